From an optimization exercise on the open Yosys and OpenROAD flow, aimed at small area; shortcuts taken in it are not production practice. RTL that was checked went through simulation tests only; none was proved equivalent to the original. Runs are listed by start time; runs that overlapped did not see each other's results, and the first one shown may already differ from the original design. Not every run is shown, and edits may drop behaviour that the tests do not exercise. Function not checked in run 1: the RTL went through the layout flow alone. Power is estimated from default activity; no workload was simulated. The flow treats the clock pin as an ideal source, which a real chip does not have.

===== flow/design.v =====
package font_cell_sched_pkg;
    localparam int unsigned C_COLS   = 16;
    localparam int unsigned C_ROWS   = 12;
    localparam int unsigned C_CELL_W = 5;
    localparam int unsigned C_CELLS  = C_COLS * C_ROWS;
    typedef enum logic {
        IDLE  = 1'b0,
        CLEAR = 1'b1
    } state_e;
endpackage
module font_cell_rr_arb (
    input  logic       clk,
    input  logic       rst,
    input  logic       en,
    input  logic [1:0] req,
    output logic [1:0] gnt
);
    logic ptr_q;
    always_comb begin
        gnt = 2'b00;
        if (en) begin
            case (req)
                2'b01:   gnt = 2'b01;
                2'b10:   gnt = 2'b10;
                2'b11:   gnt = ptr_q ? 2'b10 : 2'b01;
                default: gnt = 2'b00;
            endcase
        end
    end
    always_ff @(posedge clk) begin
        if (rst) begin
            ptr_q <= 1'b0;
        end else if (gnt[0]) begin
            ptr_q <= 1'b1;
        end else if (gnt[1]) begin
            ptr_q <= 1'b0;
        end
    end
endmodule
module font_cell_sched #(
    parameter logic [8:0]  C_VLOAD = 9'd0,
    parameter int unsigned C_CELLS = font_cell_sched_pkg::C_CELLS
) (
    input  logic                          CK_i,
    input  logic                          RST_i,
    input  logic                          PX_CK_EE_i,
    input  logic [8:0]                    VCTRs_i,
    input  logic                          A_VLD_i,
    output logic                          A_RDY_o,
    input  logic [7:0]                    A_IDXs_i,
    input  logic [4:0]                    A_CODEs_i,
    input  logic                          B_VLD_i,
    output logic                          B_RDY_o,
    input  logic [7:0]                    B_IDXs_i,
    input  logic [4:0]                    B_CODEs_i,
    input  logic                          CLR_i,
    output logic [C_CELLS*font_cell_sched_pkg::C_CELL_W-1:0] DATss_o,
    output logic                          LOAD_o,
    output logic                          BUSY_o,
    output logic                          ERR_o
);
    localparam int unsigned C_CELL_W = font_cell_sched_pkg::C_CELL_W;
    localparam int unsigned AW = $clog2(C_CELLS);
    localparam logic [AW-1:0] LAST = AW'(C_CELLS - 1);
    font_cell_sched_pkg::state_e state_q;
    logic [AW-1:0]   cnt_q;
    logic            pend_q;
    logic            load_q;
    logic            err_q;
    logic [8:0]      vprev_q;
    logic [C_CELL_W-1:0] shadow_q [C_CELLS];
    logic [C_CELL_W-1:0] disp_q   [C_CELLS];
    logic            idle;
    logic            arb_en;
    logic [1:0]      gnt;
    logic            wr_en;
    logic            wr_ok;
    logic [7:0]      wr_idx;
    logic [4:0]      wr_code;
    logic            commit_evt;
    logic            do_commit;
    assign idle   = (state_q == font_cell_sched_pkg::IDLE);
    assign arb_en = idle && !RST_i;
    font_cell_rr_arb u_arb (
        .clk (CK_i),
        .rst (RST_i),
        .en  (arb_en),
        .req ({B_VLD_i, A_VLD_i}),
        .gnt (gnt)
    );
    assign A_RDY_o = gnt[0];
    assign B_RDY_o = gnt[1];
    assign wr_en   = |gnt;
    assign wr_idx  = gnt[1] ? B_IDXs_i  : A_IDXs_i;
    assign wr_code = gnt[1] ? B_CODEs_i : A_CODEs_i;
    assign wr_ok   = 32'(wr_idx) < C_CELLS;
    assign commit_evt = PX_CK_EE_i && (VCTRs_i == C_VLOAD) && (VCTRs_i != vprev_q);
    assign do_commit  = idle && (commit_evt || pend_q);
    always_ff @(posedge CK_i) begin
        if (RST_i) begin
            state_q <= font_cell_sched_pkg::IDLE;
            cnt_q   <= '0;
            pend_q  <= 1'b0;
            load_q  <= 1'b0;
            err_q   <= 1'b0;
            vprev_q <= '0;
        end else begin
            load_q <= do_commit;
            if (PX_CK_EE_i) begin
                vprev_q <= VCTRs_i;
            end
            if (wr_en && !wr_ok) begin
                err_q <= 1'b1;
            end
            case (state_q)
                font_cell_sched_pkg::IDLE: begin
                    pend_q <= 1'b0;
                    if (CLR_i) begin
                        state_q <= font_cell_sched_pkg::CLEAR;
                        cnt_q   <= '0;
                    end
                end
                font_cell_sched_pkg::CLEAR: begin
                    if (commit_evt) begin
                        pend_q <= 1'b1;
                    end
                    if (cnt_q == LAST) begin
                        state_q <= font_cell_sched_pkg::IDLE;
                        cnt_q   <= '0;
                    end else begin
                        cnt_q <= cnt_q + 1'b1;
                    end
                end
                default: state_q <= font_cell_sched_pkg::IDLE;
            endcase
        end
    end
    always_ff @(posedge CK_i) begin
        if (RST_i) begin
            for (int i = 0; i < C_CELLS; i++) begin
                shadow_q[i] <= '0;
                disp_q[i]   <= '0;
            end
        end else begin
            if (do_commit) begin
                for (int i = 0; i < C_CELLS; i++) begin
                    disp_q[i] <= shadow_q[i];
                end
            end
            if (idle) begin
                if (wr_en && wr_ok) begin
                    shadow_q[wr_idx[AW-1:0]] <= wr_code;
                end
            end else begin
                shadow_q[cnt_q] <= '0;
            end
        end
    end
    always_comb begin
        DATss_o = '0;
        for (int i = 0; i < C_CELLS; i++) begin
            DATss_o[i*C_CELL_W +: C_CELL_W] = disp_q[i];
        end
    end
    assign LOAD_o = load_q;
    assign BUSY_o = (state_q == font_cell_sched_pkg::CLEAR);
    assign ERR_o  = err_q;
endmodule

===== flow/config.mk =====
export PLATFORM = sky130hd
export DESIGN_NAME = font_cell_sched
export DESIGN_NICKNAME = font_cell_sched
export VERILOG_FILES = /design/flow/design.v
export SDC_FILE = /design/flow/constraint.sdc
export NUM_CORES = 4
export LEC_CHECK = 0
export CAP_MARGIN = 20
export CORE_MARGIN = 2
export CORE_UTILIZATION = 40
export SLEW_MARGIN = 20

===== flow/run.sh =====
#!/bin/bash
# synth_recipe.tcl (not shown) runs the flow's synth.tcl, then flattens the netlist and writes it again
# the make line also repeats each setting of config.mk as NAME=value (left out here)
make -C /OpenROAD-flow-scripts/flow DESIGN_CONFIG=/design/flow/config.mk WORK_HOME=/design/flow/orfs CLKGATE_MAP_FILE= SYNTH_SCRIPT=/design/flow/synth_recipe.tcl finish

===== flow/constraint.sdc =====
create_clock -name core_clock -period 5.0 [get_ports {CK_i}]
set_input_delay 1.0000 -clock core_clock [delete_from_list [all_inputs] [get_ports {CK_i}]]
set_output_delay 1.0000 -clock core_clock [all_outputs]
set_load 0.01 [all_outputs]

==> results of run 1 <==
## synthesized netlist by cell type, types with 2 or more instances
master / count
o21a_1: 2
and3_1: 13
a31o_2: 7
nor2_2: 2
nor3b_1: 5
a21oi_1: 978
nor4_4: 3
a211oi_1: 3
nand3_1: 37
o21ai_0: 17
buf_4: 2
o311ai_0: 3
clkbuf_1: 381
dfxtp_1: 982
nand2_1: 2033
a21o_1: 80
o22ai_1: 3
mux2i_1: 9
o31ai_1: 3
xor2_1: 10
and2_0: 11
o311a_1: 3
nor4_1: 4
o221a_2: 2
edfxtp_1: 960
nand4_1: 2
a21boi_2: 4
a31oi_1: 4
and2_1: 7
nor3_1: 12
o211ai_1: 3
nor3_4: 2
o21bai_1: 109
nand2b_1: 6
or3b_2: 2
inv_1: 10
buf_1: 13
buf_2: 148
buf_6: 2
nor2_1: 1003
## placed cells by master, fill, tap and decap left out, types with 80 or more instances in the layout
cell             synthesis  final
nand2_1               2033   2024
clkdlybuf4s50_1          0   1004
nor2_1                1003    997
dfxtp_1                982    982
a21oi_1                978    978
edfxtp_1               960    960
buf_4                    2    208
clkbuf_16                0    202
o21bai_1               109    109
a21o_1                  80     80
## kinds of logic (layout without fill, tap and decap cells)
logic type | after synthesis | after routing | share of synthesized area, %
AO/OA/AOI/OAI | 1234 | 1234 | 9.83
XOR/XNOR | 11 | 11 | 0.138
other | 0 | 18 | 0
flip-flops | 1942 | 1942 | 69.2
buffers and inverters | 557 | 1639 | 3.28
adder cells (fa/ha/maj) | 1 | 1 | 0.0179
AND/OR/NAND/NOR | 3154 | 3154 | 17.4
multiplexers | 9 | 9 | 0.129
## power breakdown
group	internal, W	switching, W	total (W)
Combinational	0.000300	0.00100	0.00130
Sequential	0.0170	0.000127	0.0171
Clock	0.00855	0.00647	0.0150
## per-layer routing
layer | vias to the layer above | part of all wire [%] | GRT usage [%]
met5 | - | 0 | 0
met4 | 0 | 7.2 | 19.3
met1 | 26994 | 38 | 36.7
li1 | 24735 | - | -
met2 | 2482 | 46 | 46.7
met3 | 537 | 8.1 | 6.53
## cell type report
type | instances | area [um2] | share of cell area (%)
diodes | 18 | 45.0 | 0.0500
repair buffers | 1255 | 12500 | 13.8
multi-input cells | 4409 | 19500 | 21.7
clock inverters | 80 | 891 | 0.989
clock buffers | 294 | 5720 | 6.35
flip-flops and latches | 1942 | 48500 | 53.8
inverters | 10 | 37.5 | 0.0417
well taps | 2325 | 2910 | 3.23
## state kept, by name, summed over array words and instances (netlist names)
| register | cells |
|---|---|
| pend_q | 1 |
| state_q | 1 |
| err_q | 1 |
| DATss_o | 960 |
| shadow_q | 960 |
| cnt_q | 8 |
| vprev_q | 9 |
| u_arb.ptr_q | 1 |
| load_q | 1 |
## critical path: stages
cell	delay (ns)
clkdlybuf4s50_1	0.70
nor3b_4	0.45
nand2_1	0.25
inv_1	0.16
clkdlybuf4s50_1	0.64
## metrics by stage
step	util (%)	cell area (um2)	hold slack (ns)
after floorplan	-	70100	0.471
after global placement	47.9	83400	0.441
after detailed placement	47.9	83400	0.446
after CTS	51.7	90000	0.454
after global routing	51.8	90100	0.466
final	51.8	90100	0.453
## worst max-delay path by stage
stage / startpoint / to / slack (ns)
after floorplan: RST_i / shadow_q[116][0]$_SDFFCE_PN0P_ / 1.52
after global placement: B_VLD_i / shadow_q[75][3]$_SDFFCE_PN0P_ / 0.18
after detailed placement: B_VLD_i / shadow_q[26][1]$_SDFFCE_PN0P_ / 0.20
after CTS: B_VLD_i / B_RDY_o / 0.80
after global routing: state_q$_SDFF_PP0_ / shadow_q[81][3]$_SDFFCE_PN0P_ / 0.68
final: B_VLD_i / B_RDY_o / 0.79
==> results by group, run 1 <==
Status
  • Status: timing/DRC/antenna clean

Timing
  • Final worst path period share: 84.1%
  • Setup TNS: 0 ns
  • Setup violators final: 0
  • Worst-Margin Slew: ~1 ns
  • Final setup margin: approximately 0.79 ns
  • Clk_skew: 0.0678 ns
  • Final Critical Period: about 4.2 ns
  • Final Max Tran Viols: 0
  • Fmax: between 200 and 250 MHz
  • Slew headroom: between 30% and 40%
  • Fin. Hold Viols: 0
  • Unrepaired setup endpoints after global routing: no

Drt
  • WL/cell: roughly 26 um
  • Vias/cell: between 5 and 6
  • DRT iter0 DRCs: a little over 6,000
  • Total Wirelength: 273 mm
  • Vias: approximately 55,000
  • DRT Pass-1 Iters: 6
  • Detailed-route DRC error count: 0
  • Final ANT Viol Nets: 0

Global route
  • Global-route wire length before repair: around 380 mm
  • Vias in the first global route: between 50,000 and 60,000
  • Largest net degree at the start of global routing: ~210
  • Overall routing resource usage: a little under 30%
  • Total gr overflow: 0
  • Initial antenna violation count: 24

Synthesis
  • Seq cells post-synth: slightly below 2,000
  • Dominant cells by area after synthesis: edfxtp_1 41%, dfxtp_1 28%, nand2_1 11%, a21oi_1 7.0%, nor2_1 5.4%
  • Post-Syn Area: 70,100 um2
  • Synthesized Nets: ~7,000
  • Share of the synthesized area in the top cell type: 41.1%
  • Synthesized instance count: roughly 6,900
  • Ys Warns: 3
  • Cell taking the most area after synthesis: edfxtp_1
  • Post-synth EDFFs: 960
  • Asr flop ratio synth: 0%
  • Sequential area share after synthesis: 69.2%
  • Syn Area/Cell: between 10 and 15 um2
  • Synth cell types: just under 70
  • Ys flop type: dfxtp_1

Hold path
  • Hold depth: 2
  • Hold crit path type: flop to flop
  • Min-Delay Endpoint: DATss_o[715]$_SDFFE_PP0P_
  • Hold_sp: DATss_o[715]$_SDFFE_PP0P_

Clock network
  • CTS clock-pin slew for the worst setup and hold paths: roughly 0.060 ns
  • CTS Hold Bufs: 0
  • Worst-case clock buffer depth: 3
  • CTS tree: built
  • Post-CTS Setup Bufs: 0
  • Clock tree sinks: around 1,900
  • CTS buffer count: between 150 and 200
  • Worst skew pair latency: 0.87 ns
  • H-tree depth: 4
  • Root cell of the clock tree: clkbuf_16
  • Post-cts repair resize count: 0

Critical path
  • WP data required: 4.00 ns
  • Startpoint Class: primary input
  • Register-to-Register Path Depth: 8
  • WS Path Type: primary input to output pin
  • FF-to-FF Start: state_q$_SDFF_PP0_
  • Reg2Reg Setup Slack: between 0.9 and 1 ns
  • Worst R2R End: shadow_q[81][0]$_SDFFCE_PN0P_
  • Critical-path maximum fanout: 9
  • Crit path capture type: output pin
  • WP data arrival: between 3 and 4 ns

Power and ir drop
  • Maximum VDD drop: between 0.0003 and 0.0004 V
  • Pwr dens: between 300 and 400 nW/um2
  • Leakage: 29.5 nW
  • Total Power: 0.0334 W

Die
  • Initial core utilization: roughly 40%
  • Die Span Y: 423 um
  • Die area: roughly 180,000 um2
  • Ports: between 1,000 and 1,500
  • Die width: between 400 and 500 um
  • Row count: 153
  • Core box area: between 150,000 and 200,000 um2

Final layout
  • Layout Nets: around 8,000
  • Layout Cells excl Fill: between 10,000 and 15,000
  • P&R area growth vs syn: 28.6%
  • Layout cell share with drive strength beyond 1: about 7.8%
  • # fillers: around 16,000

Place
  • Port Buf Inserts: approximately 1,000
  • Setup WS pre-CTS: ~0.2 ns
  • GP Congestion: between 0.9 and 1
  • Dpl cells: approximately 9,900
  • Post-DP HPWL: 197 mm

Flow run
  • Max-Cap Viols: 0
==> run 2: changes to the inputs <==
==> flow/design.v (replaced) <==
package font_cell_sched_pkg;
    localparam int unsigned C_COLS   = 16;
    localparam int unsigned C_ROWS   = 12;
    localparam int unsigned C_CELL_W = 5;
    localparam int unsigned C_CELLS  = C_COLS * C_ROWS;
    typedef enum logic {
        IDLE  = 1'b0,
        CLEAR = 1'b1
    } state_e;
endpackage
module font_cell_rr_arb (
    input  logic       clk,
    input  logic       rst,
    input  logic       en,
    input  logic [1:0] req,
    output logic [1:0] gnt
);
    logic ptr_q;
    assign gnt[0] = en & req[0] & (~req[1] | ~ptr_q);
    assign gnt[1] = en & req[1] & (~req[0] |  ptr_q);
    always_ff @(posedge clk) begin
        if (rst) begin
            ptr_q <= 1'b0;
        end else if (gnt[0]) begin
            ptr_q <= 1'b1;
        end else if (gnt[1]) begin
            ptr_q <= 1'b0;
        end
    end
endmodule
module font_cell_sched #(
    parameter logic [8:0]  C_VLOAD = 9'd0,
    parameter int unsigned C_CELLS = font_cell_sched_pkg::C_CELLS
) (
    input  logic                          CK_i,
    input  logic                          RST_i,
    input  logic                          PX_CK_EE_i,
    input  logic [8:0]                    VCTRs_i,
    input  logic                          A_VLD_i,
    output logic                          A_RDY_o,
    input  logic [7:0]                    A_IDXs_i,
    input  logic [4:0]                    A_CODEs_i,
    input  logic                          B_VLD_i,
    output logic                          B_RDY_o,
    input  logic [7:0]                    B_IDXs_i,
    input  logic [4:0]                    B_CODEs_i,
    input  logic                          CLR_i,
    output logic [C_CELLS*font_cell_sched_pkg::C_CELL_W-1:0] DATss_o,
    output logic                          LOAD_o,
    output logic                          BUSY_o,
    output logic                          ERR_o
);
    localparam int unsigned C_CELL_W = font_cell_sched_pkg::C_CELL_W;
    localparam int unsigned AW = $clog2(C_CELLS);
    localparam logic [AW-1:0] LAST = AW'(C_CELLS - 1);
    logic            busy_q;      
    logic [AW-1:0]   cnt_q;       
    logic            pend_q;
    logic            load_q;
    logic            err_q;
    logic            vatl_q;      
    logic            arb_en;
    logic [1:0]      gnt;
    logic            wr_en;
    logic [7:0]      wr_idx;
    logic [4:0]      wr_code;
    logic            at_load;
    logic            commit_evt;
    logic            do_commit;
    logic            clr_last;
    logic            sh_zero;
    logic            dsel_new;
    logic            dsel_old;
    assign arb_en = !busy_q && !RST_i;
    font_cell_rr_arb u_arb (
        .clk (CK_i),
        .rst (RST_i),
        .en  (arb_en),
        .req ({B_VLD_i, A_VLD_i}),
        .gnt (gnt)
    );
    assign A_RDY_o = gnt[0];
    assign B_RDY_o = gnt[1];
    assign wr_en   = |gnt;
    assign wr_idx  = gnt[1] ? B_IDXs_i  : A_IDXs_i;
    assign wr_code = gnt[1] ? B_CODEs_i : A_CODEs_i;
    assign at_load    = (VCTRs_i == C_VLOAD);
    assign commit_evt = PX_CK_EE_i && at_load && !vatl_q;
    assign do_commit  = !busy_q && (commit_evt || pend_q);
    assign clr_last = busy_q && (cnt_q == LAST);
    always_ff @(posedge CK_i) begin
        if (RST_i) begin
            busy_q <= 1'b0;
            pend_q <= 1'b0;
            load_q <= 1'b0;
            err_q  <= 1'b0;
            vatl_q <= (C_VLOAD == 9'd0);
        end else begin
            load_q <= do_commit;
            if (PX_CK_EE_i) begin
                vatl_q <= at_load;
            end
            if (wr_en && !(32'(wr_idx) < C_CELLS)) begin
                err_q <= 1'b1;
            end
            if (!busy_q) begin
                pend_q <= 1'b0;
                if (CLR_i) begin
                    busy_q <= 1'b1;
                end
            end else begin
                if (commit_evt) begin
                    pend_q <= 1'b1;
                end
                if (clr_last) begin
                    busy_q <= 1'b0;
                end
            end
        end
    end
    always_ff @(posedge CK_i) begin
        cnt_q <= busy_q ? cnt_q + 1'b1 : '0;
    end
    assign sh_zero = RST_i || clr_last;
    assign dsel_new = do_commit && !RST_i;
    assign dsel_old = !do_commit && !RST_i;
    for (genvar i = 0; i < C_CELLS; i++) begin : g_cell
        logic wsel;
        logic hsel;
        assign wsel = wr_en && (wr_idx == 8'(i));
        assign hsel = !(wsel || sh_zero);
        font_cell_slot u_slot (
            .clk      (CK_i),
            .wsel     (wsel),
            .hsel     (hsel),
            .code     (wr_code),
            .dsel_new (dsel_new),
            .dsel_old (dsel_old),
            .disp     (DATss_o[i*C_CELL_W +: C_CELL_W])
        );
    end
    assign LOAD_o = load_q;
    assign BUSY_o = busy_q;
    assign ERR_o  = err_q;
endmodule
module font_cell_slot #(
    parameter int unsigned W = font_cell_sched_pkg::C_CELL_W
) (
    input  logic         clk,
    input  logic         wsel,       
    input  logic         hsel,       
    input  logic [W-1:0] code,
    input  logic         dsel_new,   
    input  logic         dsel_old,   
    output logic [W-1:0] disp
);
    logic [W-1:0] shadow_q;
    logic [W-1:0] disp_q;
    always_ff @(posedge clk) begin
        shadow_q <= ({W{wsel}} & code) | ({W{hsel}} & shadow_q);
        disp_q   <= ({W{dsel_new}} & shadow_q) | ({W{dsel_old}} & disp_q);
    end
    assign disp = disp_q;
endmodule
--- a/flow/config.mk
+++ b/flow/config.mk
@@ -9,3 +9,4 @@
 export CORE_MARGIN = 2
 export CORE_UTILIZATION = 40
 export SLEW_MARGIN = 20
+export SYNTH_HIERARCHICAL = 1
==> run 2 against run 1 <==
Via count decreased by 16%. Worst hold slack lost 0.0045 ns. Critical endpoint unchanged. Utilization up 2.7 points. Critical path depth unchanged. Count of clock-buffer cells in the layout grew 4. Synthesized cell count shrank 35%. Still clean on timing, DRC and antenna. First-iteration DRC count down 32%.
==> results by group, run 2 <==
Status
  • Status: timing/DRC/antenna clean

Critical path
  • FF-to-FF Start: busy_q$_SDFF_PP0_
  • Reg2Reg Setup Slack: between 1 and 1.5 ns
  • Worst R2R End: g_cell[50].u_slot.shadow_q[3]$_DFF_P_
  • Crit path capture type: output pin
  • WS Path Type: primary input to output pin
  • WP data arrival: just under 3 ns
  • Critical-path maximum fanout: 21
  • WP data required: about 4 ns
  • Register-to-Register Path Depth: 10
  • Startpoint Class: primary input

Drt
  • Vias/cell: approximately 6
  • Vias: around 46,000
  • Final ANT Viol Nets: 0
  • DRT Pass-1 Iters: 8
  • Total Wirelength: roughly 230 mm
  • Detailed-route DRC error count: 0
  • WL/cell: 29.1 um
  • DRT iter0 DRCs: between 4,000 and 5,000

Synthesis
  • Sequential area share after synthesis: approximately two thirds
  • Cell taking the most area after synthesis: dfxtp_1
  • Seq cells post-synth: around 1,900
  • Syn Area/Cell: about 13 um2
  • Synth top cells by count: 1,934 x dfxtp_1, 1,922 x a22o_1, 198 x a21oi_1, 184 x nor2_1
  • Post-synth EDFFs: 0
  • Most frequent cell after synthesis: dfxtp_1
  • Ys flop type: dfxtp_1
  • Share of the synthesized area in the top cell type: approximately two thirds
  • Synthesized Nets: ~4,500
  • Synthesized instance count: between 4,000 and 5,000
  • Ys Warns: 9
  • Asr flop ratio synth: 0%
  • Post-Syn Area: roughly 60,000 um2
  • Synth cell types: 48
  • Dominant cells by area after synthesis: dfxtp_1 66%, a22o_1 29%, a21oi_1 1.7%, nor2_1 1.2%, buf_2 0.37%

Die
  • Die Span Y: between 300 and 400 um
  • Die area: approximately 150,000 um2
  • Ports: 1,006
  • Core box area: between 100,000 and 150,000 um2
  • Row count: 140
  • Die width: ~390 um
  • Initial core utilization: about two fifths

Global route
  • Total gr overflow: 0
  • Vias in the first global route: around 44,000
  • Largest net degree at the start of global routing: 147
  • Initial antenna violation count: 16
  • Global-route wire length before repair: between 300 and 400 mm
  • Overall routing resource usage: 29.1%

Place
  • Port Buf Inserts: approximately 1,000
  • Post-DP HPWL: roughly 150 mm
  • GP Congestion: approximately 0.83

Clock network
  • Worst skew pair latency: approximately 0.84 ns
  • Worst-case clock buffer depth: 3
  • Post-cts repair resize count: 0
  • Post-CTS Setup Bufs: 0
  • CTS clock-pin slew for the worst setup and hold paths: 0.06 ns
  • Clock tree sinks: 1,934
  • CTS buffer count: roughly 190
  • CTS Hold Bufs: 0
  • H-tree depth: 4
  • Root cell of the clock tree: clkbuf_16
  • CTS tree: built

Power and ir drop
  • Maximum VDD drop: 0.000309 V
  • Total Power: about 0.031 W
  • Leakage: around 30 nW
  • Pwr dens: between 300 and 400 nW/um2

Timing
  • Setup violators final: 0
  • Final Max Tran Viols: 0
  • Unrepaired setup endpoints after global routing: no
  • Fin. Hold Viols: 0
  • Clk_skew: roughly 0.052 ns
  • Final worst path period share: about four fifths
  • Setup TNS: 0 ns
  • Fmax: ~250 MHz
  • Hold Slack: 0.448 ns
  • Slew headroom: between 20% and 30%
  • Final Critical Period: roughly 4.0 ns
  • Worst-Margin Slew: around 1.1 ns

Final layout
  • Layout cell share with drive strength beyond 1: 8.69%
  • Layout Nets: around 5,800
  • Commonest non-fill, non-tap cell in the layout: dfxtp_1
  • Sequential Area: 38,700 um2
  • Multi-input logic area: approximately 20,000 um2
  • Most frequent cells in the layout: 1,934 x dfxtp_1, 1,922 x a22o_1, 1,005 x clkdlybuf4s50_1
  • # fillers: about 12,000
  • P&R area growth vs syn: 34.8%

Flow run
  • Max-Cap Viols: 0

Hold path
  • Hold crit path type: flop to flop
  • Min-Delay Endpoint: g_cell[121].u_slot.disp_q[0]$_DFF_P_
  • Hold_sp: g_cell[121].u_slot.shadow_q[0]$_DFF_P_
  • Hold depth: 1
-- run 2: per-module statistics from Yosys (local to each module, per instance) --
module	cells inside	flops+latches	copies in the design
font_cell_sched	658	13	1
font_cell_slot	20	10	192
font_cell_rr_arb	8	1	1
-- run 2: kinds of logic after synthesis --
group / count (synthesis) / synth area share (%)
simple gates: 280 / 2.34
fa+ha+maj: 1 / 0.0212
flops: 1934 / 65.7
compound gates: 2188 / 31.1
buf+inv: 94 / 0.703
xor+xnor: 3 / 0.0446
mux: 6 / 0.113
-- run 2: routing by layer --
layer / part of all wire (%) / GRT usage, % / vias to the layer above
li1: - / - / 20691
met2: 47 / 46.8 / 1900
met5: 0.027 / 0 / -
met3: 8.9 / 8.88 / 340
met4: 3.6 / 10.4 / 10
met1: 41 / 36.7 / 23126
-- run 2: area by class of cell --
type | instances | share of cell area, %
multi-input combinational | 2478 | 25.5
sequential | 1934 | 48.7
tap | 1917 | 3.02
clock inverter | 42 | 0.698
timing repair buffer | 1156 | 14.7
inverter | 6 | 0.0283
antenna | 6 | 0.0189
clock buffer | 298 | 7.31
-- run 2: stage by stage --
stage / setup slack (ns) / area [um2] / cells / util (%)
2_1_floorplan: -13.90 / 59000 / 4506 / -
3_3_place_gp: 0.301 / 73100 / 7491 / 50.1
3_5_place_dp: 0.330 / 73100 / 7491 / 50.1
4_1_cts: 1.02 / 79400 / 7831 / 54.4
5_1_grt: 0.931 / 79400 / 7834 / 54.4
6_report: 1.02 / 79400 / 7837 / 54.4
-- run 2: worst max path at each step --
stage | start | end | depth (start not counted)
floorplan | VCTRs_i[4] | g_cell[0].u_slot.disp_q[0]$_DFF_P_ | 4
global route | RST_i | B_RDY_o | 5
detailed placement | RST_i | g_cell[50].u_slot.shadow_q[4]$_DFF_P_ | 10
finish | RST_i | B_RDY_o | 5
CTS | RST_i | B_RDY_o | 5
global placement | RST_i | g_cell[50].u_slot.shadow_q[4]$_DFF_P_ | 10
-- run 2: worst max-delay path: stages --
cell	delay (ns)
clkdlybuf4s50_1	0.48
nor2_1	0.25
nand2_1	0.13
a21oi_4	0.41
clkdlybuf4s50_1	0.70
-- run 2: where the power goes --
group	internal [W]	switching, W	leakage, nW
Sequential	0.0154	0.00000906	15.6
Clock	0.00843	0.00608	3.13
Combinational	0.000203	0.000798	11.5
Total	0.0240	0.00689	30.2
==> run 3: changes to the inputs <==
==> flow/flow/run.sh (new file) <==
#!/bin/bash
# The standard layout (standard.sh: standard synthesis through finish), with
# two changes:
# - the port buffers that global placement inserts on every input and output are
#   buf_1 cells instead of the resizer's default pick;
# - clock tree synthesis clusters up to 30 flip-flops per leaf buffer and inserts
#   no dummy loads.
set -o pipefail
bash standard.sh \
  "BUFFER_PORTS_ARGS=-buffer_cell sky130_fd_sc_hd__buf_1" \
  "CTS_ARGS=-sink_clustering_enable -repair_clock_nets -dont_use_dummy_load -sink_clustering_size 30 -sink_clustering_max_diameter 100" \
  finish > standard.log 2>&1
==> flow/standard.sh (new file) <==
#!/bin/bash
# synth_recipe.tcl (not shown) runs the flow's synth.tcl, then flattens the netlist and writes it again
# the make line also repeats each setting of config.mk as NAME=value (left out here)
make -C /OpenROAD-flow-scripts/flow DESIGN_CONFIG=/design/flow/config.mk WORK_HOME=/design/flow/orfs CLKGATE_MAP_FILE= SYNTH_SCRIPT=/design/flow/synth_recipe.tcl "${@:-finish}"
removed: flow/run.sh
==> run 3 against run 2 <==
Still clean. Non-clock buffer count fell by 4. Clock power decreased by 48%. Register-to-register slack lost 0.16 ns. Cell count decreased by 3.4%. Total power shrank 23%. Wire length down 5.4%. Area after synthesis unchanged. Design area fell by 14%. Largest cell class unchanged. Largest power group unchanged.
==> results by group, run 3 <==
Drt
  • DRT iter0 DRCs: about 3,800
  • Vias/cell: between 5 and 6
  • Detailed-route DRC error count: 0
  • WL/cell: 28.5 um
  • DRT Pass-1 Iters: 6
  • Final ANT Viol Nets: 0
  • Vias: about 45,000
  • Total Wirelength: approximately 220 mm

Final layout
  • Layout cell share with drive strength beyond 1: ~5.3%
  • Most frequent cells in the layout: 1,934 x dfxtp_1, 1,922 x a22o_1, 1,005 x buf_1
  • Layout Nets: roughly 5,700
  • Layout Cells excl Fill: about 7,600
  • Commonest non-fill, non-tap cell in the layout: dfxtp_1
  • P&R area growth vs syn: 16.5%

Synthesis
  • Sequential area share after synthesis: 65.7%
  • Syn Area/Cell: ~13 um2
  • Most frequent cell after synthesis: dfxtp_1
  • Post-synth EDFFs: 0
  • Cell taking the most area after synthesis: dfxtp_1
  • Synth cell types: 48
  • Ys Warns: 9
  • Synthesized Nets: about 4,500
  • Post-Syn Area: 58,900 um2
  • Dominant cells by area after synthesis: dfxtp_1 66%, a22o_1 29%, a21oi_1 1.7%, nor2_1 1.2%, buf_2 0.37%
  • Synthesized instance count: roughly 4,500
  • Synth top cells by count: 1,934 x dfxtp_1, 1,922 x a22o_1, 198 x a21oi_1, 184 x nor2_1
  • Asr flop ratio synth: 0%
  • Ys flop type: dfxtp_1
  • Share of the synthesized area in the top cell type: about two thirds
  • Seq cells post-synth: 1,934

Power and ir drop
  • Maximum VDD drop: 0.000224 V
  • NetSw: approximately 0.0055 W
  • Seq pwr share: between 60 and 70%
  • Sw frac: between 20% and 30%
  • Leakage: between 20 and 30 nW
  • Pwr dens: around 350 nW/um2
  • Combinational power share: between 4 and 5%
  • Internal: 0.0184 W
  • Clock share of power: a little under a third

Die
  • Ports: approximately 1,000
  • Die area: 150,000 um2
  • Die Span Y: between 300 and 400 um
  • Core box area: around 150,000 um2
  • Row count: 140
  • Initial core utilization: between 40% and 50%
  • Die width: around 390 um

Place
  • GP Congestion: 0.845
  • Port Buf Inserts: 1,005
  • Dpl cells: roughly 7,500
  • Post-DP HPWL: ~140 mm
  • Setup WS pre-CTS: approximately 0.66 ns

Timing
  • Fin. Hold Viols: 0
  • Final worst path period share: between 70% and 80%
  • Fmax: 259 MHz
  • Final Max Tran Viols: 0
  • Clk_skew: between 0.1 and 0.15 ns
  • Final Critical Period: around 3.9 ns
  • Slew headroom: a little over a quarter
  • Worst-Margin Slew: about 1.1 ns
  • Unrepaired setup endpoints after global routing: no
  • Setup violators final: 0
  • Final setup margin: approximately 1.1 ns
  • Setup TNS: 0 ns

Clock network
  • CTS clock-pin slew for the worst setup and hold paths: 0.11 ns
  • CTS buffer count: between 70 and 80
  • Post-CTS Setup Bufs: 0
  • Post-cts repair resize count: 0
  • Root cell of the clock tree: clkbuf_16
  • CTS Hold Bufs: 0
  • Worst-case clock buffer depth: 3
  • CTS tree: built
  • H-tree depth: 3
  • Worst skew pair latency: roughly 0.7 ns
  • Clock tree sinks: just under 2,000

Critical path
  • Critical-path maximum fanout: 38
  • Startpoint Class: flop
  • Critical path startpoint: busy_q$_SDFF_PP0_
  • Crit path capture type: output pin
  • FF-to-FF Start: busy_q$_SDFF_PP0_
  • WP data required: around 4 ns
  • WP data arrival: 2.86 ns
  • WS Path Type: flop to output pin

Global route
  • Vias in the first global route: roughly 42,000
  • Total gr overflow: 0
  • Largest net degree at the start of global routing: about 140
  • Initial antenna violation count: 11
  • Global-route wire length before repair: about 310 mm
  • Overall routing resource usage: approximately 27%

Status
  • Status: timing/DRC/antenna clean

Hold path
  • Hold crit path type: flop to flop
  • Hold_sp: g_cell[29].u_slot.shadow_q[4]$_DFF_P_

Flow run
  • Max-Cap Viols: 0
run 3: cell counts after synthesis:
No cell type changed its count.
run 3: through the flow:
step	util, %	area (um2)	power, W	hold slack, ns
6_report	47.1	68700	0.0239	0.421
3_5_place_dp	45.7	66700	0.0167	0.438
4_1_cts	47.1	68700	0.0240	0.429
5_1_grt	47.1	68700	0.0246	0.435
3_3_place_gp	45.7	66700	0.0167	0.430
2_1_floorplan	-	59000	0.0162	0.418
run 3: path summary, 6_finish.rpt:
path,to,slack (ns),depth (start not counted)
min,g_cell[29].u_slot.disp_q[4]$_DFF_P_,0.42,1
min reg2reg,g_cell[29].u_slot.disp_q[4]$_DFF_P_,0.42,1
max reg2reg,g_cell[103].u_slot.shadow_q[0]$_DFF_P_,1.21,10
max,B_RDY_o,1.14,6
run 3: cell families after synthesis:
logic type      synth area share (%)
xor+xnor                      0.0446
simple gates                    2.34
compound gates                  31.1
mux                            0.113
buf+inv                        0.703
fa+ha+maj                     0.0212
flops                           65.7
run 3: modules after synthesis, one instance, submodules excluded:
module | cells inside | cell area (um2)
font_cell_slot | 20 | 288
font_cell_sched | 658 | 3620
font_cell_rr_arb | 8 | 55.1
run 3: critical path: stages (launching register included):
cell and delay (ns):
dfxtp_1 0.31, buf_4 0.18, nor2_1 0.27, nand2_1 0.14
a21oi_4 0.64, buf_4 0.40, buf_1 0.19
run 3: area by class of cell:
| cell class | instances | area, um2 |
|---|---|---|
| timing repair buffer | 1152 | 5300 |
| multi-input combinational | 2478 | 20300 |
| sequential | 1934 | 38700 |
| fill | 13245 | 77200 |
| antenna | 3 | 7.51 |
| clock buffer | 78 | 1950 |
| inverter | 6 | 22.5 |
| tap | 1917 | 2400 |
run 3: power groups by stage:
stage / logic, W / clock network, W / registers (W)
6_report: 0.000971 / 0.00749 / 0.0154
3_3_place_gp: 0.000952 / 0 / 0.0158
2_1_floorplan: 0.000418 / 0 / 0.0158
4_1_cts: 0.000961 / 0.00766 / 0.0154
3_5_place_dp: 0.000960 / 0 / 0.0158
5_1_grt: 0.00101 / 0.00815 / 0.0154
run 3: routing by layer:
layer	vias to the layer above	routed length, um	track usage (%)
li1	20259	-	-
met1	22719	91400	36.0
met2	1865	96600	42.1
met3	334	18900	6.96
met4	6	9040	11.0
met5	-	34	0
==> run 4: changes to the inputs <==
--- a/flow/design.v
+++ b/flow/design.v
@@ -122,18 +122,31 @@
         cnt_q <= busy_q ? cnt_q + 1'b1 : '0;
     end
     assign sh_zero = RST_i || clr_last;
+    localparam int unsigned C_COLS = font_cell_sched_pkg::C_COLS;
+    localparam int unsigned C_ROWS = (C_CELLS + C_COLS - 1) / C_COLS;
+    logic [C_ROWS-1:0]   wr_row;
+    logic [C_COLS-1:0]   wr_col;
+    logic [C_ROWS-1:0]   hz_row;    
+    logic [C_COLS-1:0]   hz_col;    
+    logic [C_CELL_W-1:0] wr_rcode [C_ROWS];
+    for (genvar j = 0; j < C_ROWS; j++) begin : g_row
+        assign wr_row[j]   = wr_en && (wr_idx[7:4] == 4'(j));
+        assign hz_row[j]   = wr_row[j] || sh_zero;
+        assign wr_rcode[j] = {C_CELL_W{wr_row[j]}} & wr_code;
+    end
+    for (genvar k = 0; k < C_COLS; k++) begin : g_col
+        assign wr_col[k] = (wr_idx[3:0] == 4'(k));
+        assign hz_col[k] = wr_col[k] || sh_zero;
+    end
     assign dsel_new = do_commit && !RST_i;
     assign dsel_old = !do_commit && !RST_i;
     for (genvar i = 0; i < C_CELLS; i++) begin : g_cell
-        logic wsel;
-        logic hsel;
-        assign wsel = wr_en && (wr_idx == 8'(i));
-        assign hsel = !(wsel || sh_zero);
         font_cell_slot u_slot (
             .clk      (CK_i),
-            .wsel     (wsel),
-            .hsel     (hsel),
-            .code     (wr_code),
+            .wcol     (wr_col[i % C_COLS]),
+            .wcode    (wr_rcode[i / C_COLS]),
+            .hz_row   (hz_row[i / C_COLS]),
+            .hz_col   (hz_col[i % C_COLS]),
             .dsel_new (dsel_new),
             .dsel_old (dsel_old),
             .disp     (DATss_o[i*C_CELL_W +: C_CELL_W])
@@ -147,18 +160,32 @@
     parameter int unsigned W = font_cell_sched_pkg::C_CELL_W
 ) (
     input  logic         clk,
-    input  logic         wsel,       
-    input  logic         hsel,       
-    input  logic [W-1:0] code,
+    input  logic         wcol,       
+    input  logic [W-1:0] wcode,      
+    input  logic         hz_row,     
+    input  logic         hz_col,     
     input  logic         dsel_new,   
     input  logic         dsel_old,   
     output logic [W-1:0] disp
 );
     logic [W-1:0] shadow_q;
     logic [W-1:0] disp_q;
+    logic         hsel;      
+    font_cell_hold u_hold (
+        .hz_row (hz_row),
+        .hz_col (hz_col),
+        .hsel   (hsel)
+    );
     always_ff @(posedge clk) begin
-        shadow_q <= ({W{wsel}} & code) | ({W{hsel}} & shadow_q);
+        shadow_q <= ({W{wcol}} & wcode) | ({W{hsel}} & shadow_q);
         disp_q   <= ({W{dsel_new}} & shadow_q) | ({W{dsel_old}} & disp_q);
     end
     assign disp = disp_q;
 endmodule
+module font_cell_hold (
+    input  logic hz_row,
+    input  logic hz_col,
+    output logic hsel
+);
+    assign hsel = !(hz_row && hz_col);
+endmodule
==> flow/flow/run.sh (replaced) <==
#!/bin/bash
# The standard layout (standard.sh: standard synthesis through finish), with
# two changes:
# - the port buffers that global placement inserts on every input and output are
#   buf_1 cells instead of the resizer's default pick;
# - clock tree synthesis clusters up to 25 flip-flops per leaf buffer and inserts
#   no dummy loads.
set -o pipefail
bash standard.sh \
  "BUFFER_PORTS_ARGS=-buffer_cell sky130_fd_sc_hd__buf_1" \
  "CTS_ARGS=-sink_clustering_enable -repair_clock_nets -dont_use_dummy_load -sink_clustering_size 25 -sink_clustering_max_diameter 100" \
  finish > standard.log 2>&1
--- a/flow/config.mk
+++ b/flow/config.mk
@@ -7,6 +7,6 @@
 export LEC_CHECK = 0
 export CAP_MARGIN = 20
 export CORE_MARGIN = 2
-export CORE_UTILIZATION = 40
+export CORE_UTILIZATION = 65
 export SLEW_MARGIN = 20
 export SYNTH_HIERARCHICAL = 1
==> run 4 against run 3 <==
Still clean on timing, DRC and antenna. Wire length down 3.4%. Clock power up 3.3%. Cell count down 12%. Synthesized cell count down 5.1%. Register-to-register slack worse by 0.36 ns. Highest routed layer unchanged. Largest power group unchanged. Clock skew down 0.052 ns. Global-route usage up 16 points.
==> results by group, run 4 <==
Synthesis
  • Share of the synthesized area in the top cell type: between 60% and 70%
  • Synthesized instance count: approximately 4,300
  • Ys Warns: 11
  • Most frequent cell after synthesis: dfxtp_1
  • Post-Syn Area: slightly below 60,000 um2
  • Synth top cells by count: 1,934 x dfxtp_1, 1,920 x a22o_1, 202 x nand2_1, 37 x nor3_1, 30 x nor3_2
  • Cell taking the most area after synthesis: dfxtp_1
  • Dominant cells by area after synthesis: dfxtp_1 67%, a22o_1 29%, nand2_1 1.3%, nor3_2 0.52%, nor3_1 0.32%
  • Synthesized Nets: 4,316
  • Seq cells post-synth: 1,934
  • Syn Area/Cell: between 10 and 15 um2
  • Post-synth EDFFs: 0
  • Synth cell types: 45
  • Ys flop type: dfxtp_1
  • Sequential area share after synthesis: between 60% and 70%
  • Asr flop ratio synth: 0%

Final layout
  • # fillers: 5,905
  • Most frequent cells in the layout: 1,934 x dfxtp_1, 1,920 x a22o_1, 1,005 x buf_1
  • Commonest non-fill, non-tap cell in the layout: dfxtp_1
  • Layout cell share with drive strength beyond 1: between 6 and 7%
  • Multi-input logic area: slightly below 20,000 um2
  • P&R area growth vs syn: 15.9%
  • Layout Nets: 5,514
  • Sequential Area: ~39,000 um2

Drt
  • Met3 wire length: about 25 mm
  • DRT Pass-1 Iters: 5
  • Met2 WL post-DR: 91.4 mm
  • WL/cell: 31.4 um
  • Vias: about 45,000
  • Metal-1 WL: roughly 80 mm
  • Top sig layer: met5
  • Total Wirelength: 209 mm
  • DRT iter0 DRCs: ~5,400
  • Detailed-route DRC error count: 0
  • Final ANT Viol Nets: 0
  • Vias/cell: around 6.8

Clock network
  • Post-CTS Setup Bufs: 0
  • CTS clock-pin slew for the worst setup and hold paths: ~0.10 ns
  • Worst skew pair latency: approximately 0.7 ns
  • Worst-case clock buffer depth: 3
  • Clock tree sinks: slightly below 2,000
  • CTS buffer count: between 80 and 90
  • CTS Hold Bufs: 0
  • CTS tree: built
  • Root cell of the clock tree: clkbuf_16
  • H-tree depth: 3
  • Post-cts repair resize count: 0

Timing
  • Final setup margin: roughly 0.85 ns
  • Final worst path period share: 83.0%
  • Worst-Margin Slew: 1.28 ns
  • Slew headroom: between 10 and 15%
  • Hold Slack: 0.454 ns
  • Final Critical Period: around 4.2 ns
  • Fmax: ~240 MHz
  • Fin. Hold Viols: 0
  • Setup TNS: 0 ns
  • Clk_skew: between 0.04 and 0.05 ns
  • Final Max Tran Viols: 0
  • Setup violators final: 0
  • Unrepaired setup endpoints after global routing: no

Critical path
  • Startpoint Class: flop
  • WS Path Type: flop to flop
  • WP data required: around 5.6 ns
  • Crit path capture type: flop
  • Critical-path maximum fanout: 19
  • WP data arrival: 4.70 ns

Place
  • Setup WS pre-CTS: 0.482 ns
  • Port Buf Inserts: ~1,000
  • Post-DP HPWL: between 100 and 150 mm
  • GP Congestion: between 0.9 and 1

Global route
  • Total gr overflow: 0
  • Global-route wire length before repair: 291 mm
  • Initial antenna violation count: 20
  • Overall routing resource usage: a little over two fifths
  • Largest net degree at the start of global routing: approximately 120
  • Vias in the first global route: ~40,000

Hold path
  • Hold crit path type: flop to flop

Power and ir drop
  • Pwr dens: 359 nW/um2
  • Leakage: about 25 nW
  • Maximum VDD drop: roughly 0.0004 V
  • Total Power: between 0.02 and 0.025 W

Die
  • Core box area: 88,200 um2
  • Die Span Y: 302 um
  • Ports: 1,006
  • Die width: slightly above 300 um
  • Die area: ~90,000 um2
  • Initial core utilization: ~66%
  • Row count: 109

Status
  • Status: timing/DRC/antenna clean

Flow run
  • Max-Cap Viols: 0
## run 4: changes by cell type after synthesis, moves of 25 or more
cell	delta
a21oi_1	-191
a22oi_1	-27
buf_2	-37
clkbuf_1	-42
nand2_1	+197
nor2_1	-156
nor3_1	+31
nor3_2	+30
o22ai_1	-25
## run 4: path summary, 6_finish.rpt
| path | start | end | cells past startpoint | slack (ns) |
|---|---|---|---|---|
| setup / recovery | busy_q$_SDFF_PP0_ | g_cell[183].u_slot.shadow_q[1]$_DFF_P_ | 7 | 0.85 |
| hold / removal | cnt_q[0]$_SDFF_PN0_ | cnt_q[0]$_SDFF_PN0_ | 1 | 0.45 |
| setup reg to reg | busy_q$_SDFF_PP0_ | g_cell[183].u_slot.shadow_q[1]$_DFF_P_ | 7 | 0.85 |
| hold reg to reg | cnt_q[0]$_SDFF_PN0_ | cnt_q[0]$_SDFF_PN0_ | 1 | 0.45 |
## run 4: layout make-up
type / instances / share of cell area (%)
sequential: 1934 / 57.8
tap: 1165 / 2.18
multi-input combinational: 2305 / 29.1
clock buffer: 87 / 3.25
antenna: 9 / 0.0336
timing repair buffer: 1134 / 7.55
inverter: 10 / 0.0560
## run 4: cells by family after synthesis
logic type               Yosys count  synth area share, %
AND/OR/NAND/NOR                  317                 2.59
adder cells (fa/ha/maj)            1               0.0216
AO/OA/AOI/OAI                   1978                 29.9
buffers and inverters             35                0.424
multiplexers                       6                0.104
XOR/XNOR                           3               0.0454
flip-flops                      1934                 66.9
## run 4: worst max-delay path: stages (launching register included)
cell     delay (ns)
dfxtp_1        0.55
nor2_1         0.33
nand2_1        0.14
a21oi_4        0.61
a31oi_2        0.57
o21ai_4        1.15
nand2_1        0.32
a22o_1         0.33
## run 4: metal layers
metal | up-vias | track usage, %
li1 | 19472 | -
met4 | 16 | 26.8
met3 | 545 | 13.1
met5 | - | 0
met2 | 2769 | 64.3
met1 | 22582 | 55.7
## run 4: modules after synthesis, one instance, submodules excluded
module            cell area (um2)  cells  copies in the design
font_cell_hold               3.75      1                   192
font_cell_slot                288     20                   192
font_cell_sched              1800    234                     1
font_cell_rr_arb             55.1      8                     1
## run 4: stage by stage
stage,std cells,cell area (um2),utilization [%]
after floorplan,4274,57900,-
after global placement,6547,64800,73.4
after detailed placement,6547,64800,73.4
after CTS,6634,66900,75.9
after global routing,6644,67000,75.9
final,6644,67000,75.9
## run 4: power breakdown
part           internal (W)  switching, W  leakage [nW]
sequential           0.0154     0.0000199          15.6
combinational      0.000136      0.000728          8.83
clock               0.00312       0.00461          1.07
==> run 5: changes to the inputs <==
==> flow/design.v: back to that of run 2 <==
==> flow/flow/run.sh (replaced) <==
#!/bin/bash
# The standard layout (standard.sh: standard synthesis through finish), with
# two changes:
# - the port buffers that global placement inserts on every input and output are
#   buf_1 cells instead of the resizer's default pick;
# - clock tree synthesis clusters up to 30 flip-flops per leaf buffer and inserts
#   no dummy loads.
set -o pipefail
bash standard.sh \
  "BUFFER_PORTS_ARGS=-buffer_cell sky130_fd_sc_hd__buf_1" \
  "CTS_ARGS=-sink_clustering_enable -repair_clock_nets -dont_use_dummy_load -sink_clustering_size 30 -sink_clustering_max_diameter 100" \
  finish > standard.log 2>&1
==> run 5 against run 4 <==
Still clean. Design area grew 0.34%. Sequential share of layout area decreased by 0.20 points. Die area increased by 1.9%. Setup slack improved by 0.11 ns. Flip-flop and latch count unchanged. Via count rose by 1.9%. Non-clock buffer count decreased by 15. Total power decreased by 2.3%. Area after synthesis increased by 1.9%. Largest cell class unchanged.
==> results by group, run 5 <==
Status
  • Status: timing/DRC/antenna clean

Critical path
  • FF-to-FF Start: busy_q$_SDFF_PP0_
  • Startpoint Class: flop
  • WS Path Type: flop to flop
  • Register-to-Register Path Depth: 8
  • Crit path capture type: flop
  • WP data required: ~5.6 ns
  • Critical-path maximum fanout: between 40 and 50
  • Worst R2R End: g_cell[17].u_slot.shadow_q[3]$_DFF_P_
  • WP data arrival: 4.65 ns
  • Reg2Reg Setup Slack: 0.96 ns

Power and ir drop
  • Seq pwr share: 65.7%
  • Combinational power share: under 10%
  • NetSw: between 0.005 and 0.006 W
  • Sw frac: approximately 22%
  • Pwr dens: ~350 nW/um2
  • Leakage: 25.5 nW
  • Maximum VDD drop: around 0.00031 V
  • Internal: around 0.018 W
  • Clock share of power: 30.5%

Drt
  • Vias: around 46,000
  • Detailed-route DRC error count: 0
  • DRT iter0 DRCs: about 5,700
  • Vias/cell: roughly 7
  • WL/cell: slightly above 30 um
  • Total Wirelength: just over 200 mm
  • DRT Pass-1 Iters: 8
  • Final ANT Viol Nets: 0

Synthesis
  • Synthesized instance count: roughly 4,500
  • Post-synth EDFFs: 0
  • Post-Syn Area: roughly 60,000 um2
  • Synthesized Nets: ~4,500
  • Simple-gate share of the synthesized area: about 2.3%
  • Synth top cells by count: 1,934 x dfxtp_1, 1,922 x a22o_1, 198 x a21oi_1, 184 x nor2_1
  • Ys flop type: dfxtp_1
  • Most frequent cell after synthesis: dfxtp_1
  • Dominant cells by area after synthesis: dfxtp_1 66%, a22o_1 29%, a21oi_1 1.7%, nor2_1 1.2%, buf_2 0.37%
  • Asr flop ratio synth: 0%
  • Adder-Cell Fraction of Synth Area: 0.0212%
  • Synth cell types: 48
  • Ys Warns: 9
  • XOR/XNOR Fraction of Synth Area: less than 1%
  • Cell taking the most area after synthesis: dfxtp_1
  • Compound-Gate Fraction of Synth Area: 31.1%
  • Sequential area share after synthesis: about two thirds
  • Seq cells post-synth: 1,934
  • Syn Area/Cell: approximately 13 um2
  • Share of the synthesized area in the top cell type: between 60% and 70%
  • Mux contribution to synthesized area: 0.113%
  • Largest family of logic cells by synthesized area: compound AO/OA/AOI/OAI gates

Clock network
  • Post-CTS Setup Bufs: 0
  • Post-cts repair resize count: 0
  • Worst skew pair latency: a little under 0.7 ns
  • Clock tree sinks: about 1,900
  • Root cell of the clock tree: clkbuf_16
  • CTS Hold Bufs: 0
  • CTS buffer count: 74
  • H-tree depth: 3
  • CTS tree: built
  • CTS clock-pin slew for the worst setup and hold paths: between 0.1 and 0.15 ns
  • Worst-case clock buffer depth: 3

Place
  • Dpl cells: 6,713
  • Port Buf Inserts: around 1,000
  • Post-DP HPWL: ~140 mm
  • Setup WS pre-CTS: about 0.57 ns
  • GP Congestion: around 0.90

Timing
  • Clk_skew: 0.0595 ns
  • Fmax: 247 MHz
  • Unrepaired setup endpoints after global routing: no
  • Setup TNS: 0 ns
  • Final setup margin: roughly 0.96 ns
  • Setup violators final: 0
  • Hold Slack: about 0.44 ns
  • Final Critical Period: slightly above 4 ns
  • Slew headroom: between 30 and 40%
  • Worst-Margin Slew: roughly 1.0 ns
  • Final worst path period share: approximately four fifths
  • Final Max Tran Viols: 0
  • Fin. Hold Viols: 0

Hold path
  • Hold depth: 1
  • Hold crit path type: flop to flop
  • Min-Delay Endpoint: g_cell[165].u_slot.disp_q[2]$_DFF_P_
  • Hold_sp: g_cell[165].u_slot.shadow_q[2]$_DFF_P_

Die
  • Die Span Y: about 300 um
  • Ports: 1,006
  • Initial core utilization: 65.6%
  • Core box area: about 90,000 um2
  • Die area: approximately 93,000 um2
  • Die width: ~300 um
  • Row count: 110

Final layout
  • # fillers: about 6,300
  • Final Core Density: 74.8%
  • Layout cell share with drive strength beyond 1: under 10%
  • P&R area growth vs syn: 14.1%
  • Layout Nets: ~5,700
  • Most frequent cells in the layout: 1,934 x dfxtp_1, 1,922 x a22o_1, 1,005 x buf_1
  • Layout Cells excl Fill: between 6,000 and 7,000
  • Multi-input logic area: slightly above 20,000 um2
  • Sequential Area: slightly below 40,000 um2
  • Commonest non-fill, non-tap cell in the layout: dfxtp_1

Global route
  • Total gr overflow: 0
  • Largest net degree at the start of global routing: between 200 and 250
  • Vias in the first global route: 42,371
  • Initial antenna violation count: 15
  • Global-route wire length before repair: slightly below 300 mm
  • Overall routing resource usage: about 42%

Flow run
  • Max-Cap Viols: 0
run 5: stage by stage:
step | power, W | instance area (um2)
after floorplan | 0.0162 | 59000
after global placement | 0.0166 | 65300
after detailed placement | 0.0166 | 65300
after CTS | 0.0234 | 67200
after global routing | 0.0240 | 67200
final | 0.0235 | 67200
run 5: layer usage:
metal	vias up	global-route usage (%)	wire length, um
li1	20175	-	-
met1	22860	53.9	77800
met2	2648	63.8	90600
met3	549	11.6	22700
met4	2	27.1	15200
met5	-	0	10
run 5: how the worst max path moves through the flow:
stage,from,endpoint
global placement,RST_i,g_cell[52].u_slot.shadow_q[3]$_DFF_P_
detailed placement,RST_i,g_cell[33].u_slot.shadow_q[4]$_DFF_P_
CTS,busy_q$_SDFF_PP0_,B_RDY_o
floorplan,VCTRs_i[4],g_cell[0].u_slot.disp_q[0]$_DFF_P_
global route,busy_q$_SDFF_PP0_,g_cell[33].u_slot.shadow_q[4]$_DFF_P_
finish,busy_q$_SDFF_PP0_,g_cell[17].u_slot.shadow_q[3]$_DFF_P_
run 5: cell type report:
class	instances	area share, %
flip-flops and latches	1934	57.6
multi-input cells	2478	30.0
repair buffers	1119	7.35
clock buffers	74	2.75
well taps	1176	2.19
diodes	14	0.0521
inverters	6	0.0335
run 5: kinds of logic (layout without fill, tap and decap cells):
| family | Yosys count | in the layout |
|---|---|---|
| AO/OA/AOI/OAI | 2188 | 2188 |
| flip-flops | 1934 | 1934 |
| AND/OR/NAND/NOR | 280 | 280 |
| buffers and inverters | 94 | 1199 |
| multiplexers | 6 | 6 |
| XOR/XNOR | 3 | 3 |
| adder cells (fa/ha/maj) | 1 | 1 |
| other | 0 | 14 |
run 5: worst max-delay path, stage by stage, from the launching register on:
cell	delay, ns
dfxtp_1	0.50
nor2_1	0.49
nand2_1	0.18
a21oi_4	0.46
buf_4	0.51
nor3b_1	0.65
o22ai_2	0.51
nor2_1	0.48
a22o_1	0.21
run 5: power by group through the flow:
| stage | logic (W) | registers (W) | clock network (W) |
|---|---|---|---|
| after floorplan | 0.000418 | 0.0158 | 0 |
| after global placement | 0.000842 | 0.0158 | 0 |
| after detailed placement | 0.000848 | 0.0158 | 0 |
| after CTS | 0.000849 | 0.0154 | 0.00715 |
| after global routing | 0.000902 | 0.0154 | 0.00766 |
| final | 0.000883 | 0.0154 | 0.00717 |
run 5: Yosys stat by module (local to each module, per instance):
module	cell area, um2	cells inside	flops+latches
font_cell_sched	3620	658	13
font_cell_slot	288	20	10
font_cell_rr_arb	55.1	8	1
==> run 6: changes to the inputs <==
==> flow/design.v: back to that of run 4 <==
==> run 6 against run 5 <==
Global-route usage rose by 0.82 points. First-iteration DRC count is 3.6% lower. Worst hold slack better by 0.016 ns. Sequential power about the same. Register-to-register slack worse by 0.12 ns. Count of clock-buffer cells in the layout stayed put. Setup slack got worse by 0.12 ns. Critical endpoint is now g_cell[71].u_slot.shadow_q[0]$_DFF_P_. Largest power group unchanged.
==> results by group, run 6 <==
Final layout
  • Commonest non-fill, non-tap cell in the layout: dfxtp_1
  • Layout Nets: about 5,500
  • Layout cell share with drive strength beyond 1: under 10%
  • Layout Cells excl Fill: around 6,600
  • # fillers: about 6,000
  • P&R area growth vs syn: 15.3%
  • Most frequent cells in the layout: 1,934 x dfxtp_1, 1,920 x a22o_1, 1,005 x buf_1
  • Design area: 66,700 um2

Global route
  • Total gr overflow: 0
  • Overall routing resource usage: 43.2%
  • Initial antenna violation count: 20
  • Vias in the first global route: 40,398
  • Global-route wire length before repair: 290 mm
  • Largest net degree at the start of global routing: about 120

Power and ir drop
  • Seq pwr share: 65.7%
  • Maximum VDD drop: between 0.0003 and 0.0004 V
  • Internal: between 0.015 and 0.02 W
  • Leakage: roughly 25 nW
  • Sw frac: between 20 and 25%
  • Pwr dens: between 300 and 400 nW/um2
  • Clock share of power: 30.6%
  • NetSw: 0.00524 W
  • Combinational power share: under 10%

Drt
  • Vias: between 40,000 and 50,000
  • DRT iter0 DRCs: between 5,000 and 6,000
  • Final ANT Viol Nets: 0
  • Detailed-route DRC error count: 0
  • WL/cell: between 30 and 40 um
  • Vias/cell: just under 7
  • DRT Pass-1 Iters: 5
  • Total Wirelength: 208 mm

Synthesis
  • Syn Area/Cell: about 14 um2
  • Post-Syn Area: a little under 60,000 um2
  • Synth cell types: 45
  • Share of the synthesized area in the top cell type: 66.9%
  • Ys Warns: 11
  • Ys flop type: dfxtp_1
  • Sequential area share after synthesis: 66.9%
  • Seq cells post-synth: ~1,900
  • Asr flop ratio synth: 0%
  • Post-synth EDFFs: 0
  • Synth top cells by count: 1,934 x dfxtp_1, 1,920 x a22o_1, 202 x nand2_1, 37 x nor3_1, 30 x nor3_2
  • Most frequent cell after synthesis: dfxtp_1
  • Synthesized Nets: about 4,300
  • Synthesized instance count: between 4,000 and 5,000
  • Cell taking the most area after synthesis: dfxtp_1
  • Dominant cells by area after synthesis: dfxtp_1 67%, a22o_1 29%, nand2_1 1.3%, nor3_2 0.52%, nor3_1 0.32%

Die
  • Ports: between 1,000 and 1,500
  • Die width: between 300 and 400 um
  • Core box area: 88,200 um2
  • Die Span Y: about 300 um
  • Die area: 91,400 um2
  • Initial core utilization: roughly 66%
  • Row count: approximately 110

Clock network
  • Worst-case clock buffer depth: 3
  • Worst skew pair latency: between 0.6 and 0.7 ns
  • Root cell of the clock tree: clkbuf_16
  • CTS buffer count: 74
  • H-tree depth: 3
  • CTS tree: built
  • Clock tree sinks: 1,934
  • CTS Hold Bufs: 0
  • Post-cts repair resize count: 0
  • CTS clock-pin slew for the worst setup and hold paths: around 0.11 ns
  • Post-CTS Setup Bufs: 0

Place
  • Area after DPL: approximately 65,000 um2
  • GP Congestion: 0.919
  • Port Buf Inserts: 1,005
  • Post-DP HPWL: between 100 and 150 mm
  • Dpl cells: 6,547

Critical path
  • Crit path capture type: flop
  • Slowest stage cell, crit path: o21ai_4
  • WS Path Type: flop to flop
  • WP data arrival: around 4.7 ns
  • CP most frequent cell: nand2_1
  • WP data required: around 5.6 ns
  • Cell Chain, Critical Path: nor2_1 -> nand2_1 -> a21oi_4 -> a31oi_2 -> o21ai_4 -> nand2_1 -> a22o_1
  • Highest cell delay on the worst timing path: about 1.1 ns
  • Startpoint Class: flop
  • Crit path max-delay family: compound AO/OA/AOI/OAI gates
  • Critical-path maximum fanout: 19
  • Buf/Inv on CP: 0

Timing
  • Worst-Margin Slew: around 1.3 ns
  • Clk_skew: just under 0.04 ns
  • Hold Slack: 0.457 ns
  • Slew headroom: between 10% and 20%
  • Setup TNS: 0 ns
  • Final Critical Period: roughly 4.2 ns
  • Unrepaired setup endpoints after global routing: no
  • Final worst path period share: a little over four fifths
  • Fmax: about 240 MHz
  • Final Max Tran Viols: 0
  • Fin. Hold Viols: 0
  • Setup violators final: 0

Hold path
  • Hold crit path type: flop to flop

Flow run
  • Max-Cap Viols: 0

Status
  • Status: timing/DRC/antenna clean
## run 6: changes by cell type after synthesis, moves of 30 or more
cell,previous run,this run
nor3_1,6,37
nor3_2,0,30
nor2_1,184,28
buf_2,43,6
nand2_1,5,202
a21oi_1,198,7
clkbuf_1,43,1
## run 6: kinds of logic (layout without fill, tap and decap cells)
kind of cell               after synthesis  in the layout  share of synthesized area [%]
and+or+nand+nor                        317            317                           2.59
DFF                                   1934           1934                           66.9
xor gates and xnor gates                 3              3                         0.0454
adders and majority gates                1              1                         0.0216
muxes                                    6              6                          0.104
AOI/OAI and AO/OA                     1978           1978                           29.9
other                                    0             10                              0
buffers and inverters                   35           1219                          0.424
## run 6: stage by stage
stage	power (W)	setup WS (ns)	utilization, %
after floorplan	0.0162	-13.88	-
after global placement	0.0166	0.542	73.4
after detailed placement	0.0166	0.482	73.4
after CTS	0.0234	1.03	75.5
after global routing	0.0240	0.818	75.6
final	0.0235	0.838	75.6
## run 6: power by group through the flow
| stage | Combinational [W] | Sequential [W] | Clock (W) |
|---|---|---|---|
| final | 0.000865 | 0.0154 | 0.00719 |
| after global routing | 0.000889 | 0.0155 | 0.00767 |
| after detailed placement | 0.000834 | 0.0158 | 0 |
| after global placement | 0.000826 | 0.0158 | 0 |
| after CTS | 0.000836 | 0.0154 | 0.00716 |
| after floorplan | 0.000400 | 0.0158 | 0 |
## run 6: metal layers
layer	up-vias	routed length [um]	GRT usage, %
li1	19452	-	-
met1	22528	78300	55.7
met2	2671	91500	64.6
met3	523	23500	12.3
met4	16	14400	26.0
met5	-	105	0
## run 6: worst paths after layout
| kind | depth (start not counted) | slack, ns | endpoint | start |
|---|---|---|---|---|
| worst max-delay path | 7 | 0.84 | g_cell[71].u_slot.shadow_q[0]$_DFF_P_ | busy_q$_SDFF_PP0_ |
| worst min-delay path | 1 | 0.46 | g_cell[104].u_slot.disp_q[2]$_DFF_P_ | g_cell[104].u_slot.shadow_q[2]$_DFF_P_ |
| worst max register to register | 7 | 0.84 | g_cell[71].u_slot.shadow_q[0]$_DFF_P_ | busy_q$_SDFF_PP0_ |
| worst min register to register | 1 | 0.46 | g_cell[104].u_slot.disp_q[2]$_DFF_P_ | g_cell[104].u_slot.shadow_q[2]$_DFF_P_ |
## run 6: cell type report
type	instances	area, um2	area share [%]
Timing Repair Buffer	1135	5080	7.62
Antenna cell	10	25.0	0.0375
Multi-Input combinational cell	2305	19500	29.3
Clock buffer	74	1850	2.78
Tap cell	1165	1460	2.19
Sequential cell	1934	38700	58.0
Inverter	10	37.5	0.0563
## run 6: per-module statistics from Yosys (local to each module, per instance)
| module | cell area, um2 | flip-flops and latches |
|---|---|---|
| font_cell_rr_arb | 55.1 | 1 |
| font_cell_sched | 1800 | 13 |
| font_cell_slot | 288 | 10 |
| font_cell_hold | 3.75 | 0 |
==> run 7: changes to the inputs <==
--- a/flow/config.mk
+++ b/flow/config.mk
@@ -5,8 +5,8 @@
 export SDC_FILE = /design/flow/constraint.sdc
 export NUM_CORES = 4
 export LEC_CHECK = 0
-export CAP_MARGIN = 20
+export CAP_MARGIN = 5
 export CORE_MARGIN = 2
 export CORE_UTILIZATION = 65
-export SLEW_MARGIN = 20
+export SLEW_MARGIN = 5
 export SYNTH_HIERARCHICAL = 1
==> run 7 against run 6 <==
Register-to-register slack improved by 0.03 ns. Highest routed layer unchanged. Largest cell class unchanged. Critical path type unchanged. Synthesized cell count unchanged. Clock power is essentially flat. Fmax is 0.81% higher. Die area is the same. Critical path depth up 1. Area after synthesis unchanged. Worst hold slack better by 0.00076 ns.
==> results by group, run 7 <==
Final layout
  • Layout Nets: roughly 5,500
  • Most frequent cells in the layout: 1,934 x dfxtp_1, 1,920 x a22o_1, 1,005 x buf_1
  • Layout cell share with drive strength beyond 1: 5.88%
  • Commonest non-fill, non-tap cell in the layout: dfxtp_1
  • P&R area growth vs syn: 15.2%
  • Sequential Area: 38,700 um2
  • # fillers: slightly below 6,000
  • Multi-input logic area: between 15,000 and 20,000 um2

Power and ir drop
  • Maximum VDD drop: ~0.00033 V
  • Total Power: between 0.02 and 0.025 W
  • Pwr dens: 353 nW/um2
  • Leakage: ~25 nW

Die
  • Ports: ~1,000
  • Initial core utilization: 65.5%
  • Core box area: just under 90,000 um2
  • Row count: 109
  • Die width: a little over 300 um
  • Die Span Y: between 300 and 400 um
  • Die area: 91,400 um2

Drt
  • Final ANT Viol Nets: 0
  • Detailed-route DRC error count: 0
  • Vias: 45,130
  • DRT iter0 DRCs: roughly 5,500
  • WL/cell: ~31 um
  • Vias/cell: 6.81
  • Total Wirelength: between 200 and 250 mm
  • DRT Pass-1 Iters: 5

Synthesis
  • Post-Syn Area: around 58,000 um2
  • Syn Area/Cell: approximately 14 um2
  • Synthesized Nets: about 4,300
  • Post-synth EDFFs: 0
  • Cell taking the most area after synthesis: dfxtp_1
  • Seq cells post-synth: just under 2,000
  • Share of the synthesized area in the top cell type: between 60% and 70%
  • Synth top cells by count: 1,934 x dfxtp_1, 1,920 x a22o_1, 202 x nand2_1, 37 x nor3_1, 30 x nor3_2
  • Ys Warns: 11
  • Ys flop type: dfxtp_1
  • Synth cell types: 45
  • Dominant cells by area after synthesis: dfxtp_1 67%, a22o_1 29%, nand2_1 1.3%, nor3_2 0.52%, nor3_1 0.32%
  • Most frequent cell after synthesis: dfxtp_1
  • Asr flop ratio synth: 0%
  • Sequential area share after synthesis: about two thirds
  • Synthesized instance count: roughly 4,300

Timing
  • Unrepaired setup endpoints after global routing: no
  • Setup TNS: 0 ns
  • Final Critical Period: between 4 and 5 ns
  • Fin. Hold Viols: 0
  • Setup violators final: 0
  • Worst-Margin Slew: 1.26 ns
  • Slew headroom: 15.7%
  • Fmax: around 240 MHz
  • Clk_skew: a little under 0.04 ns
  • Final worst path period share: a little over 80%
  • Final Max Tran Viols: 0
  • Hold Slack: roughly 0.46 ns

Hold path
  • Hold depth: 1
  • Hold_sp: g_cell[104].u_slot.shadow_q[2]$_DFF_P_
  • Min-Delay Endpoint: g_cell[104].u_slot.disp_q[2]$_DFF_P_
  • Hold crit path type: flop to flop

Clock network
  • Worst skew pair latency: about 0.67 ns
  • H-tree depth: 3
  • Clock tree sinks: around 1,900
  • CTS tree: built
  • Post-CTS Setup Bufs: 0
  • Root cell of the clock tree: clkbuf_16
  • CTS clock-pin slew for the worst setup and hold paths: around 0.11 ns
  • Post-cts repair resize count: 0
  • Worst-case clock buffer depth: 3
  • CTS Hold Bufs: 0
  • CTS buffer count: 74

Global route
  • Initial antenna violation count: 20
  • Largest net degree at the start of global routing: around 120
  • Global-route wire length before repair: 290 mm
  • Total gr overflow: 0
  • Vias in the first global route: just over 40,000
  • Overall routing resource usage: between 40% and 50%

Critical path
  • WP data required: approximately 5.6 ns
  • Startpoint Class: flop
  • Critical-path maximum fanout: 19
  • Crit path capture type: flop
  • Register-to-Register Path Depth: 8
  • Worst R2R End: g_cell[186].u_slot.shadow_q[0]$_DFF_P_
  • WS Path Type: flop to flop
  • FF-to-FF Start: busy_q$_SDFF_PP0_
  • Reg2Reg Setup Slack: 0.87 ns
  • WP data arrival: 4.69 ns

Status
  • Status: timing/DRC/antenna clean

Place
  • Post-DP HPWL: 141 mm
  • Port Buf Inserts: approximately 1,000
  • GP Congestion: ~0.92

Flow run
  • Max-Cap Viols: 0
-- run 7: cell counts after synthesis --
No cell type changed its count.
-- run 7: worst max path at each step --
stage	start	to	depth (start not counted)	slack [ns]
after floorplan	VCTRs_i[4]	g_cell[0].u_slot.disp_q[0]$_DFF_P_	4	-13.88
after global placement	B_VLD_i	g_cell[93].u_slot.shadow_q[4]$_DFF_P_	8	0.54
after detailed placement	B_VLD_i	g_cell[105].u_slot.shadow_q[0]$_DFF_P_	8	0.48
after CTS	busy_q$_SDFF_PP0_	g_cell[114].u_slot.shadow_q[0]$_DFF_P_	7	1.03
after global routing	busy_q$_SDFF_PP0_	g_cell[189].u_slot.shadow_q[3]$_DFF_P_	8	0.82
final	busy_q$_SDFF_PP0_	g_cell[186].u_slot.shadow_q[0]$_DFF_P_	8	0.87
-- run 7: critical path, stage by stage (launching register included) --
cell,delay (ns)
dfxtp_1,0.55
nor2_1,0.34
nand2_1,0.15
a21oi_4,0.60
a32oi_2,0.52
buf_4,0.32
o21ai_4,0.82
nand2_1,0.36
a22o_1,0.33
-- run 7: report_power, final --
part | leakage [nW] | switching [W] | internal [W]
Sequential | 15.6 | 0.0000198 | 0.0154
Combinational | 8.82 | 0.000726 | 0.000135
Clock | 0.912 | 0.00450 | 0.00269
-- run 7: Yosys stat by module (local to each module, per instance) --
module / cells inside / area (um2) / times used
font_cell_slot: 20 / 288 / 192
font_cell_hold: 1 / 3.75 / 192
font_cell_sched: 234 / 1800 / 1
font_cell_rr_arb: 8 / 55.1 / 1
-- run 7: kinds of logic (layout without fill, tap and decap cells) --
logic type,Yosys count,in the layout,share of synthesized area (%)
AO/OA/AOI/OAI,1978,1978,29.9
flip-flops,1934,1934,66.9
AND/OR/NAND/NOR,317,317,2.59
buffers and inverters,35,1217,0.424
multiplexers,6,6,0.104
XOR/XNOR,3,3,0.0454
adder cells (fa/ha/maj),1,1,0.0216
other,0,10,0
-- run 7: area by class of cell --
class,instances,area share (%)
Antenna cell,10,0.0375
Clock buffer,74,2.78
Inverter,10,0.0563
Multi-Input combinational cell,2305,29.3
Sequential cell,1934,58.1
Tap cell,1165,2.19
Timing Repair Buffer,1133,7.55
-- run 7: layer usage --
layer	share of wire [%]	GRT usage, %	routed length, um	vias to the layer above
met3	12	12.3	24200	524
met2	44	64.6	91000	2702
met4	7.0	26.0	14500	14
li1	-	-	-	19431
met5	0.044	0	92	-
met1	37	55.7	77800	22459
-- run 7: through the flow --
step | util [%] | instance area (um2) | std cells | setup slack, ns
floorplan | - | 57900 | 4274 | -13.88
global placement | 73.4 | 64800 | 6547 | 0.542
detailed placement | 73.4 | 64800 | 6547 | 0.482
CTS | 75.5 | 66600 | 6621 | 1.03
global route | 75.5 | 66600 | 6629 | 0.818
finish | 75.5 | 66600 | 6631 | 0.871
==> run 8: changes to the inputs <==
--- a/flow/config.mk
+++ b/flow/config.mk
@@ -7,6 +7,6 @@
 export LEC_CHECK = 0
 export CAP_MARGIN = 5
 export CORE_MARGIN = 2
-export CORE_UTILIZATION = 65
+export CORE_UTILIZATION = 80
 export SLEW_MARGIN = 5
 export SYNTH_HIERARCHICAL = 1
==> run 8 against run 7 <==
The flow now stops in I/O pin placement. Synthesized cell count unchanged. Area after synthesis unchanged.
==> results by group, run 8 <==
Status
  • Status: did not finish
  • Halt Stage: I/O pin placement
  • Error: [ERROR PPL-0024] Number of IO pins (1006) exceeds maximum number of available positions (984). Increase the die perimeter from 1091.46um to 1368.16um.

Synthesis
  • Asr flop ratio synth: 0%
  • Share of the synthesized area in the top cell type: between 60 and 70%
  • Cell taking the most area after synthesis: dfxtp_1
  • Ys Warns: 11
  • Most frequent cell after synthesis: dfxtp_1
  • Sequential area share after synthesis: around two thirds
  • Synth cell types: 45
  • Post-synth EDFFs: 0
  • Post-Syn Area: ~58,000 um2
  • Ys flop type: dfxtp_1
  • Synth top cells by count: 1,934 x dfxtp_1, 1,920 x a22o_1, 202 x nand2_1, 37 x nor3_1, 30 x nor3_2
  • Synthesized Nets: roughly 4,300
  • Syn Area/Cell: roughly 14 um2
  • Seq cells post-synth: around 1,900
  • Dominant cells by area after synthesis: dfxtp_1 67%, a22o_1 29%, nand2_1 1.3%, nor3_2 0.52%, nor3_1 0.32%
  • Synthesized instance count: between 4,000 and 5,000

Die
  • Die Span Y: 273 um
  • Die width: 273 um
  • Row count: slightly below 100
  • Initial core utilization: 80.9%
[run 8: per-module statistics from Yosys (local to each module, per instance)]
| module | flip-flops and latches | area (um2) |
|---|---|---|
| font_cell_hold | 0 | 3.75 |
| font_cell_rr_arb | 1 | 55.1 |
| font_cell_sched | 13 | 1800 |
| font_cell_slot | 10 | 288 |
[run 8: logic make-up after synthesis]
logic type               count (synthesis)  share of synthesized area (%)
AO/OA/AOI/OAI                         1978                           29.9
multiplexers                             6                          0.104
flip-flops                            1934                           66.9
XOR/XNOR                                 3                         0.0454
AND/OR/NAND/NOR                        317                           2.59
adder cells (fa/ha/maj)                  1                         0.0216
buffers and inverters                   35                          0.424
==> run 9: changes to the inputs <==
==> flow/flow/run.sh (replaced) <==
#!/bin/bash
# The standard layout (standard.sh: standard synthesis through finish), with
# two changes:
# - the port buffers that global placement inserts on every input and output are
#   buf_1 cells instead of the resizer's default pick;
# - clock tree synthesis clusters up to 35 flip-flops per leaf buffer and inserts
#   no dummy loads.
set -o pipefail
bash standard.sh \
  "BUFFER_PORTS_ARGS=-buffer_cell sky130_fd_sc_hd__buf_1" \
  "CTS_ARGS=-sink_clustering_enable -repair_clock_nets -dont_use_dummy_load -sink_clustering_size 35 -sink_clustering_max_diameter 100" \
  finish > standard.log 2>&1
==> run 9 against run 8 <==
The run again fails in I/O pin placement. Synthesized cell count stayed put. Area after synthesis stayed put.
==> results by group, run 9 <==
Synthesis
  • Sequential area share after synthesis: 66.9%
  • Synthesized instance count: roughly 4,300
  • Cell taking the most area after synthesis: dfxtp_1
  • Post-Syn Area: just under 60,000 um2
  • Ys Warns: 11
  • Post-synth EDFFs: 0
  • Synthesized Nets: ~4,300
  • Dominant cells by area after synthesis: dfxtp_1 67%, a22o_1 29%, nand2_1 1.3%, nor3_2 0.52%, nor3_1 0.32%
  • Asr flop ratio synth: 0%
  • Syn Area/Cell: around 14 um2
  • Share of the synthesized area in the top cell type: about two thirds
  • Ys flop type: dfxtp_1
  • Seq cells post-synth: 1,934
  • Synth top cells by count: 1,934 x dfxtp_1, 1,920 x a22o_1, 202 x nand2_1, 37 x nor3_1, 30 x nor3_2
  • Most frequent cell after synthesis: dfxtp_1
  • Synth cell types: between 40 and 50

Status
  • Halt Stage: I/O pin placement
  • Status: did not finish
  • Error: [ERROR PPL-0024] Number of IO pins (1006) exceeds maximum number of available positions (984). Increase the die perimeter from 1091.46um to 1368.16um.

Die
  • Die width: around 270 um
  • Row count: 98
  • Die Span Y: between 200 and 300 um
  • Initial core utilization: 80.9%
run 9: cell counts after synthesis:
No cell type changed its count.
run 9: cell families after synthesis:
logic type / Yosys count / synth area share [%]
AOI/OAI and AO/OA: 1978 / 29.9
DFF: 1934 / 66.9
and+or+nand+nor: 317 / 2.59
buffers and inverters: 35 / 0.424
muxes: 6 / 0.104
xor gates and xnor gates: 3 / 0.0454
adders and majority gates: 1 / 0.0216
run 9: per-module statistics from Yosys (local to each module, per instance):
module	cells	cell area, um2
font_cell_sched	234	1800
font_cell_rr_arb	8	55.1
font_cell_slot	20	288
font_cell_hold	1	3.75

==> afterwards: timing with drivers on the ports <==
The results above use ideal ports. As a check the final layouts listed here were re-extracted and re-timed, cells and wires unchanged.
Step 1, drivers: a clkbuf_16 drives CK_i and a buf_2 each remaining input, both assumed.
Step 2, shift: input delay + t, output delay - t, t = (earliest + latest rising clock arrival at the registers) / 2. This alone moves slack from input paths to output paths.
Three values: no drivers, after step 1, after step 2; two values: the first two.
run | t (ns) | setup slack, ns | worst hold slack (ns)
run 1 | 0.911 | 0.793 / 0.761 / 0.107 | 0.453 / 0.453 / 0.453
run 2 | 0.892 | 1.022 / 0.999 / 0.327 | 0.448 / 0.448 / 0.448
run 3 | 0.742 | 1.139 / 1.063 / 0.590 | 0.421 / 0.421 / 0.421
run 4 | 0.748 | 0.848 / 0.848 / 0.280 | 0.454 / 0.454 / 0.454
run 5 | 0.736 | 0.956 / 0.893 / 0.385 | 0.440 / 0.440 / 0.440
run 6 | 0.729 | 0.838 / 0.838 / 0.298 | 0.457 / 0.457 / 0.457
run 7 | 0.730 | 0.871 / 0.871 / 0.313 | 0.458 / 0.458 / 0.458
After both steps setup and hold are still met in every run listed. The setup slack of run 2, which loses most, moves by -0.023 ns with the drivers and by -0.695 ns with both steps.
